This is an optimization exercise on Yosys and OpenROAD, whose aim is small area, not a production implementation. Only simulation tests tie the RTL to the original design; equivalence was not proved. The runs stand in the order in which they began. Some may have run side by side, so a run need not build on the results above it, and the first need not be the original design. Some runs may be left out. An edit can pass the tests and still lose a function that they never use. No activity file was given, so power comes from the tool's default toggle rates.

===== design/flow/config.mk =====
export PLATFORM = sky130hd
export DESIGN_NAME = act_quant_unit
export DESIGN_NICKNAME = act_quant_unit
export VERILOG_FILES = /design/flow/design.v
export SDC_FILE = /design/flow/constraint.sdc
export NUM_CORES = 4
export LEC_CHECK = 0
export CAP_MARGIN = 20
export CORE_MARGIN = 2
export CORE_UTILIZATION = 40
export SLEW_MARGIN = 20

===== design/flow/constraint.sdc =====
create_clock -name core_clock -period 7.0 [get_ports {clk}]
set_input_delay 1.4000 -clock core_clock [delete_from_list [all_inputs] [get_ports {clk}]]
set_output_delay 1.4000 -clock core_clock [all_outputs]
set_load 0.01 [all_outputs]

===== design/flow/design.v =====
package npu_act_pkg;
    typedef enum logic [1:0] {
        ACT_SAT   = 2'd0,
        ACT_RELU  = 2'd1,
        ACT_LEAKY = 2'd2,
        ACT_CLAMP = 2'd3
    } act_mode_e;
    localparam int LEAKY_SHIFT   = 3;
    localparam int SAT_CNT_WIDTH = 16;
endpackage
import npu_act_pkg::*;
module act_lane
#(
    parameter int DATA_WIDTH  = 16,
    parameter int ACC_WIDTH   = 32,
    parameter int SHIFT_WIDTH = 5
) (
    input  logic                   clk,
    input  logic                   rst_n,
    input  logic                   clear,
    input  logic                   ld1_i,
    input  logic                   ld2_i,
    input  logic [ACC_WIDTH-1:0]   x_i,
    input  logic [SHIFT_WIDTH-1:0] shift_i,
    input  logic [1:0]             mode_i,
    input  logic [DATA_WIDTH-1:0]  clip_i,
    output logic [DATA_WIDTH-1:0]  y_o,
    output logic                   sat_o,
    output logic                   sat_d_o
);
    localparam int AW = ACC_WIDTH;
    localparam logic signed [AW:0] MAXV = (AW+1)'((1 << (DATA_WIDTH-1)) - 1);
    localparam logic signed [AW:0] MINV = ~MAXV;
    logic signed [AW:0] xe, rnd, sh_r, r_d, r_q, lk, c, relu, a;
    logic sat_hi, sat_lo;
    logic [DATA_WIDTH-1:0] y_d, y_q;
    logic sat_q;
    always_comb begin
        xe      = $signed({x_i[AW-1], x_i});
        rnd     = (shift_i == '0) ? '0 : (AW+1)'(1) << (shift_i - 1'b1);
        sh_r    = (xe + rnd) >>> shift_i;
        r_d     = (32'(shift_i) >= AW) ? $signed({(AW+1){x_i[AW-1]}}) : sh_r;
        lk      = r_q >>> LEAKY_SHIFT;
        c       = clip_i[DATA_WIDTH-1] ? '0 : (AW+1)'($signed(clip_i));
        relu    = r_q[AW] ? '0 : r_q;
        a       = (mode_i == ACT_SAT)   ? r_q :
                  (mode_i == ACT_RELU)  ? relu :
                  (mode_i == ACT_LEAKY) ? (r_q[AW] ? lk : r_q) :
                  (relu > c ? c : relu);
        sat_hi  = a > MAXV;
        sat_lo  = a < MINV;
        y_d     = sat_hi ? MAXV[DATA_WIDTH-1:0] : sat_lo ? MINV[DATA_WIDTH-1:0] : a[DATA_WIDTH-1:0];
        sat_d_o = sat_hi | sat_lo;
    end
    always_ff @(posedge clk or negedge rst_n) begin
        if (!rst_n) begin
            r_q   <= '0;
            y_q   <= '0;
            sat_q <= 1'b0;
        end else begin
            if (ld1_i) r_q <= r_d;
            if (clear) begin
                y_q   <= '0;
                sat_q <= 1'b0;
            end else if (ld2_i) begin
                y_q   <= y_d;
                sat_q <= sat_d_o;
            end
        end
    end
    assign y_o   = y_q;
    assign sat_o = sat_q;
endmodule
import npu_act_pkg::*;
module act_quant_unit
#(
    parameter int DATA_WIDTH  = 16,
    parameter int ACC_WIDTH   = 32,
    parameter int MATRIX_SIZE = 8,
    parameter int SHIFT_WIDTH = 5
) (
    input  logic                              clk,
    input  logic                              rst_n,
    input  logic                              clear,
    input  logic [MATRIX_SIZE*ACC_WIDTH-1:0]  in_data,
    input  logic                              in_valid,
    input  logic [1:0]                        act_mode,
    input  logic [SHIFT_WIDTH-1:0]            shift,
    input  logic [DATA_WIDTH-1:0]             clip_max,
    output logic [MATRIX_SIZE*DATA_WIDTH-1:0] act_output_data,
    output logic                              act_output_valid,
    output logic [MATRIX_SIZE-1:0]            sat_mask,
    output logic [SAT_CNT_WIDTH-1:0]          sat_count
);
    logic ld1, v1_d, v1_q, v2_d, v2_q;
    logic [1:0] mode_d;
    logic [1:0] mode_q;
    logic [DATA_WIDTH-1:0] clip_d, clip_q;
    logic [SAT_CNT_WIDTH-1:0] cnt_d, cnt_q;
    logic [MATRIX_SIZE-1:0] sat_nx;
    always_comb begin
        ld1    = in_valid & ~clear;
        v1_d   = ld1;
        v2_d   = v1_q & ~clear;
        mode_d = ld1 ? act_mode : mode_q;
        clip_d = ld1 ? clip_max : clip_q;
        cnt_d  = clear ? '0 : (v2_d && |sat_nx && cnt_q != '1) ? cnt_q + 1'b1 : cnt_q;
    end
    always_ff @(posedge clk or negedge rst_n) begin
        if (!rst_n) begin
            v1_q   <= 1'b0;
            v2_q   <= 1'b0;
            mode_q <= ACT_SAT;
            clip_q <= '0;
            cnt_q  <= '0;
        end else begin
            v1_q   <= v1_d;
            v2_q   <= v2_d;
            mode_q <= mode_d;
            clip_q <= clip_d;
            cnt_q  <= cnt_d;
        end
    end
    for (genvar k = 0; k < MATRIX_SIZE; k++) begin : g_lane
        act_lane #(
            .DATA_WIDTH (DATA_WIDTH),
            .ACC_WIDTH  (ACC_WIDTH),
            .SHIFT_WIDTH(SHIFT_WIDTH)
        ) u_lane (
            .clk    (clk),
            .rst_n  (rst_n),
            .clear  (clear),
            .ld1_i  (ld1),
            .ld2_i  (v1_q),
            .x_i    (in_data[k*ACC_WIDTH +: ACC_WIDTH]),
            .shift_i(shift),
            .mode_i (mode_q),
            .clip_i (clip_q),
            .y_o    (act_output_data[k*DATA_WIDTH +: DATA_WIDTH]),
            .sat_o  (sat_mask[k]),
            .sat_d_o(sat_nx[k])
        );
    end
    assign act_output_valid = v2_q;
    assign sat_count        = cnt_q;
endmodule

===== design/flow/run.sh =====
#!/bin/bash
# synth_recipe.tcl (not shown) runs the flow's synth.tcl, then flattens the netlist and writes it again
# the make line also repeats each setting of config.mk as NAME=value (left out here)
make -C /OpenROAD-flow-scripts/flow DESIGN_CONFIG=/design/flow/config.mk WORK_HOME=/design/flow/orfs CLKGATE_MAP_FILE= SYNTH_SCRIPT=/design/flow/synth_recipe.tcl finish

==> flow_metrics.tcl, run 1 <==
set metrics [dict create \
    skew_ns 0.0200 \
    r2r-start "clip_q[15]$_DFFE_PN0P_" \
    instances_no_fill 10100 \
    place_inst 10000 \
    worstPathMaxFanout 43 \
    num_vias 68100 \
    yosys-top-cells-count "nand2_1 (828), nor2_1 (719), a21oi_1 (714)" \
    overflow 0 \
    cts-buffers-inserted 49 \
    dieHeight_um 384 \
    startpoint_type "primary input" \
    final_nets 8814 \
    async_flop_share 1.00 \
    clock_latency_ns 0.62 \
    yosysTopAreaCell "dfrtp_1" \
    nFillCells 14600 \
    worstHoldStart "clip_q[9]$_DFFE_PN0P_" \
    avgSynthCellArea_um2 7.48 \
    hold_violations 0 \
    yosysUniqueCellTypes 105 \
    ir_drop_mv 0.214 \
    pwr-share-seq 0.298 \
    clockRootBuffer "clkbuf_16" \
    synth-main-ff-cell "dfrtp_1" \
    worstSetupPathType "in -> reg" \
    synth_edf_count 0 \
    setup_violations 0 \
    cts_sinks 436 \
    synth_nets 8376 \
    switching_share 0.444 \
    hold_class "reg -> reg" \
    place_area_um2 67000 \
    met2_usage 0.571 \
    p_total_mw 12.3 \
    htreeDepth 2 \
    busiest_layer "met1" \
    clk_path_buf_depth 3 \
    yosysMostFrequentCell "nand2_1" \
    antenna_left 0 \
    clockPowerShare 0.235 \
    syn_area_um2 57700 \
    post-route-period-util 0.940 \
    ctsResizeCount 0 \
    fmax_ghz 0.152 \
    drt-total-wl_mm 315 \
    drc 0 \
    drv_slew 0 \
    synth_top_area_frac 0.189 \
    cts_setup_buffers 0 \
    internal_power_mw 6.82 \
    coreArea_um2 143000 \
    postSynthCellCount 7714 \
    drive_gt1_frac 0.120 \
    start_util 0.402 \
    stdcell_area_um2 68700 \
    slew-limit-headroom 0.145 \
    cp-startpoint "shift[1]" \
    grt_pass1_vias 61600 \
    crit_path_end_kind "flip-flop" \
    yosys-top-cells-area "dfrtp_1 (19%), ha_1 (8.0%), a21oi_1 (6.2%), nand2_1 (5.4%), o21ai_0 (4.8%)" \
    routedWlPerCell_um 31.2 \
    worst_pin_slew_ns 1.28 \
    antenna_found_initial 8 \
    pwr_density_cell_nw_per_um2 179 \
    period_needed_ns 6.58 \
    dr.pass1.iters 8 \
    drv_cap 0 \
    grt_setup_unrepaired "false" \
    portBuffers 435 \
    cp_data_arrival_time_ns 7.13 \
    grt_max_degree 149 \
    power.net_switching_mw 5.45 \
    cellLeakagePower_nw 29.3 \
    hpwl_mm 246 \
    combPwrFrac 0.467 \
    outcome "complete, no violations" \
    row_count 139 \
    cts_hold_buf 0 \
    die-width_um 384 \
    synth-seq-cells 436 \
    grt_pass1_wl_mm 450 \
    synth_warnings 2 \
    cts_tree "done" \
    synth-seq-area-share 0.189 \
    ios 436 \
    drt_iter0_drc 9716 \
    die_area_um2 147000 \
    finalWeightedCongestion 1.02 \
    syn_to_final_growth_pct 19.1 \
    clk_pin_slew_worst_paths_ns 0.06 \
    grt_use_met1 0.597 \
    use_met3 0.0905 \
    route.detailed.vias_per_inst 6.75 \
    grtUsageTotal 0.411 \
    critPathRequiredTime_ns 7.55 \
]
## per-stage QoR
step	util	hold slack, ns	worst slack, ns	setup TNS [ns]
6_report	0.479	0.473	0.423	0
5_1_grt	0.479	0.499	0.144	0
4_1_cts	0.479	0.475	0.654	0
3_5_place_dp	0.467	0.454	0.0333	0
3_3_place_gp	0.467	0.452	-0.232	-0.747
2_1_floorplan	-	0.438	0.00825	0
## state kept, by name (all words and copies together) (netlist names)
name,count
clip_q,16
cnt_q,16
g_lane.u_lane.r_q,264
g_lane.u_lane.sat_q,8
g_lane.u_lane.y_q,128
mode_q,2
v1_q,1
v2_q,1
## worst max-delay path: stages
cell and delay, ns:
buf_6 0.14, buf_4 0.58, nand2_1 0.37, nor3_4 0.29, buf_4 0.24, ha_1 0.33
a21oi_1 0.31, o21ai_0 0.22, or2_2 0.32, o221ai_1 0.32, a211oi_1 0.08, a211oi_1 0.57
buf_4 0.24, nor2_1 0.04, or3_1 0.45, and2_1 0.21, o311ai_0 0.77, o21a_1 0.22
## cells by family (layout without fill, tap and decap cells)
group | Yosys count | count (layout) | share of synthesized area
compound gates | 2984 | 2984 | 0.354
simple gates | 2564 | 2564 | 0.208
buf+inv | 730 | 1204 | 0.0484
flops | 436 | 436 | 0.189
mux | 390 | 390 | 0.0817
fa+ha+maj | 382 | 382 | 0.0837
xor+xnor | 228 | 228 | 0.0349
other cells | 0 | 5 | 0
## path summary, 6_finish.rpt
| check | cells after the start | slack [ns] | end |
|---|---|---|---|
| max in group asynchronous | 2 | 4.88 | g_lane[5].u_lane.r_q[1]$_DFFE_PN0P_ |
| min | 2 | 0.47 | clip_q[9]$_DFFE_PN0P_ |
| max | 18 | 0.42 | g_lane[3].u_lane.r_q[27]$_DFFE_PN0P_ |
| min reg2reg | 2 | 0.47 | clip_q[9]$_DFFE_PN0P_ |
| min in group asynchronous | 1 | 0.77 | g_lane[0].u_lane.y_q[3]$_DFFE_PN0P_ |
| max reg2reg | 14 | 1.71 | cnt_q[6]$_DFFE_PN0P_ |
## power groups by stage
stage               Sequential (mW)  Combinational (mW)  Clock (mW)
finish                         3.66                5.73        2.89
detailed placement             3.65                5.51           0
CTS                            3.60                5.54        2.90
global placement               3.65                5.48           0
global route                   3.67                6.12        3.00
floorplan                      3.26                3.40           0
## metal layers
metal	up-vias	wire length, um
met4	2	17700
met5	-	19
li1	30400	-
met3	628	34100
met2	4207	125000
met1	32900	139000
## placed cells by master, fill, tap and decap left out, types with 70 or more instances in the layout
cell type and instances:
mux2i_1 227, nand3_1 169, o21a_1 97, inv_1 113
ha_1 371, mux2_2 107, o22ai_1 94, nor2_1 697
nand2_1 824, nor3_1 133, o21ai_0 555, and3_1 70
xor2_1 94, nor2b_1 178, nand4_1 107, o211ai_1 133
dfrtp_1 433, a21oi_1 711, o22a_1 74, xnor2_1 133
a21o_1 164, clkdlybuf4s50_1 428, a211oi_1 176, o221ai_1 107
buf_4 529, a31oi_1 70
## final cells by class
class	count	area, um^2	area share
Tap cell	1903	2380	0.0346
Inverter	123	489	0.00712
Timing Repair Buffer	994	8920	0.130
Clock buffer	64	1340	0.0195
Multi-Input combinational cell	6548	44300	0.644
Antenna cell	5	12.5	0.000182
Clock inverter	23	367	0.00533
Sequential cell	436	10900	0.159
==> run 2, diff against run 1 <==
==> design/flow/design.v (replaced) <==
package npu_act_pkg;
    typedef enum logic [1:0] {
        ACT_SAT   = 2'd0,
        ACT_RELU  = 2'd1,
        ACT_LEAKY = 2'd2,
        ACT_CLAMP = 2'd3
    } act_mode_e;
    localparam int LEAKY_SHIFT   = 3;
    localparam int SAT_CNT_WIDTH = 16;
endpackage
import npu_act_pkg::*;
module act_lane (
    input  logic [31:0] x_i,
    input  logic [4:0]  shift_i,
    input  logic [3:0]  mode_i,     
    input  logic [15:0] k_i,        
    output logic [15:0] y_o,
    output logic        sat_o
);
    logic [2:0] dig0;
    logic [2:0] dig1;
    logic [2:0] dig2;
    logic [2:0] dig3;
    assign dig0 = 3'((shift_i / 1) % 3);
    assign dig1 = 3'((shift_i / 3) % 3);
    assign dig2 = 3'((shift_i / 9) % 3);
    assign dig3 = 3'((shift_i / 27) % 2);
    logic sd0_0;
    logic sd0_1;
    logic sd0_2;
    logic sd1_0;
    logic sd1_1;
    logic sd1_2;
    logic sd2_0;
    logic sd2_1;
    logic sd2_2;
    logic sd3_0;
    assign sd0_0 = (dig0 == 3'd0);
    assign sd0_1 = (dig0 == 3'd1);
    assign sd0_2 = (dig0 == 3'd2);
    assign sd1_0 = (dig1 == 3'd0);
    assign sd1_1 = (dig1 == 3'd1);
    assign sd1_2 = (dig1 == 3'd2);
    assign sd2_0 = (dig2 == 3'd0);
    assign sd2_1 = (dig2 == 3'd1);
    assign sd2_2 = (dig2 == 3'd2);
    assign sd3_0 = (dig3 == 3'd0);
    logic [31:0] w0;
    assign w0[0] = sd3_0 ? 1'b0 : x_i[26];
    assign w0[1] = sd3_0 ? x_i[0] : x_i[27];
    assign w0[2] = sd3_0 ? x_i[1] : x_i[28];
    assign w0[3] = sd3_0 ? x_i[2] : x_i[29];
    assign w0[4] = sd3_0 ? x_i[3] : x_i[30];
    assign w0[5] = sd3_0 ? x_i[4] : x_i[31];
    assign w0[6] = sd3_0 ? x_i[5] : x_i[31];
    assign w0[7] = sd3_0 ? x_i[6] : x_i[31];
    assign w0[8] = sd3_0 ? x_i[7] : x_i[31];
    assign w0[9] = sd3_0 ? x_i[8] : x_i[31];
    assign w0[10] = sd3_0 ? x_i[9] : x_i[31];
    assign w0[11] = sd3_0 ? x_i[10] : x_i[31];
    assign w0[12] = sd3_0 ? x_i[11] : x_i[31];
    assign w0[13] = sd3_0 ? x_i[12] : x_i[31];
    assign w0[14] = sd3_0 ? x_i[13] : x_i[31];
    assign w0[15] = sd3_0 ? x_i[14] : x_i[31];
    assign w0[16] = sd3_0 ? x_i[15] : x_i[31];
    assign w0[17] = sd3_0 ? x_i[16] : x_i[31];
    assign w0[18] = sd3_0 ? x_i[17] : x_i[31];
    assign w0[19] = sd3_0 ? x_i[18] : x_i[31];
    assign w0[20] = sd3_0 ? x_i[19] : x_i[31];
    assign w0[21] = sd3_0 ? x_i[20] : x_i[31];
    assign w0[22] = sd3_0 ? x_i[21] : x_i[31];
    assign w0[23] = sd3_0 ? x_i[22] : x_i[31];
    assign w0[24] = sd3_0 ? x_i[23] : x_i[31];
    assign w0[25] = x_i[24];
    assign w0[26] = x_i[25];
    assign w0[27] = x_i[26];
    assign w0[28] = x_i[27];
    assign w0[29] = x_i[28];
    assign w0[30] = x_i[29];
    assign w0[31] = x_i[30];
    logic [28:0] w1;
    assign w1[0] = (sd2_0 & w0[0]) | (sd2_1 & w0[9]) | (sd2_2 & w0[18]);
    assign w1[1] = (sd2_0 & w0[1]) | (sd2_1 & w0[10]) | (sd2_2 & w0[19]);
    assign w1[2] = (sd2_0 & w0[2]) | (sd2_1 & w0[11]) | (sd2_2 & w0[20]);
    assign w1[3] = (sd2_0 & w0[3]) | (sd2_1 & w0[12]) | (sd2_2 & w0[21]);
    assign w1[4] = (sd2_0 & w0[4]) | (sd2_1 & w0[13]) | (sd2_2 & w0[22]);
    assign w1[5] = (sd2_0 & w0[5]) | (sd2_1 & w0[14]) | (sd2_2 & w0[23]);
    assign w1[6] = (sd2_0 & w0[6]) | (sd2_1 & w0[15]) | (sd2_2 & w0[24]);
    assign w1[7] = (sd2_0 & w0[7]) | (sd2_1 & w0[16]) | (sd2_2 & w0[25]);
    assign w1[8] = (sd2_0 & w0[8]) | (sd2_1 & w0[17]) | (sd2_2 & w0[26]);
    assign w1[9] = (sd2_0 & w0[9]) | (sd2_1 & w0[18]) | (sd2_2 & w0[27]);
    assign w1[10] = (sd2_0 & w0[10]) | (sd2_1 & w0[19]) | (sd2_2 & w0[28]);
    assign w1[11] = (sd2_0 & w0[11]) | (sd2_1 & w0[20]) | (sd2_2 & w0[29]);
    assign w1[12] = (sd2_0 & w0[12]) | (sd2_1 & w0[21]) | (sd2_2 & w0[30]);
    assign w1[13] = (sd2_0 & w0[13]) | (sd2_1 & w0[22]) | (sd2_2 & w0[31]);
    assign w1[14] = (sd2_0 & w0[14]) | (sd2_1 & w0[23]) | (sd2_2 & x_i[31]);
    assign w1[15] = (sd2_0 & w0[15]) | (sd2_1 & w0[24]) | (sd2_2 & x_i[31]);
    assign w1[16] = (sd2_0 & w0[16]) | (sd2_1 & w0[25]) | (sd2_2 & x_i[31]);
    assign w1[17] = (sd2_0 & w0[17]) | (sd2_1 & w0[26]) | (sd2_2 & x_i[31]);
    assign w1[18] = (sd2_0 & w0[18]) | (sd2_1 & w0[27]) | (sd2_2 & x_i[31]);
    assign w1[19] = (sd2_0 & w0[19]) | (sd2_1 & w0[28]) | (sd2_2 & x_i[31]);
    assign w1[20] = (sd2_0 & w0[20]) | (sd2_1 & w0[29]) | (sd2_2 & x_i[31]);
    assign w1[21] = (sd2_0 & w0[21]) | (sd2_1 & w0[30]) | (sd2_2 & x_i[31]);
    assign w1[22] = (sd2_0 & w0[22]) | (sd2_1 & w0[31]) | (sd2_2 & x_i[31]);
    assign w1[23] = sd2_0 ? w0[23] : x_i[31];
    assign w1[24] = sd2_0 ? w0[24] : x_i[31];
    assign w1[25] = sd2_0 ? w0[25] : x_i[31];
    assign w1[26] = sd2_0 ? w0[26] : x_i[31];
    assign w1[27] = sd2_0 ? w0[27] : x_i[31];
    assign w1[28] = sd2_0 ? w0[28] : x_i[31];
    logic [22:0] w2;
    assign w2[0] = (sd1_0 & w1[0]) | (sd1_1 & w1[3]) | (sd1_2 & w1[6]);
    assign w2[1] = (sd1_0 & w1[1]) | (sd1_1 & w1[4]) | (sd1_2 & w1[7]);
    assign w2[2] = (sd1_0 & w1[2]) | (sd1_1 & w1[5]) | (sd1_2 & w1[8]);
    assign w2[3] = (sd1_0 & w1[3]) | (sd1_1 & w1[6]) | (sd1_2 & w1[9]);
    assign w2[4] = (sd1_0 & w1[4]) | (sd1_1 & w1[7]) | (sd1_2 & w1[10]);
    assign w2[5] = (sd1_0 & w1[5]) | (sd1_1 & w1[8]) | (sd1_2 & w1[11]);
    assign w2[6] = (sd1_0 & w1[6]) | (sd1_1 & w1[9]) | (sd1_2 & w1[12]);
    assign w2[7] = (sd1_0 & w1[7]) | (sd1_1 & w1[10]) | (sd1_2 & w1[13]);
    assign w2[8] = (sd1_0 & w1[8]) | (sd1_1 & w1[11]) | (sd1_2 & w1[14]);
    assign w2[9] = (sd1_0 & w1[9]) | (sd1_1 & w1[12]) | (sd1_2 & w1[15]);
    assign w2[10] = (sd1_0 & w1[10]) | (sd1_1 & w1[13]) | (sd1_2 & w1[16]);
    assign w2[11] = (sd1_0 & w1[11]) | (sd1_1 & w1[14]) | (sd1_2 & w1[17]);
    assign w2[12] = (sd1_0 & w1[12]) | (sd1_1 & w1[15]) | (sd1_2 & w1[18]);
    assign w2[13] = (sd1_0 & w1[13]) | (sd1_1 & w1[16]) | (sd1_2 & w1[19]);
    assign w2[14] = (sd1_0 & w1[14]) | (sd1_1 & w1[17]) | (sd1_2 & w1[20]);
    assign w2[15] = (sd1_0 & w1[15]) | (sd1_1 & w1[18]) | (sd1_2 & w1[21]);
    assign w2[16] = (sd1_0 & w1[16]) | (sd1_1 & w1[19]) | (sd1_2 & w1[22]);
    assign w2[17] = (sd1_0 & w1[17]) | (sd1_1 & w1[20]) | (sd1_2 & w1[23]);
    assign w2[18] = (sd1_0 & w1[18]) | (sd1_1 & w1[21]) | (sd1_2 & w1[24]);
    assign w2[19] = (sd1_0 & w1[19]) | (sd1_1 & w1[22]) | (sd1_2 & w1[25]);
    assign w2[20] = (sd1_0 & w1[20]) | (sd1_1 & w1[23]) | (sd1_2 & w1[26]);
    assign w2[21] = (sd1_0 & w1[21]) | (sd1_1 & w1[24]) | (sd1_2 & w1[27]);
    assign w2[22] = (sd1_0 & w1[22]) | (sd1_1 & w1[25]) | (sd1_2 & w1[28]);
    logic [20:0] w3;
    assign w3[0] = (sd0_0 & w2[0]) | (sd0_1 & w2[1]) | (sd0_2 & w2[2]);
    assign w3[1] = (sd0_0 & w2[1]) | (sd0_1 & w2[2]) | (sd0_2 & w2[3]);
    assign w3[2] = (sd0_0 & w2[2]) | (sd0_1 & w2[3]) | (sd0_2 & w2[4]);
    assign w3[3] = (sd0_0 & w2[3]) | (sd0_1 & w2[4]) | (sd0_2 & w2[5]);
    assign w3[4] = (sd0_0 & w2[4]) | (sd0_1 & w2[5]) | (sd0_2 & w2[6]);
    assign w3[5] = (sd0_0 & w2[5]) | (sd0_1 & w2[6]) | (sd0_2 & w2[7]);
    assign w3[6] = (sd0_0 & w2[6]) | (sd0_1 & w2[7]) | (sd0_2 & w2[8]);
    assign w3[7] = (sd0_0 & w2[7]) | (sd0_1 & w2[8]) | (sd0_2 & w2[9]);
    assign w3[8] = (sd0_0 & w2[8]) | (sd0_1 & w2[9]) | (sd0_2 & w2[10]);
    assign w3[9] = (sd0_0 & w2[9]) | (sd0_1 & w2[10]) | (sd0_2 & w2[11]);
    assign w3[10] = (sd0_0 & w2[10]) | (sd0_1 & w2[11]) | (sd0_2 & w2[12]);
    assign w3[11] = (sd0_0 & w2[11]) | (sd0_1 & w2[12]) | (sd0_2 & w2[13]);
    assign w3[12] = (sd0_0 & w2[12]) | (sd0_1 & w2[13]) | (sd0_2 & w2[14]);
    assign w3[13] = (sd0_0 & w2[13]) | (sd0_1 & w2[14]) | (sd0_2 & w2[15]);
    assign w3[14] = (sd0_0 & w2[14]) | (sd0_1 & w2[15]) | (sd0_2 & w2[16]);
    assign w3[15] = (sd0_0 & w2[15]) | (sd0_1 & w2[16]) | (sd0_2 & w2[17]);
    assign w3[16] = (sd0_0 & w2[16]) | (sd0_1 & w2[17]) | (sd0_2 & w2[18]);
    assign w3[17] = (sd0_0 & w2[17]) | (sd0_1 & w2[18]) | (sd0_2 & w2[19]);
    assign w3[18] = (sd0_0 & w2[18]) | (sd0_1 & w2[19]) | (sd0_2 & w2[20]);
    assign w3[19] = (sd0_0 & w2[19]) | (sd0_1 & w2[20]) | (sd0_2 & w2[21]);
    assign w3[20] = (sd0_0 & w2[20]) | (sd0_1 & w2[21]) | (sd0_2 & w2[22]);
    logic [20:0] win;
    assign win = w3[20:0];
    logic [30:19] hi_eq;
    logic hi_ok;
    for (genvar i = 19; i < 31; i++) begin : g_hi
        assign hi_eq[i] = (shift_i > 5'(i - 19)) | ~(x_i[i] ^ x_i[31]);
    end
    assign hi_ok = &hi_eq;
    logic [20:0] t, c;
    assign c[0] = win[0];
    for (genvar j = 0; j < 20; j++) begin : g_inc
        assign t[j]   = win[j+1] ^ c[j];
        assign c[j+1] = win[j+1] & c[j];
    end
    assign t[20] = win[20] & ~c[20];
    logic neg, pos_big, neg16, neg19;
    assign neg     = hi_ok ? t[20] : x_i[31];
    assign pos_big = hi_ok ? (~t[20] & (|t[19:15])) : ~x_i[31];
    assign neg16   = hi_ok ? (t[20] & ~(&t[19:15])) : x_i[31];
    assign neg19   = hi_ok ? (t[20] & ~(&t[19:18])) : x_i[31];
    logic [15:0] g;
    assign g[0] = 1'b0;
    for (genvar j = 0; j < 15; j++) begin : g_cmp
        assign g[j+1] = (t[j] & ~k_i[j]) | ((t[j] | ~k_i[j]) & g[j]);
    end
    logic gt;
    assign gt = g[15];
    logic sel_t, sel_lk, sel_k, sel_min;
    assign sel_min = neg & ((mode_i[0] & neg16) | (mode_i[2] & neg19));
    assign sel_lk  = neg & mode_i[2] & ~neg19;
    assign sel_k   = ~neg & (pos_big | (mode_i[3] & gt));
    assign sel_t   = ~neg ? ~(pos_big | (mode_i[3] & gt)) : (mode_i[0] & ~neg16);
    for (genvar j = 0; j < 15; j++) begin : g_y
        assign y_o[j] = (sel_t & t[j]) | (sel_lk & t[j+3]) | (sel_k & k_i[j]);
    end
    assign y_o[15] = (sel_t & t[15]) | (sel_lk & t[18]) | sel_min;
    assign sat_o   = sel_min | (~neg & pos_big & ~mode_i[3]);
endmodule
import npu_act_pkg::*;
module act_quant_unit
#(
    parameter int DATA_WIDTH  = 16,
    parameter int ACC_WIDTH   = 32,
    parameter int MATRIX_SIZE = 8,
    parameter int SHIFT_WIDTH = 5
) (
    input  logic                              clk,
    input  logic                              rst_n,
    input  logic                              clear,
    input  logic [MATRIX_SIZE*ACC_WIDTH-1:0]  in_data,
    input  logic                              in_valid,
    input  logic [1:0]                        act_mode,
    input  logic [SHIFT_WIDTH-1:0]            shift,
    input  logic [DATA_WIDTH-1:0]             clip_max,
    output logic [MATRIX_SIZE*DATA_WIDTH-1:0] act_output_data,
    output logic                              act_output_valid,
    output logic [MATRIX_SIZE-1:0]            sat_mask,
    output logic [SAT_CNT_WIDTH-1:0]          sat_count
);
    localparam int LW = DATA_WIDTH + 1;
    logic [3:0] mode_oh;
    logic [DATA_WIDTH-1:0] kval;
    always_comb begin
        mode_oh = 4'b0001 << act_mode;
        kval = (act_mode == ACT_CLAMP) ? (clip_max[DATA_WIDTH-1] ? '0 : clip_max)
                                        : 16'h7fff;
    end
    logic [MATRIX_SIZE*LW-1:0] res_d, res_q, out_q;
    for (genvar k = 0; k < MATRIX_SIZE; k++) begin : g_lane
        act_lane u_lane (
            .x_i    (in_data[k*ACC_WIDTH +: ACC_WIDTH]),
            .shift_i(shift),
            .mode_i (mode_oh),
            .k_i    (kval),
            .y_o    (res_d[k*LW +: DATA_WIDTH]),
            .sat_o  (res_d[k*LW + DATA_WIDTH])
        );
    end
    logic v1_q, v2_q, dlv;
    logic [MATRIX_SIZE-1:0] sat_q;
    logic [SAT_CNT_WIDTH-1:0] cnt_q;
    assign dlv = v1_q & ~clear;
    always_comb
        for (int k = 0; k < MATRIX_SIZE; k++) sat_q[k] = res_q[k*LW + DATA_WIDTH];
    logic [SAT_CNT_WIDTH-1:0] cnt_nx;
    logic [SAT_CNT_WIDTH:0] cc;
    assign cc[0] = |sat_q & ~(&cnt_q);
    for (genvar j = 0; j < SAT_CNT_WIDTH; j++) begin : g_cnt
        assign cnt_nx[j] = cnt_q[j] ^ cc[j];
        assign cc[j+1]   = cnt_q[j] & cc[j];
    end
    always_ff @(posedge clk) res_q <= res_d;
    always_ff @(posedge clk or negedge rst_n) begin
        if (!rst_n) begin
            v1_q  <= 1'b0;
            v2_q  <= 1'b0;
            out_q <= '0;
            cnt_q <= '0;
        end else begin
            v1_q <= in_valid & ~clear;
            v2_q <= dlv;
            if (clear) begin
                out_q <= '0;
                cnt_q <= '0;
            end else if (v1_q) begin
                out_q <= res_q;
                cnt_q <= cnt_nx;
            end
        end
    end
    for (genvar k = 0; k < MATRIX_SIZE; k++) begin : g_out
        assign act_output_data[k*DATA_WIDTH +: DATA_WIDTH] = out_q[k*LW +: DATA_WIDTH];
        assign sat_mask[k] = out_q[k*LW + DATA_WIDTH];
    end
    assign act_output_valid = v2_q;
    assign sat_count        = cnt_q;
endmodule
--- a/design/flow/config.mk
+++ b/design/flow/config.mk
@@ -8,4 +8,4 @@
 export CAP_MARGIN = 20
 export CORE_MARGIN = 2
-export CORE_UTILIZATION = 40
+export CORE_UTILIZATION = 60
 export SLEW_MARGIN = 20
==> flow_metrics.tcl, run 2 <==
set metrics [dict create \
    outcome "aborted with a tool error" \
    failed_stage "global routing" \
    error_line "[ERROR GRT-0116] Global routing finished with congestion. Check the congestion regions in the DRC Viewer." \
    start_util 0.606 \
    cts-buffers-inserted 26 \
    synth-main-ff-cell "dfrtp_1" \
    synth_warnings 1 \
    postSynthCellCount 4148 \
    async_flop_share 0.531 \
    grt_max_degree 100 \
    synth-seq-area-share 0.211 \
    grt_pass1_vias 60500 \
    finalWeightedCongestion 1.36 \
    avgSynthCellArea_um2 7.50 \
    htreeDepth 1 \
    synth-seq-cells 290 \
    grt_pass1_wl_mm 401 \
    grtUsageTotal 0.992 \
    cts_sinks 290 \
    yosysTopAreaCell "dfrtp_1" \
    dieHeight_um 232 \
    synth_edf_count 0 \
    yosys-top-cells-area "dfrtp_1 (12%), dfxtp_1 (8.8%), ha_1 (7.6%), mux2i_1 (7.1%), nand2_1 (6.3%)" \
    synth_top_area_frac 0.124 \
    yosys-top-cells-count "nand2_1 (523), nor2_1 (515), a21oi_1 (272)" \
    clk_path_buf_depth 3 \
    hpwl_mm 135 \
    yosysUniqueCellTypes 115 \
    yosysMostFrequentCell "nand2_1" \
    row_count 83 \
    synth_nets 4621 \
    clockRootBuffer "clkbuf_16" \
    portBuffers 435 \
    die-width_um 232 \
    syn_area_um2 31100 \
    overflow 3774 \
    ios 436 \
]
## run 2: layer usage
metal / global-route usage / overflow
met1: 0.901 / 199
met2: 1.23 / 2588
met3: 0.813 / 137
met4: 1.07 / 834
met5: 0.710 / 16
## run 2: worst min path at each step
| stage | to | cells past startpoint |
|---|---|---|
| after CTS | out_q[97]$_DFFE_PN0P_ | 2 |
| after detailed placement | out_q[5]$_DFFE_PN0P_ | 2 |
| after global placement | out_q[1]$_DFFE_PN0P_ | 2 |
| after floorplan | out_q[66]$_DFFE_PN0P_ | 2 |
## run 2: power groups by stage
| stage | Combinational [mW] | Clock [mW] | Sequential, mW |
|---|---|---|---|
| after floorplan | 4.69 | 0 | 2.22 |
| after global placement | 8.38 | 0 | 2.29 |
| after detailed placement | 8.83 | 0 | 2.32 |
| after CTS | 9.86 | 1.58 | 2.31 |
## run 2: cell families after synthesis
logic type                 Yosys count  share of synthesized area
adders and majority gates          210                     0.0829
AOI/OAI and AO/OA                 1658                      0.386
DFF                                290                      0.211
muxes                              224                     0.0727
xor gates and xnor gates             5                    0.00141
buffers and inverters              439                     0.0621
and+or+nand+nor                   1322                      0.184
## run 2: repair_timing
item                       4_1_cts
setup endpoints to repair      136
gates resized for setup        175
pin swaps                      100
setup buffers                   60
hold buffers                     0
cloned                          13
## run 2: stage by stage
step	hold WS (ns)	std cells	setup WS, ns	area [um^2]	TNS (ns)
after floorplan	0.450	4148	-4.03	33800	-498.82
after global placement	0.455	6116	-4.14	46800	-537.59
after detailed placement	0.464	6116	-4.60	46800	-590.07
after CTS	0.503	6234	-3.44	49200	-437.91
==> run 3, diff against run 2 <==
==> design/flow/design.v (replaced) <==
package npu_act_pkg;
    typedef enum logic [1:0] {
        ACT_SAT   = 2'd0,
        ACT_RELU  = 2'd1,
        ACT_LEAKY = 2'd2,
        ACT_CLAMP = 2'd3
    } act_mode_e;
    localparam int LEAKY_SHIFT   = 3;
    localparam int SAT_CNT_WIDTH = 16;
endpackage
import npu_act_pkg::*;
module act_shift_dec (
    input  logic [4:0]         shift_i,
    output logic [4:0]        sel_o,      
    output logic [11:0]        th_o        
);
    always_comb begin
        case (shift_i)
            5'd0: sel_o = 5'b11111;
            5'd1: sel_o = 5'b01111;
            5'd2: sel_o = 5'b10111;
            5'd3: sel_o = 5'b00111;
            5'd4: sel_o = 5'b11011;
            5'd5: sel_o = 5'b01011;
            5'd6: sel_o = 5'b10011;
            5'd7: sel_o = 5'b00011;
            5'd8: sel_o = 5'b11101;
            5'd9: sel_o = 5'b01101;
            5'd10: sel_o = 5'b10101;
            5'd11: sel_o = 5'b00101;
            5'd12: sel_o = 5'b11001;
            5'd13: sel_o = 5'b01001;
            5'd14: sel_o = 5'b10001;
            5'd15: sel_o = 5'b00001;
            5'd16: sel_o = 5'b11110;
            5'd17: sel_o = 5'b01110;
            5'd18: sel_o = 5'b10110;
            5'd19: sel_o = 5'b00110;
            5'd20: sel_o = 5'b11010;
            5'd21: sel_o = 5'b01010;
            5'd22: sel_o = 5'b10010;
            5'd23: sel_o = 5'b00010;
            5'd24: sel_o = 5'b11100;
            5'd25: sel_o = 5'b01100;
            5'd26: sel_o = 5'b10100;
            5'd27: sel_o = 5'b00100;
            5'd28: sel_o = 5'b11000;
            5'd29: sel_o = 5'b01000;
            5'd30: sel_o = 5'b10000;
            5'd31: sel_o = 5'b00000;
            default: sel_o = '0;
        endcase
        for (int i = 0; i < 12; i++) th_o[i] = shift_i > 5'(i);
    end
endmodule
module act_lane (
    input  logic [31:0] x_i,
    input  logic [4:0] sel_i,
    input  logic [11:0] th_i,
    input  logic [3:0]  mode_i,     
    output logic [15:0] yp_o,       
    output logic        inc_o,
    output logic        sat_o
);
    logic [31:0] w0;
    assign w0[0] = sel_i[0] ? 1'b0 : x_i[15];
    assign w0[1] = sel_i[0] ? x_i[0] : x_i[16];
    assign w0[2] = sel_i[0] ? x_i[1] : x_i[17];
    assign w0[3] = sel_i[0] ? x_i[2] : x_i[18];
    assign w0[4] = sel_i[0] ? x_i[3] : x_i[19];
    assign w0[5] = sel_i[0] ? x_i[4] : x_i[20];
    assign w0[6] = sel_i[0] ? x_i[5] : x_i[21];
    assign w0[7] = sel_i[0] ? x_i[6] : x_i[22];
    assign w0[8] = sel_i[0] ? x_i[7] : x_i[23];
    assign w0[9] = sel_i[0] ? x_i[8] : x_i[24];
    assign w0[10] = sel_i[0] ? x_i[9] : x_i[25];
    assign w0[11] = sel_i[0] ? x_i[10] : x_i[26];
    assign w0[12] = sel_i[0] ? x_i[11] : x_i[27];
    assign w0[13] = sel_i[0] ? x_i[12] : x_i[28];
    assign w0[14] = sel_i[0] ? x_i[13] : x_i[29];
    assign w0[15] = sel_i[0] ? x_i[14] : x_i[30];
    assign w0[16] = sel_i[0] ? x_i[15] : x_i[31];
    assign w0[17] = sel_i[0] ? x_i[16] : x_i[31];
    assign w0[18] = sel_i[0] ? x_i[17] : x_i[31];
    assign w0[19] = sel_i[0] ? x_i[18] : x_i[31];
    assign w0[20] = sel_i[0] ? x_i[19] : x_i[31];
    assign w0[21] = sel_i[0] ? x_i[20] : x_i[31];
    assign w0[22] = sel_i[0] ? x_i[21] : x_i[31];
    assign w0[23] = sel_i[0] ? x_i[22] : x_i[31];
    assign w0[24] = sel_i[0] ? x_i[23] : x_i[31];
    assign w0[25] = sel_i[0] ? x_i[24] : x_i[31];
    assign w0[26] = sel_i[0] ? x_i[25] : x_i[31];
    assign w0[27] = sel_i[0] ? x_i[26] : x_i[31];
    assign w0[28] = sel_i[0] ? x_i[27] : x_i[31];
    assign w0[29] = sel_i[0] ? x_i[28] : x_i[31];
    assign w0[30] = sel_i[0] ? x_i[29] : x_i[31];
    assign w0[31] = sel_i[0] ? x_i[30] : x_i[31];
    logic [27:0] w1;
    assign w1[0] = sel_i[1] ? w0[0] : w0[8];
    assign w1[1] = sel_i[1] ? w0[1] : w0[9];
    assign w1[2] = sel_i[1] ? w0[2] : w0[10];
    assign w1[3] = sel_i[1] ? w0[3] : w0[11];
    assign w1[4] = sel_i[1] ? w0[4] : w0[12];
    assign w1[5] = sel_i[1] ? w0[5] : w0[13];
    assign w1[6] = sel_i[1] ? w0[6] : w0[14];
    assign w1[7] = sel_i[1] ? w0[7] : w0[15];
    assign w1[8] = sel_i[1] ? w0[8] : w0[16];
    assign w1[9] = sel_i[1] ? w0[9] : w0[17];
    assign w1[10] = sel_i[1] ? w0[10] : w0[18];
    assign w1[11] = sel_i[1] ? w0[11] : w0[19];
    assign w1[12] = sel_i[1] ? w0[12] : w0[20];
    assign w1[13] = sel_i[1] ? w0[13] : w0[21];
    assign w1[14] = sel_i[1] ? w0[14] : w0[22];
    assign w1[15] = sel_i[1] ? w0[15] : w0[23];
    assign w1[16] = sel_i[1] ? w0[16] : w0[24];
    assign w1[17] = sel_i[1] ? w0[17] : w0[25];
    assign w1[18] = sel_i[1] ? w0[18] : w0[26];
    assign w1[19] = sel_i[1] ? w0[19] : w0[27];
    assign w1[20] = sel_i[1] ? w0[20] : w0[28];
    assign w1[21] = sel_i[1] ? w0[21] : w0[29];
    assign w1[22] = sel_i[1] ? w0[22] : w0[30];
    assign w1[23] = sel_i[1] ? w0[23] : w0[31];
    assign w1[24] = sel_i[1] ? w0[24] : x_i[31];
    assign w1[25] = sel_i[1] ? w0[25] : x_i[31];
    assign w1[26] = sel_i[1] ? w0[26] : x_i[31];
    assign w1[27] = sel_i[1] ? w0[27] : x_i[31];
    logic [23:0] w2;
    assign w2[0] = sel_i[2] ? w1[0] : w1[4];
    assign w2[1] = sel_i[2] ? w1[1] : w1[5];
    assign w2[2] = sel_i[2] ? w1[2] : w1[6];
    assign w2[3] = sel_i[2] ? w1[3] : w1[7];
    assign w2[4] = sel_i[2] ? w1[4] : w1[8];
    assign w2[5] = sel_i[2] ? w1[5] : w1[9];
    assign w2[6] = sel_i[2] ? w1[6] : w1[10];
    assign w2[7] = sel_i[2] ? w1[7] : w1[11];
    assign w2[8] = sel_i[2] ? w1[8] : w1[12];
    assign w2[9] = sel_i[2] ? w1[9] : w1[13];
    assign w2[10] = sel_i[2] ? w1[10] : w1[14];
    assign w2[11] = sel_i[2] ? w1[11] : w1[15];
    assign w2[12] = sel_i[2] ? w1[12] : w1[16];
    assign w2[13] = sel_i[2] ? w1[13] : w1[17];
    assign w2[14] = sel_i[2] ? w1[14] : w1[18];
    assign w2[15] = sel_i[2] ? w1[15] : w1[19];
    assign w2[16] = sel_i[2] ? w1[16] : w1[20];
    assign w2[17] = sel_i[2] ? w1[17] : w1[21];
    assign w2[18] = sel_i[2] ? w1[18] : w1[22];
    assign w2[19] = sel_i[2] ? w1[19] : w1[23];
    assign w2[20] = sel_i[2] ? w1[20] : w1[24];
    assign w2[21] = sel_i[2] ? w1[21] : w1[25];
    assign w2[22] = sel_i[2] ? w1[22] : w1[26];
    assign w2[23] = sel_i[2] ? w1[23] : w1[27];
    logic [21:0] w3;
    assign w3[0] = sel_i[3] ? w2[0] : w2[2];
    assign w3[1] = sel_i[3] ? w2[1] : w2[3];
    assign w3[2] = sel_i[3] ? w2[2] : w2[4];
    assign w3[3] = sel_i[3] ? w2[3] : w2[5];
    assign w3[4] = sel_i[3] ? w2[4] : w2[6];
    assign w3[5] = sel_i[3] ? w2[5] : w2[7];
    assign w3[6] = sel_i[3] ? w2[6] : w2[8];
    assign w3[7] = sel_i[3] ? w2[7] : w2[9];
    assign w3[8] = sel_i[3] ? w2[8] : w2[10];
    assign w3[9] = sel_i[3] ? w2[9] : w2[11];
    assign w3[10] = sel_i[3] ? w2[10] : w2[12];
    assign w3[11] = sel_i[3] ? w2[11] : w2[13];
    assign w3[12] = sel_i[3] ? w2[12] : w2[14];
    assign w3[13] = sel_i[3] ? w2[13] : w2[15];
    assign w3[14] = sel_i[3] ? w2[14] : w2[16];
    assign w3[15] = sel_i[3] ? w2[15] : w2[17];
    assign w3[16] = sel_i[3] ? w2[16] : w2[18];
    assign w3[17] = sel_i[3] ? w2[17] : w2[19];
    assign w3[18] = sel_i[3] ? w2[18] : w2[20];
    assign w3[19] = sel_i[3] ? w2[19] : w2[21];
    assign w3[20] = sel_i[3] ? w2[20] : w2[22];
    assign w3[21] = sel_i[3] ? w2[21] : w2[23];
    logic [20:0] w4;
    assign w4[0] = sel_i[4] ? w3[0] : w3[1];
    assign w4[1] = sel_i[4] ? w3[1] : w3[2];
    assign w4[2] = sel_i[4] ? w3[2] : w3[3];
    assign w4[3] = sel_i[4] ? w3[3] : w3[4];
    assign w4[4] = sel_i[4] ? w3[4] : w3[5];
    assign w4[5] = sel_i[4] ? w3[5] : w3[6];
    assign w4[6] = sel_i[4] ? w3[6] : w3[7];
    assign w4[7] = sel_i[4] ? w3[7] : w3[8];
    assign w4[8] = sel_i[4] ? w3[8] : w3[9];
    assign w4[9] = sel_i[4] ? w3[9] : w3[10];
    assign w4[10] = sel_i[4] ? w3[10] : w3[11];
    assign w4[11] = sel_i[4] ? w3[11] : w3[12];
    assign w4[12] = sel_i[4] ? w3[12] : w3[13];
    assign w4[13] = sel_i[4] ? w3[13] : w3[14];
    assign w4[14] = sel_i[4] ? w3[14] : w3[15];
    assign w4[15] = sel_i[4] ? w3[15] : w3[16];
    assign w4[16] = sel_i[4] ? w3[16] : w3[17];
    assign w4[17] = sel_i[4] ? w3[17] : w3[18];
    assign w4[18] = sel_i[4] ? w3[18] : w3[19];
    assign w4[19] = sel_i[4] ? w3[19] : w3[20];
    assign w4[20] = sel_i[4] ? w3[20] : w3[21];
    logic [20:0] win;
    assign win = w4[20:0];
    logic [19:0] q;       
    logic r;              
    assign q = win[20:1];
    assign r = win[0];
    logic [30:19] hi_eq;
    logic hi_ok;
    for (genvar i = 19; i < 31; i++) begin : g_hi
        assign hi_eq[i] = th_i[i-19] | ~(x_i[i] ^ x_i[31]);
    end
    assign hi_ok = &hi_eq;
    logic c3, c15, c20;
    assign c3  = r & (&q[2:0]);
    assign c15 = c3 & (&q[14:3]);
    assign c20 = c15 & (&q[19:15]);
    logic [20:15] th;     
    assign th = {q[19], q[19:15]} + 6'(c15);
    logic neg, pos_big, neg16, neg19;
    assign neg     = hi_ok ? th[20] : x_i[31];
    assign pos_big = hi_ok ? (~th[20] & (|th[19:15])) : ~x_i[31];
    assign neg16   = hi_ok ? (th[20] & ~(&th[19:15])) : x_i[31];
    assign neg19   = hi_ok ? (th[20] & ~(&th[19:18])) : x_i[31];
    logic sel_t, sel_lk, sel_max, sel_min;
    assign sel_min = neg & ((mode_i[0] & neg16) | (mode_i[2] & neg19));
    assign sel_lk  = neg & mode_i[2] & ~neg19;
    assign sel_max = ~neg & pos_big;
    assign sel_t   = (~neg ? ~pos_big : (mode_i[0] & ~neg16)) & ~c20;
    for (genvar j = 0; j < 15; j++) begin : g_y
        assign yp_o[j] = (sel_t & q[j]) | (sel_lk & q[j+3]) | sel_max;
    end
    assign yp_o[15] = (sel_t & q[15]) | (sel_lk & q[18]) | sel_min;
    assign inc_o    = (sel_t & r) | (sel_lk & c3);
    assign sat_o    = sel_min | (sel_max & ~mode_i[3]);
endmodule
module act_lane2 (
    input  logic [15:0] yp_i,
    input  logic        inc_i,
    input  logic        clamp_i,    
    input  logic [14:0] k_i,        
    output logic [15:0] y_o,
    output logic        gt_o        
);
    logic [16:0] c;
    assign c[0] = inc_i;
    for (genvar j = 0; j < 16; j++) begin : g_inc
        assign y_o[j]  = yp_i[j] ^ c[j];
        assign c[j+1]  = yp_i[j] & c[j];
    end
    logic [15:0] g;
    assign g[0] = inc_i;
    for (genvar j = 0; j < 15; j++) begin : g_cmp
        assign g[j+1] = (yp_i[j] & ~k_i[j]) | ((yp_i[j] | ~k_i[j]) & g[j]);
    end
    assign gt_o = clamp_i & g[15];
endmodule
module act_stage1 (
    input  logic [255:0] x_i,
    input  logic [4:0]   shift_i,
    input  logic [3:0]   mode_i,
    output logic [127:0] yp_o,
    output logic [7:0]   inc_o,
    output logic [7:0]   sat_o
);
    logic [4:0] sel;
    logic [11:0] th;
    act_shift_dec u_dec (.shift_i(shift_i), .sel_o(sel), .th_o(th));
    for (genvar k = 0; k < 8; k++) begin : g_lane
        act_lane u_lane (
            .x_i   (x_i[32*k +: 32]),
            .sel_i (sel),
            .th_i  (th),
            .mode_i(mode_i),
            .yp_o  (yp_o[16*k +: 16]),
            .inc_o (inc_o[k]),
            .sat_o (sat_o[k])
        );
    end
endmodule
import npu_act_pkg::*;
module act_quant_unit
#(
    parameter int DATA_WIDTH  = 16,
    parameter int ACC_WIDTH   = 32,
    parameter int MATRIX_SIZE = 8,
    parameter int SHIFT_WIDTH = 5
) (
    input  logic                              clk,
    input  logic                              rst_n,
    input  logic                              clear,
    input  logic [MATRIX_SIZE*ACC_WIDTH-1:0]  in_data,
    input  logic                              in_valid,
    input  logic [1:0]                        act_mode,
    input  logic [SHIFT_WIDTH-1:0]            shift,
    input  logic [DATA_WIDTH-1:0]             clip_max,
    output logic [MATRIX_SIZE*DATA_WIDTH-1:0] act_output_data,
    output logic                              act_output_valid,
    output logic [MATRIX_SIZE-1:0]            sat_mask,
    output logic [SAT_CNT_WIDTH-1:0]          sat_count
);
    localparam int DW = DATA_WIDTH;
    logic [3:0] mode_oh;
    assign mode_oh = 4'b0001 << act_mode;
    logic [MATRIX_SIZE*DW-1:0] yp_d, yp_q;
    logic [MATRIX_SIZE-1:0]    inc_d, inc_q, sat_d, sat_q;
    logic                      clamp_q;
    logic [DW-2:0]             k_q;
    act_stage1 u_stage1 (
        .x_i    (in_data),
        .shift_i(shift),
        .mode_i (mode_oh),
        .yp_o   (yp_d),
        .inc_o  (inc_d),
        .sat_o  (sat_d)
    );
    always_ff @(posedge clk) begin
        yp_q    <= yp_d;
        inc_q   <= inc_d;
        sat_q   <= sat_d;
        clamp_q <= act_mode == ACT_CLAMP;
        k_q     <= clip_max[DW-1] ? '0 : clip_max[DW-2:0];
    end
    logic v1_q, v2_q, dlv;
    logic [MATRIX_SIZE*DW-1:0] y2, out_q;
    logic [MATRIX_SIZE-1:0]    gt2, mask_q;
    logic [SAT_CNT_WIDTH-1:0]  cnt_q;
    for (genvar k = 0; k < MATRIX_SIZE; k++) begin : g_lane2
        act_lane2 u_lane2 (
            .yp_i   (yp_q[k*DW +: DW]),
            .inc_i  (inc_q[k]),
            .clamp_i(clamp_q),
            .k_i    (k_q),
            .y_o    (y2[k*DW +: DW]),
            .gt_o   (gt2[k])
        );
    end
    assign dlv = v1_q & ~clear;
    logic [SAT_CNT_WIDTH-1:0] cnt_nx;
    logic [SAT_CNT_WIDTH:0] cc;
    assign cc[0] = |sat_q & ~(&cnt_q);
    for (genvar j = 0; j < SAT_CNT_WIDTH; j++) begin : g_cnt
        assign cnt_nx[j] = cnt_q[j] ^ cc[j];
        assign cc[j+1]   = cnt_q[j] & cc[j];
    end
    always_ff @(posedge clk or negedge rst_n) begin
        if (!rst_n) begin
            v1_q   <= 1'b0;
            v2_q   <= 1'b0;
            out_q  <= '0;
            mask_q <= '0;
            cnt_q  <= '0;
        end else begin
            v1_q <= in_valid & ~clear;
            v2_q <= dlv;
            if (clear) begin
                out_q  <= '0;
                mask_q <= '0;
                cnt_q  <= '0;
            end else if (v1_q) begin
                for (int k = 0; k < MATRIX_SIZE; k++)
                    out_q[k*DW +: DW] <= gt2[k] ? {1'b0, k_q} : y2[k*DW +: DW];
                mask_q <= sat_q;
                cnt_q  <= cnt_nx;
            end
        end
    end
    assign act_output_data  = out_q;
    assign act_output_valid = v2_q;
    assign sat_mask         = mask_q;
    assign sat_count        = cnt_q;
endmodule
--- a/design/flow/config.mk
+++ b/design/flow/config.mk
@@ -6,6 +6,7 @@
 export NUM_CORES = 4
 export LEC_CHECK = 0
+export ABC_AREA = 1
 export CAP_MARGIN = 20
 export CORE_MARGIN = 2
-export CORE_UTILIZATION = 60
+export CORE_UTILIZATION = 55
 export SLEW_MARGIN = 20
==> flow_metrics.tcl, run 3 <==
set metrics [dict create \
    outcome "complete, no violations" \
    row_count 86 \
    grt_setup_unrepaired "false" \
    post-route-period-util 0.819 \
    route.detailed.vias_per_inst 5.77 \
    hold_violations 0 \
    critPathRequiredTime_ns 7.48 \
    synth_top_area_frac 0.233 \
    grtUsageTotal 0.376 \
    worst-path-stages 23 \
    final_common_cell "nand2_1" \
    syn_area_um2 30900 \
    synth_edf_count 0 \
    r2r_end "cnt_q[14]$_DFFE_PN0P_" \
    max_stage_delay_ns 0.55 \
    worst_pin_slew_ns 1.17 \
    synth_nets 5692 \
    yosysMostFrequentCell "nand2_1" \
    cts_hold_buf 0 \
    slew-limit-headroom 0.212 \
    setup_violations 0 \
    nFillCells 5326 \
    min_path_cells 2 \
    final_cell_mix "nand2_1 (1,921), nand3_1 (638), inv_1 (485)" \
    portBuffers 435 \
    antenna_found_initial 0 \
    antenna_left 0 \
    final_nets 5901 \
    cts-buffers-inserted 27 \
    dieHeight_um 241 \
    yosysTopAreaCell "nand2_1" \
    worst_slack_ns 1.27 \
    finalWeightedCongestion 1.02 \
    synthSimpleGateAreaFrac 0.405 \
    cts_tree "done" \
    largestRegisters "out_q: 128 flops, yp_q: 128 flops, cnt_q: 16 flops" \
    r2r_slack_ns 2.65 \
    num_vias 36000 \
    fmax_ghz 0.174 \
    grt_pass1_vias 30500 \
    worstHoldStart "sat_q[4]$_DFF_P_" \
    cp-startpoint "shift[4]" \
    grt_max_degree 127 \
    period_needed_ns 5.73 \
    cts_sinks 314 \
    yosys-top-cells-count "nand2_1 (1,921), nand3_1 (638), inv_1 (487)" \
    drv_cap 0 \
    grt_pass1_wl_mm 174 \
    synth-main-ff-cell "dfxtp_1" \
    skew_ns 0.0173 \
    ff2ff_path_depth 21 \
    clockRootBuffer "clkbuf_16" \
    worstPathCellList "buf_4 -> inv_4 -> buf_12 -> nand2_1 -> a22oi_1 -> nand2_1 -> o21ai_0 -> o21ai_1 -> o21ai_0 -> nand2_1 -> nor2_1 -> and3_1 -> ha_1 -> ha_1 -> nand2_1 -> o21ai_1 -> nand3_1 -> nor2_2 -> buf_4 -> nand2_1 -> nand2_1 -> nand2_1 -> o21bai_1" \
    ctsResizeCount 0 \
    synth-seq-area-share 0.228 \
    drc 0 \
    crit_path_end_kind "flip-flop" \
    dp_slack_ns 0.880 \
    dr.pass1.iters 7 \
    cp_data_arrival_time_ns 6.21 \
    postSynthCellCount 5258 \
    startpoint_type "primary input" \
    clock_latency_ns 0.56 \
    r2r-start "sat_q[0]$_DFF_P_" \
    crit_buf_inv 4 \
    synth-seq-cells 314 \
    routedWlPerCell_um 18.3 \
    diodes 0 \
    synth_warnings 2 \
    worstSetupPathType "in -> reg" \
    ios 436 \
    yosys-top-cells-area "nand2_1 (23%), dfrtp_1 (12%), dfxtp_1 (10%), nand3_1 (10%), o21ai_0 (6.8%)" \
    synth_fa_ha_area_frac 0.0611 \
    htreeDepth 1 \
    yosysUniqueCellTypes 55 \
    ir_drop_mv 0.175 \
    avgSynthCellArea_um2 5.88 \
    yosys-mux-area-fraction 0.0104 \
    pwr_density_cell_nw_per_um2 182 \
    synth-compound-area-share 0.165 \
    clk_path_buf_depth 3 \
    worstPathMaxFanout 82 \
    drive_gt1_frac 0.0399 \
    min_to "mask_q[4]$_DFFE_PN0P_" \
    die_area_um2 58100 \
    start_util 0.559 \
    drt_iter0_drc 4936 \
    cellLeakagePower_nw 18.4 \
    synth_comb_area_leader "simple AND/OR/NAND/NOR gates" \
    cpMostUsedCell "nand2_1" \
    drv_slew 0 \
    cts_setup_buffers 0 \
    critPathTopFamily "simple AND/OR/NAND/NOR gates" \
    async_flop_share 0.490 \
    overflow 0 \
    drt-total-wl_mm 114 \
    coreArea_um2 55300 \
    syn_to_final_growth_pct 17.1 \
    setup_tns_ns 0 \
    cp_slowest_cell "inv_4" \
    synth_xor_area_frac 0.0204 \
    hpwl_mm 88.4 \
    clk_pin_slew_worst_paths_ns 0.08 \
    hold_class "reg -> reg" \
    die-width_um 241 \
]
[run 3: cell count changes after synthesis, moves of 94 or more]
cell      delta
nor2_1     -282
a21oi_1    -174
mux2i_1    -188
a21o_1     -140
inv_1      +419
o21ai_0    +221
a22oi_1     -95
a222oi_1    -94
nand2_1   +1398
nand3_1    +578
o22ai_1    -126
[run 3: kinds of logic (layout without fill, tap and decap cells)]
logic type,count (synthesis),after routing
buf+inv,825,1054
xor+xnor,72,72
mux,32,32
fa+ha+maj,151,151
compound gates,885,885
simple gates,2979,2979
flops,314,314
[run 3: worst reg2reg max path, cell delays in order, from the launching register on]
cell     delay, ns
dfxtp_1       0.31
inv_1         0.16
nand4_1       0.22
nor3_1        0.39
a41oi_1       0.12
ha_1          0.23
ha_1          0.18
ha_1          0.18
ha_1          0.18
ha_1          0.18
ha_1          0.18
ha_1          0.18
ha_1          0.18
ha_1          0.18
ha_1          0.18
ha_1          0.19
ha_1          0.19
ha_1          0.18
ha_1          0.18
ha_1          0.28
nand2_1       0.07
o21ai_0       0.08
[run 3: per-stage QoR]
stage / cell area, um^2 / hold WS, ns / util / power [mW] / instances
3_3_place_gp: 35300 / 0.461 / 0.638 / 4.96 / 6186
3_5_place_dp: 35300 / 0.464 / 0.638 / 4.99 / 6186
5_1_grt: 36200 / 0.506 / 0.655 / 7.00 / 6235
4_1_cts: 36200 / 0.471 / 0.655 / 6.52 / 6235
6_report: 36200 / 0.466 / 0.655 / 6.60 / 6235
2_1_floorplan: 30900 / 0.447 / - / 4.01 / 5258
[run 3: how the worst max path moves through the flow]
stage | end | slack (ns)
detailed placement | yp_q[74]$_DFF_P_ | 0.88
finish | yp_q[74]$_DFF_P_ | 1.27
global placement | yp_q[91]$_DFF_P_ | 0.98
global route | yp_q[88]$_DFF_P_ | 0.83
floorplan | sat_q[0]$_DFF_P_ | 2.26
CTS | yp_q[74]$_DFF_P_ | 1.46
[run 3: area by class of cell]
type	count	area, um^2	share of cell area
repair buffers	500	4910	0.135
multi-input cells	4119	20500	0.566
inverters	505	1910	0.0527
clock inverters	12	82.6	0.00228
clock buffers	37	827	0.0228
well taps	748	936	0.0258
flip-flops and latches	314	7060	0.195
[run 3: per-layer routing]
metal	routed length, um	global-route usage	vias to the layer above
li1	-	-	17600
met2	45200	0.521	2085
met5	0	0	-
met4	4100	0.128	0
met1	52600	0.590	16000
met3	12100	0.0460	251
[run 3: power by group]
group	leakage [nW]	internal, mW	switching, mW
clock network	0.442	0.835	0.698
registers	3.43	2.07	0.247
logic	14.6	1.01	1.75
total	18.4	3.91	2.69
==> run 4, diff against run 3 <==
==> design/flow/flow/run.sh (new file) <==
#!/bin/bash
# Own layout flow: the standard flow with two changes.
#  1. Synthesis maps the logic with an area-oriented ABC script (flow/abc_area.script,
#     used through ABC_AREA=1); everything else in synthesis, including the registers,
#     is the standard synthesis.
#  2. Port buffers are sky130_fd_sc_hd__buf_1 instead of the resizer's default choice.
# Each tool's full output stays in orfs/logs/; make's output goes to flow_make.log.
set -euo pipefail
W=$PWD
rm -rf "$W/scripts_mod"
cp -r "$FLOW_HOME/scripts" "$W/scripts_mod"
cp "$W/flow/abc_area.script" "$W/scripts_mod/abc_area.script"
export SCRIPTS_DIR="$W/scripts_mod"
export BUFFER_PORTS_ARGS="-buffer_cell sky130_fd_sc_hd__buf_1"
bash "$W/standard.sh" finish > "$W/flow_make.log" 2>&1 || { tail -40 "$W/flow_make.log"; exit 1; }
tail -5 "$W/flow_make.log"
==> design/flow/flow/abc_area.script (new file) <==
&get -n
&st
&dch -f
&nf -R 1000
&st
&dch -f
&nf -R 1000
&put
==> design/flow/standard.sh (new file) <==
#!/bin/bash
# synth_recipe.tcl (not shown) runs the flow's synth.tcl, then flattens the netlist and writes it again
# the make line also repeats each setting of config.mk as NAME=value (left out here)
make -C /OpenROAD-flow-scripts/flow DESIGN_CONFIG=/design/flow/config.mk WORK_HOME=/design/flow/orfs CLKGATE_MAP_FILE= SYNTH_SCRIPT=/design/flow/synth_recipe.tcl "${@:-finish}"
removed: design/flow/run.sh
==> flow_metrics.tcl, run 4 <==
set metrics [dict create \
    cts_hold_buf 0 \
    clk_path_buf_depth 3 \
    postSynthCellCount 3436 \
    portBuffers 435 \
    worstSetupPathType "in -> reg" \
    cellLeakagePower_nw 12.2 \
    critPathRequiredTime_ns 7.41 \
    dieHeight_um 221 \
    coreArea_um2 46600 \
    yosys-top-cells-area "dfrtp_1 (15%), dfxtp_1 (12%), o21ai_0 (11%), nand2_1 (7.9%), ha_1 (7.3%)" \
    cts_setup_buffers 0 \
    antenna_left 0 \
    outcome "complete, no violations" \
    nFillCells 4063 \
    fmax_ghz 0.162 \
    routedWlPerCell_um 23.9 \
    htreeDepth 1 \
    slew-limit-headroom 0.190 \
    die_area_um2 48900 \
    grt_pass1_vias 27900 \
    grt_setup_unrepaired "false" \
    drv_slew 0 \
    die-width_um 221 \
    num_vias 31200 \
    clockRootBuffer "clkbuf_16" \
    synth-seq-area-share 0.272 \
    skew_ns 0.0160 \
    yosysTopAreaCell "dfrtp_1" \
    cts-buffers-inserted 28 \
    yosysMostFrequentCell "o21ai_0" \
    final_cell_mix "o21ai_0 (557), nand2_1 (546), nor2_1 (454)" \
    setup_tns_ns 0 \
    internal_power_mw 3.78 \
    post-route-period-util 0.883 \
    dp_slack_ns 0.514 \
    ir_drop_mv 0.249 \
    row_count 79 \
    grt_pass1_wl_mm 166 \
    finalWeightedCongestion 1.07 \
    final_nets 4416 \
    switching_share 0.392 \
    grt_max_degree 200 \
    dr.pass1.iters 9 \
    antenna_found_initial 2 \
    drive_gt1_frac 0.0447 \
    ctsResizeCount 0 \
    synth_edf_count 0 \
    p_total_mw 6.22 \
    pwr_density_cell_nw_per_um2 207 \
    cts_tree "done" \
    r2r_slack_ns 1.79 \
    worstPathMaxFanout 88 \
    period_needed_ns 6.18 \
    avgSynthCellArea_um2 7.55 \
    combPwrFrac 0.358 \
    startpoint_type "primary input" \
    drc 0 \
    pwr-share-seq 0.378 \
    synth-main-ff-cell "dfxtp_1" \
    hold_violations 0 \
    synth_nets 3870 \
    synth_warnings 2 \
    drt-total-wl_mm 110 \
    synth-seq-cells 314 \
    setup_violations 0 \
    drt_iter0_drc 4805 \
    syn_to_final_growth_pct 16.0 \
    hpwl_mm 85.5 \
    async_flop_share 0.490 \
    grtUsageTotal 0.426 \
    final_common_cell "o21ai_0" \
    hold_class "reg -> reg" \
    syn_area_um2 25900 \
    worst_pin_slew_ns 1.21 \
    worst_slack_ns 0.819 \
    crit_path_end_kind "flip-flop" \
    ios 436 \
    largestRegisters "out_q: 128 flops, yp_q: 128 flops, cnt_q: 16 flops" \
    cp_data_arrival_time_ns 6.59 \
    power.net_switching_mw 2.44 \
    start_util 0.557 \
    clock_latency_ns 0.56 \
    overflow 0 \
    drv_cap 0 \
    yosysUniqueCellTypes 62 \
    yosys-top-cells-count "o21ai_0 (557), nand2_1 (546), nor2_1 (458)" \
    route.detailed.vias_per_inst 6.75 \
    clk_pin_slew_worst_paths_ns 0.07 \
    synth_top_area_frac 0.149 \
    cts_sinks 314 \
    clockPowerShare 0.263 \
]
==> run 4: stage by stage <==
step / cell area (um^2) / util / hold slack (ns) / cells
CTS: 30100 / 0.646 / 0.472 / 4608
finish: 30100 / 0.646 / 0.473 / 4612
floorplan: 26000 / - / 0.457 / 3436
detailed placement: 29100 / 0.624 / 0.458 / 4556
global route: 30100 / 0.646 / 0.500 / 4612
global placement: 29100 / 0.624 / 0.449 / 4556
==> run 4: cell type report <==
type | instances | area (um^2) | area share
Clock buffer | 44 | 895 | 0.0297
Antenna cell | 1 | 2.50 | 0.0000832
Tap cell | 607 | 759 | 0.0252
Multi-Input combinational cell | 3043 | 18700 | 0.620
Inverter | 79 | 298 | 0.00990
Clock inverter | 8 | 98.8 | 0.00328
Sequential cell | 314 | 7060 | 0.235
Timing Repair Buffer | 516 | 2320 | 0.0772
==> run 4: per-layer routing <==
metal | share of wire | track usage
met5 | 0.00012 | 0
met4 | 0.051 | 0.187
met3 | 0.13 | 0.0825
met2 | 0.41 | 0.610
met1 | 0.41 | 0.622
==> run 4: path summary, 6_finish.rpt <==
check                                      startpoint                     end  cells after the start
max in group asynchronous                       rst_n   mask_q[6]$_DFFE_PN0P_                      2
worst max register to register      k_q[1]$_SDFF_PP0_  out_q[109]$_DFFE_PN0P_                     15
min in group asynchronous                       rst_n   out_q[89]$_DFFE_PN0P_                      1
worst min register to register  out_q[94]$_DFFE_PN0P_   out_q[94]$_DFFE_PN0P_                      2
worst min-delay path            out_q[94]$_DFFE_PN0P_   out_q[94]$_DFFE_PN0P_                      2
worst max-delay path                         shift[4]       yp_q[106]$_DFF_P_                     20
==> run 4: cell families (layout without fill, tap and decap cells) <==
group           count (synthesis)  in the layout  share of synthesized area
other cells                     0              1                          0
flops                         314            314                      0.272
simple gates                 1307           1307                      0.214
buf+inv                        79            647                     0.0114
mux                           216            216                      0.103
xor+xnor                       50             50                     0.0169
compound gates               1303           1303                      0.303
fa+ha+maj                     167            167                     0.0790
==> run 4: power groups by stage <==
stage | clock network [mW] | logic (mW) | registers [mW]
floorplan | 0 | 1.24 | 2.29
global placement | 0 | 2.04 | 2.35
detailed placement | 0 | 2.10 | 2.37
CTS | 1.63 | 2.13 | 2.33
global route | 1.71 | 2.41 | 2.37
finish | 1.64 | 2.23 | 2.36
==> run 4: worst max-delay path: stages <==
cell       delay, ns
clkbuf_4        0.35
buf_12          0.41
nand2_1         0.25
nand2_1         0.27
o22ai_1         0.15
o21ai_0         0.39
a21oi_1         0.16
mux2_1          0.39
or4_1           0.44
nor3_1          0.18
nand4b_1        0.12
clkinv_1        0.08
ha_1            0.17
ha_1            0.19
xor2_1          0.09
a2111oi_0       0.59
a31oi_1         0.39
buf_4           0.28
nor2_1          0.09
o21ai_0         0.12
==> run 5, diff against run 4 <==
--- a/design/flow/flow/run.sh
+++ b/design/flow/flow/run.sh
@@ -5,4 +5,5 @@
 #     is the standard synthesis.
 #  2. Port buffers are sky130_fd_sc_hd__buf_1 instead of the resizer's default choice.
+#  3. Clock tree synthesis builds from clkbuf_4/clkbuf_8 and adds no dummy loads.
 # Each tool's full output stays in orfs/logs/; make's output goes to flow_make.log.
 set -euo pipefail
@@ -13,4 +14,5 @@
 export SCRIPTS_DIR="$W/scripts_mod"
 export BUFFER_PORTS_ARGS="-buffer_cell sky130_fd_sc_hd__buf_1"
+export CTS_ARGS="-sink_clustering_enable -repair_clock_nets -buf_list {sky130_fd_sc_hd__clkbuf_4 sky130_fd_sc_hd__clkbuf_8} -dont_use_dummy_load"
 bash "$W/standard.sh" finish > "$W/flow_make.log" 2>&1 || { tail -40 "$W/flow_make.log"; exit 1; }
 tail -5 "$W/flow_make.log"
==> design/flow/flow/abc_area.script (replaced) <==
&get -n
&st
&deepsyn -T 120
&dch -f
&nf -R 1000 -p
&put
==> flow_metrics.tcl, run 5 <==
set metrics [dict create \
    outcome "complete, no violations" \
    cts_setup_buffers 0 \
    wl_met3_mm 15.4 \
    yosys-mux-area-fraction 0.0897 \
    ios 436 \
    syn_to_final_growth_pct 15.5 \
    regArea_um2 7060 \
    ff2ff_path_depth 16 \
    drt_iter0_drc 4939 \
    die_area_um2 46000 \
    instances_no_fill 4295 \
    setup_violations 0 \
    drc 0 \
    cts_tree "done" \
    highest_layer "met4" \
    drv_slew 0 \
    synthSimpleGateAreaFrac 0.217 \
    min_path_cells 2 \
    cp_data_arrival_time_ns 6.87 \
    critPathRequiredTime_ns 7.43 \
    yosysUniqueCellTypes 61 \
    synth_edf_count 0 \
    synth_comb_area_leader "compound AO/OA/AOI/OAI gates" \
    pwr_density_cell_nw_per_um2 183 \
    route.detailed.vias_per_inst 6.98 \
    routedWlPerCell_um 26.4 \
    dr.pass1.iters 9 \
    clockRootBuffer "clkbuf_8" \
    nFillCells 3771 \
    synth-main-ff-cell "dfxtp_1" \
    start_util 0.554 \
    drv_cap 0 \
    drt-total-wl_mm 113 \
    worstPathMaxFanout 19 \
    antenna_found_initial 4 \
    clk_path_buf_depth 3 \
    post-route-period-util 0.920 \
    die-width_um 214 \
    setup_tns_ns 0 \
    worst_pin_slew_ns 1.21 \
    cellLeakagePower_nw 11.9 \
    fmax_ghz 0.155 \
    ir_drop_mv 0.168 \
    drive_gt1_frac 0.0403 \
    cts-buffers-inserted 43 \
    dieHeight_um 214 \
    yosys-top-cells-count "nand2_1 (599), nor2_1 (326), o21ai_0 (273)" \
    grt_setup_unrepaired "false" \
    skew_ns 0.0344 \
    crit_path_end_kind "flip-flop" \
    dr_wl_met2_mm 44.9 \
    ctsResizeCount 0 \
    startpoint_type "primary input" \
    clock_latency_ns 0.57 \
    hold_violations 0 \
    cts_hold_buf 0 \
    worstSetupPathType "in -> reg" \
    cts_sinks 314 \
    yosysMostFrequentCell "nand2_1" \
    grt_max_degree 93 \
    yosys-top-cells-area "dfrtp_1 (16%), dfxtp_1 (13%), nand2_1 (9.2%), ha_1 (7.8%), o21ai_0 (5.6%)" \
    row_count 77 \
    final_cell_mix "nand2_1 (598), buf_1 (429), nor2_1 (322)" \
    htreeDepth 2 \
    grt_pass1_vias 28000 \
    synth_xor_area_frac 0.00899 \
    slew-limit-headroom 0.189 \
    synth-seq-cells 314 \
    finalWeightedCongestion 1.08 \
    synth-compound-area-share 0.300 \
    antenna_left 0 \
    syn_area_um2 24300 \
    avgSynthCellArea_um2 7.77 \
    worst_hold_slack_ns 0.465 \
    grt_pass1_wl_mm 170 \
    final_common_cell "nand2_1" \
    hold_class "reg -> reg" \
    synth_top_area_frac 0.158 \
    largestRegisters "out_q: 128 flops, yp_q: 128 flops, cnt_q: 16 flops" \
    hpwl_mm 85.6 \
    overflow 0 \
    synth-seq-area-share 0.290 \
    place_inst 4248 \
    num_vias 30000 \
    postSynthCellCount 3134 \
    coreArea_um2 43900 \
    period_needed_ns 6.44 \
    synth_warnings 2 \
    grtUsageTotal 0.471 \
    multi_input_area_um2 17100 \
    final_nets 4135 \
    clk_pin_slew_worst_paths_ns 0.06 \
    synth_nets 3568 \
    portBuffers 435 \
    synth_fa_ha_area_frac 0.0838 \
    wl_met1_mm 46.1 \
    async_flop_share 0.490 \
    yosysTopAreaCell "dfrtp_1" \
]
run 5: changes by cell type after synthesis, moves of 23 or more:
cell,delta
o21ai_0,-284
a22oi_1,+139
nor2_1,-132
nand2_1,+53
a21oi_1,-45
o221ai_1,+40
mux4_2,-34
nor2b_1,-32
a221o_1,-30
o22ai_1,-26
o21a_1,+23
run 5: metal layers:
layer / up-vias / GRT usage
met4: 0 / 0.236
met5: - / 0
met1: 13800 / 0.665
met2: 2638 / 0.668
li1: 13100 / -
met3: 514 / 0.114
run 5: report_power, final:
part / total [mW] / switching (mW) / internal, mW
Combinational: 1.82 / 1.23 / 0.593
Clock: 1.17 / 0.621 / 0.544
Sequential: 2.16 / 0.186 / 1.97
run 5: final timing paths:
path | start | to | slack [ns]
setup / recovery | shift[3] | yp_q[88]$_DFF_P_ | 0.56
hold / removal | out_q[88]$_DFFE_PN0P_ | out_q[88]$_DFFE_PN0P_ | 0.47
setup reg to reg | k_q[2]$_SDFF_PP0_ | out_q[124]$_DFFE_PN0P_ | 1.36
hold reg to reg | out_q[88]$_DFFE_PN0P_ | out_q[88]$_DFFE_PN0P_ | 0.47
max in group asynchronous | rst_n | out_q[32]$_DFFE_PN0P_ | 4.71
min in group asynchronous | rst_n | out_q[48]$_DFFE_PN0P_ | 0.94
run 5: kinds of logic (layout without fill, tap and decap cells):
group	count (synthesis)	after routing
buf+inv	65	630
mux	207	207
simple gates	1236	1236
flops	314	314
fa+ha+maj	166	166
xor+xnor	25	25
other cells	0	4
compound gates	1121	1121
run 5: final cells by class:
class                      count  area share
multi-input combinational   2755       0.609
sequential                   314       0.251
timing repair buffer         522      0.0839
tap                          592      0.0263
clock buffer                  43      0.0211
inverter                      65     0.00868
antenna                        4    0.000356
run 5: stage by stage:
stage | worst slack (ns) | power [mW] | util | area (um^2)
floorplan | 0.134 | 3.09 | - | 24400
global placement | 0.448 | 3.82 | 0.626 | 27500
detailed placement | 0.285 | 3.87 | 0.626 | 27500
CTS | 0.836 | 5.02 | 0.639 | 28100
global route | 0.409 | 5.32 | 0.640 | 28100
finish | 0.560 | 5.14 | 0.640 | 28100
run 5: critical path, cell delays in order:
cell       delay [ns]
clkbuf_4         0.31
nor2b_4          0.53
buf_4            0.31
a222oi_1         0.11
nor2_1           0.14
a21oi_1          0.11
a2111oi_0        0.73
buf_4            0.22
nor2b_1          0.04
or4_1            0.54
nor3_1           0.32
ha_1             0.23
ha_1             0.21
nand3b_1         0.14
or2_0            0.22
a41oi_1          0.61
clkinv_1         0.46
o221ai_1         0.22
==> run 6, diff against run 5 <==
--- a/design/flow/design.v
+++ b/design/flow/design.v
@@ -201,10 +201,11 @@
     assign q = win[20:1];
     assign r = win[0];
-    logic [30:19] hi_eq;
+    logic [30:19] hi_one, hi_zero;
     logic hi_ok;
     for (genvar i = 19; i < 31; i++) begin : g_hi
-        assign hi_eq[i] = th_i[i-19] | ~(x_i[i] ^ x_i[31]);
+        assign hi_one[i]  = th_i[i-19] | x_i[i];
+        assign hi_zero[i] = th_i[i-19] | ~x_i[i];
     end
-    assign hi_ok = &hi_eq;
+    assign hi_ok = x_i[31] ? &hi_one : &hi_zero;
     logic c3, c15, c20;
     assign c3  = r & (&q[2:0]);
==> design/flow/flow/abc_area.script (replaced) <==
&get -n
&st
&deepsyn -T 300
&dch -f
&nf -R 1000 -p
&put
--- a/design/flow/config.mk
+++ b/design/flow/config.mk
@@ -9,4 +9,4 @@
 export CAP_MARGIN = 20
 export CORE_MARGIN = 2
-export CORE_UTILIZATION = 55
+export CORE_UTILIZATION = 45
 export SLEW_MARGIN = 20
==> flow_metrics.tcl, run 6 <==
set metrics [dict create \
    r2r_slack_ns 2.20 \
    dr.pass1.iters 8 \
    grt_pass1_wl_mm 167 \
    final_common_cell "nand2_1" \
    grtUsageTotal 0.389 \
    crit_path_end_kind "flip-flop" \
    cts_tree "done" \
    yosys-top-cells-area "dfrtp_1 (16%), dfxtp_1 (13%), nand2_1 (9.3%), ha_1 (7.9%), o21ai_0 (6.2%)" \
    fmax_ghz 0.161 \
    outcome "complete, no violations" \
    cts-buffers-inserted 45 \
    slew-limit-headroom 0.175 \
    synth_top_area_frac 0.161 \
    ir_drop_mv 0.0925 \
    syn_area_um2 24000 \
    r2r-start "k_q[1]$_SDFF_PP0_" \
    worstPathMaxFanout 24 \
    clk_pin_slew_worst_paths_ns 0.06 \
    final_nets 4080 \
    overflow 0 \
    cts_hold_buf 0 \
    async_flop_share 0.490 \
    setup_tns_ns 0 \
    ff2ff_path_depth 17 \
    largestRegisters "out_q: 128 flops, yp_q: 128 flops, cnt_q: 16 flops" \
    yosys-top-cells-count "nand2_1 (591), nor2_1 (331), o21ai_0 (297)" \
    syn_to_final_growth_pct 16.3 \
    drive_gt1_frac 0.0395 \
    clockRootBuffer "clkbuf_8" \
    cts_setup_buffers 0 \
    cp-startpoint "shift[4]" \
    die_area_um2 55100 \
    worst_pin_slew_ns 1.23 \
    postSynthCellCount 3082 \
    grt_setup_unrepaired "false" \
    skew_ns 0.0394 \
    hpwl_mm 87.9 \
    critPathRequiredTime_ns 7.50 \
    drt_iter0_drc 4104 \
    grt_pass1_vias 26300 \
    route.detailed.vias_per_inst 6.66 \
    htreeDepth 2 \
    row_count 84 \
    hold_violations 0 \
    worstSetupPathType "in -> reg" \
    portBuffers 435 \
    dr_wl_met2_mm 45.5 \
    setup_violations 0 \
    post-route-period-util 0.885 \
    synth_nets 3516 \
    drt-total-wl_mm 112 \
    synth-main-ff-cell "dfxtp_1" \
    r2r_end "out_q[22]$_DFFE_PN0P_" \
    yosysTopAreaCell "dfrtp_1" \
    dieHeight_um 235 \
    synth_edf_count 0 \
    worst_slack_ns 0.803 \
    cp_data_arrival_time_ns 6.70 \
    wl_met1_mm 49.8 \
    num_vias 28800 \
    cts_sinks 314 \
    yosysMostFrequentCell "nand2_1" \
    synth_warnings 2 \
    hold_class "reg -> reg" \
    grt_max_degree 171 \
    final_cell_mix "nand2_1 (589), buf_1 (429), nor2_1 (326)" \
    antenna_found_initial 2 \
    pwr_density_cell_nw_per_um2 184 \
    clock_latency_ns 0.59 \
    ios 436 \
    routedWlPerCell_um 25.9 \
    wl_met3_mm 12.6 \
    synth-seq-area-share 0.295 \
    crit_end "inc_q[6]$_DFF_P_" \
    drv_cap 0 \
    synth-seq-cells 314 \
    coreArea_um2 52600 \
    die-width_um 235 \
    clk_path_buf_depth 3 \
    yosysUniqueCellTypes 62 \
    avgSynthCellArea_um2 7.77 \
    cellLeakagePower_nw 11.8 \
    dp_slack_ns 0.496 \
    antenna_left 0 \
    ctsResizeCount 0 \
    highest_layer "met4" \
    finalWeightedCongestion 1.04 \
    period_needed_ns 6.20 \
    start_util 0.456 \
    drc 0 \
    startpoint_type "primary input" \
    drv_slew 0 \
]
## run 6: cell types whose count changed after synthesis, moves of 11 or more
cell | before | now
o221ai_1 | 70 | 111
o21ai_0 | 273 | 297
o211ai_1 | 39 | 22
nand2b_1 | 26 | 15
mux2_1 | 89 | 60
mux2i_1 | 118 | 132
o21a_1 | 29 | 18
clkinv_1 | 65 | 53
maj3_1 | 15 | 0
a222oi_1 | 22 | 2
nand3_1 | 86 | 71
a21oi_1 | 243 | 260
and2_0 | 23 | 12
## run 6: cells by family (layout without fill, tap and decap cells)
group	Yosys count	in the layout	synth area share
other	0	2	0
adder cells (fa/ha/maj)	151	151	0.0789
AO/OA/AOI/OAI	1185	1185	0.323
multiplexers	193	193	0.0843
buffers and inverters	53	615	0.00831
AND/OR/NAND/NOR	1169	1169	0.204
XOR/XNOR	17	17	0.00622
flip-flops	314	314	0.295
## run 6: metal layers
layer	vias up	global-route usage
met3	328	0.0820
met2	2019	0.549
li1	13000	-
met1	13500	0.577
met4	0	0.146
met5	-	0
## run 6: how the worst min path moves through the flow
stage / from / end / slack, ns / cells past startpoint
5_1_grt: out_q[4]$_DFFE_PN0P_ / out_q[4]$_DFFE_PN0P_ / 0.48 / 2
4_1_cts: out_q[58]$_DFFE_PN0P_ / out_q[58]$_DFFE_PN0P_ / 0.47 / 2
2_1_floorplan: sat_q[2]$_DFF_P_ / mask_q[2]$_DFFE_PN0P_ / 0.46 / 1
6_report: out_q[4]$_DFFE_PN0P_ / out_q[4]$_DFFE_PN0P_ / 0.47 / 2
3_3_place_gp: out_q[58]$_DFFE_PN0P_ / out_q[58]$_DFFE_PN0P_ / 0.45 / 2
3_5_place_dp: out_q[58]$_DFFE_PN0P_ / out_q[58]$_DFFE_PN0P_ / 0.46 / 2
## run 6: area by class of cell
type | instances | area [um^2]
inverter | 53 | 199
antenna | 2 | 5.00
fill | 5286 | 24700
clock buffer | 45 | 619
sequential | 314 | 7060
tap | 688 | 861
timing repair buffer | 517 | 2360
multi-input combinational | 2715 | 16700
## run 6: report_power, final
group          internal [mW]  switching [mW]
Clock                  0.568           0.623
Combinational          0.573            1.21
Sequential              1.98           0.176
## run 6: worst max-delay path, stage by stage
cell and delay (ns):
clkbuf_4 0.26, clkinv_1 0.25, nand2_2 0.55, o22ai_1 0.16, or3_1 0.37, nand2_1 0.08, o21ai_0 0.11, mux2i_1 0.49
nand2_1 0.12, a2111oi_0 0.60, nor4b_1 0.47, ha_1 0.30, ha_1 0.20, xnor2_1 0.17, a31oi_1 0.17, o41ai_2 0.33
buf_4 0.27, nand2_1 0.07, o21ai_0 0.16, o21a_1 0.14
## run 6: per-stage QoR
step | power [mW] | instances | hold WS, ns | util | cell area, um^2
2_1_floorplan | 3.08 | 3082 | 0.457 | - | 24000
3_5_place_dp | 3.87 | 4286 | 0.456 | 0.518 | 27200
3_3_place_gp | 3.85 | 4286 | 0.449 | 0.518 | 27200
6_report | 5.12 | 4334 | 0.467 | 0.530 | 27800
5_1_grt | 5.36 | 4334 | 0.485 | 0.530 | 27800
4_1_cts | 5.06 | 4331 | 0.470 | 0.530 | 27800
==> run 7, diff against run 6 <==
--- a/design/flow/flow/run.sh
+++ b/design/flow/flow/run.sh
@@ -5,5 +5,5 @@
 #     is the standard synthesis.
 #  2. Port buffers are sky130_fd_sc_hd__buf_1 instead of the resizer's default choice.
-#  3. Clock tree synthesis builds from clkbuf_4/clkbuf_8 and adds no dummy loads.
+#  3. Clock tree synthesis builds from clkbuf_4/clkbuf_8, clusters up to 12 sinks and adds no dummy loads.
 # Each tool's full output stays in orfs/logs/; make's output goes to flow_make.log.
 set -euo pipefail
@@ -14,5 +14,5 @@
 export SCRIPTS_DIR="$W/scripts_mod"
 export BUFFER_PORTS_ARGS="-buffer_cell sky130_fd_sc_hd__buf_1"
-export CTS_ARGS="-sink_clustering_enable -repair_clock_nets -buf_list {sky130_fd_sc_hd__clkbuf_4 sky130_fd_sc_hd__clkbuf_8} -dont_use_dummy_load"
+export CTS_ARGS="-sink_clustering_enable -sink_clustering_size 12 -sink_clustering_max_diameter 40 -repair_clock_nets -buf_list {sky130_fd_sc_hd__clkbuf_4 sky130_fd_sc_hd__clkbuf_8} -dont_use_dummy_load"
 bash "$W/standard.sh" finish > "$W/flow_make.log" 2>&1 || { tail -40 "$W/flow_make.log"; exit 1; }
 tail -5 "$W/flow_make.log"
--- a/design/flow/config.mk
+++ b/design/flow/config.mk
@@ -7,6 +7,6 @@
 export LEC_CHECK = 0
 export ABC_AREA = 1
-export CAP_MARGIN = 20
+export CAP_MARGIN = 10
 export CORE_MARGIN = 2
 export CORE_UTILIZATION = 45
-export SLEW_MARGIN = 20
+export SLEW_MARGIN = 10
==> flow_metrics.tcl, run 7 <==
set metrics [dict create \
    drv_slew 0 \
    cts-buffers-inserted 34 \
    row_count 84 \
    clock_latency_ns 0.56 \
    dp_slack_ns 0.328 \
    num_vias 28700 \
    grt_max_degree 204 \
    worst_slack_ns 0.706 \
    ios 436 \
    wl_met3_mm 13.3 \
    worstSetupPathType "in -> reg" \
    async_flop_share 0.490 \
    worst_pin_slew_ns 1.17 \
    synth-seq-area-share 0.294 \
    avgSynthCellArea_um2 7.64 \
    cts_sinks 314 \
    synth_nets 3577 \
    drv_cap 0 \
    wl_met1_mm 49.8 \
    synth-main-ff-cell "dfxtp_1" \
    synth_warnings 2 \
    syn_to_final_growth_pct 16.0 \
    nFillCells 5206 \
    grt_pass1_wl_mm 167 \
    portBuffers 435 \
    setup_tns_ns 0 \
    drc 0 \
    post-route-period-util 0.899 \
    multi_input_area_um2 16800 \
    cellLeakagePower_nw 11.8 \
    routedWlPerCell_um 25.6 \
    antenna_found_initial 2 \
    die_area_um2 55300 \
    grtUsageTotal 0.388 \
    regArea_um2 7060 \
    place_area_um2 27400 \
    ctsResizeCount 0 \
    clk_pin_slew_worst_paths_ns 0.07 \
    postSynthCellCount 3143 \
    synth_top_area_frac 0.160 \
    clockRootBuffer "clkbuf_8" \
    setup_violations 0 \
    htreeDepth 2 \
    start_util 0.456 \
    drive_gt1_frac 0.0380 \
    skew_ns 0.0309 \
    yosysTopAreaCell "dfrtp_1" \
    drt_iter0_drc 3819 \
    fmax_ghz 0.159 \
    coreArea_um2 52700 \
    hpwl_mm 88.4 \
    syn_area_um2 24000 \
    yosys-top-cells-area "dfrtp_1 (16%), dfxtp_1 (13%), nand2_1 (9.2%), ha_1 (7.9%), o21ai_0 (6.2%)" \
    cp_slowest_cell "or4_1" \
    highest_layer "met5" \
    drt-total-wl_mm 113 \
    route.detailed.vias_per_inst 6.53 \
    antenna_left 0 \
    pwr_density_cell_nw_per_um2 178 \
    yosysMostFrequentCell "nand2_1" \
    cp_data_arrival_time_ns 6.68 \
    instances_no_fill 4396 \
    worstPathMaxFanout 11 \
    dr.pass1.iters 9 \
    startpoint_type "primary input" \
    clk_path_buf_depth 3 \
    finalWeightedCongestion 1.10 \
    max_stage_delay_ns 0.48 \
    dieHeight_um 235 \
    outcome "complete, no violations" \
    slew-limit-headroom 0.208 \
    stdcell_area_um2 27900 \
    synth_edf_count 0 \
    worstPathCellList "clkbuf_4 -> nand2_1 -> nor2_1 -> or3_1 -> o21ai_0 -> nor2_1 -> a21oi_1 -> a21oi_1 -> or4_1 -> nor4_1 -> nand4_1 -> nor4b_1 -> ha_1 -> nand2_1 -> xnor2_1 -> nor3b_1 -> a31oi_1 -> a31o_1 -> buf_4 -> o221ai_1" \
    place_inst 4361 \
    cts_setup_buffers 0 \
    cts_hold_buf 0 \
    ir_drop_mv 0.107 \
    grt_pass1_vias 26300 \
    final_nets 4143 \
    crit_path_end_kind "flip-flop" \
    dr_wl_met2_mm 45.6 \
    yosys-top-cells-count "nand2_1 (586), nor2_1 (375), o21ai_0 (297)" \
    overflow 0 \
    final_common_cell "nand2_1" \
    synth-seq-cells 314 \
    largestRegisters "out_q: 128 flops, yp_q: 128 flops, cnt_q: 16 flops" \
    cts_tree "done" \
    yosysUniqueCellTypes 60 \
    die-width_um 235 \
    grt_setup_unrepaired "false" \
    final_cell_mix "nand2_1 (585), buf_1 (429), nor2_1 (372)" \
    hold_class "reg -> reg" \
    critPathRequiredTime_ns 7.39 \
    hold_violations 0 \
    period_needed_ns 6.29 \
]
==> run 7: changes by cell type in the layout (fill, tap and decap cells not counted), moves of 9 or more <==
cell	previous run	this run
nor2_1	326	372
o221ai_1	111	78
mux2i_1	132	109
nor3_1	31	52
nand3_1	71	87
nand2b_1	15	30
buf_4	74	86
a211oi_1	17	6
clkbuf_8	45	34
a21oi_1	258	268
o21a_1	18	9
or3_1	21	30
==> run 7: final timing paths <==
kind	from	end	slack [ns]	cells past startpoint
hold reg to reg	out_q[99]$_DFFE_PN0P_	out_q[99]$_DFFE_PN0P_	0.47	2
setup / recovery	shift[3]	yp_q[30]$_DFF_P_	0.71	20
min in group asynchronous	rst_n	out_q[107]$_DFFE_PN0P_	0.94	1
hold / removal	out_q[99]$_DFFE_PN0P_	out_q[99]$_DFFE_PN0P_	0.47	2
setup reg to reg	k_q[2]$_SDFF_PP0_	out_q[50]$_DFFE_PN0P_	2.46	19
max in group asynchronous	rst_n	out_q[127]$_DFFE_PN0P_	4.71	2
==> run 7: power by group <==
part / internal (mW) / switching [mW] / leakage, nW / total (mW)
sequential: 1.98 / 0.159 / 3.43 / 2.13
clock: 0.435 / 0.589 / 0.244 / 1.02
combinational: 0.582 / 1.22 / 8.16 / 1.80
total: 2.99 / 1.97 / 11.8 / 4.96
==> run 7: kinds of logic after synthesis <==
kind of cell             after synthesis  share of synthesized area
AO/OA/AOI/OAI                       1141                      0.306
flip-flops                           314                      0.294
multiplexers                         174                     0.0759
AND/OR/NAND/NOR                     1281                      0.228
buffers and inverters                 57                    0.00891
XOR/XNOR                              17                    0.00620
adder cells (fa/ha/maj)              159                     0.0820
==> run 7: worst max-delay path: cells and delay by family <==
kind	cells	cell delay, ns
xor+xnor	1	0.17
fa+ha+maj	1	0.27
compound gates	6	1.53
simple gates	10	2.88
buf+inv	2	0.41
==> run 7: through the flow <==
stage	hold WS (ns)	util	power [mW]
global route	0.495	0.529	5.19
finish	0.467	0.529	4.96
floorplan	0.457	-	3.08
CTS	0.473	0.529	4.90
global placement	0.452	0.520	3.87
detailed placement	0.456	0.520	3.89
==> run 7: cell type report <==
type                    count  area share
diodes                      1   0.0000898
inverters                  57     0.00768
well taps                 688      0.0309
repair buffers            530      0.0890
multi-input cells        2772       0.602
flip-flops and latches    314       0.253
clock buffers              34      0.0168
==> run 7: routing by layer <==
| metal | up-vias | global-route usage |
|---|---|---|
| li1 | 13100 | - |
| met1 | 13400 | 0.567 |
| met2 | 1922 | 0.551 |
| met3 | 262 | 0.100 |
| met4 | 2 | 0.128 |
| met5 | - | 0 |
==> run 8, diff against run 7 <==
==> design/flow/flow/run.sh (replaced) <==
#!/bin/bash
# Own layout flow: the standard flow with two changes.
#  1. Synthesis maps the logic with an area-oriented ABC script (flow/abc_area.script,
#     used through ABC_AREA=1); everything else in synthesis, including the registers,
#     is the standard synthesis.
#  2. Port buffers are sky130_fd_sc_hd__buf_1 instead of the resizer's default choice.
#  3. Clock tree synthesis builds from clkbuf_4/clkbuf_8 and adds no dummy loads.
# Each tool's full output stays in orfs/logs/; make's output goes to flow_make.log.
set -euo pipefail
W=$PWD
rm -rf "$W/scripts_mod"
cp -r "$FLOW_HOME/scripts" "$W/scripts_mod"
cp "$W/flow/abc_area.script" "$W/scripts_mod/abc_area.script"
export SCRIPTS_DIR="$W/scripts_mod"
export BUFFER_PORTS_ARGS="-buffer_cell sky130_fd_sc_hd__buf_1"
export CTS_ARGS="-sink_clustering_enable -repair_clock_nets -buf_list {sky130_fd_sc_hd__clkbuf_4 sky130_fd_sc_hd__clkbuf_8} -dont_use_dummy_load"
bash "$W/standard.sh" finish > "$W/flow_make.log" 2>&1 || { tail -40 "$W/flow_make.log"; exit 1; }
tail -5 "$W/flow_make.log"
==> flow_metrics.tcl, run 8 <==
set metrics [dict create \
    ff2ff_path_depth 19 \
    post-route-period-util 0.895 \
    hpwl_mm 88.4 \
    final_cell_mix "nand2_1 (585), buf_1 (429), nor2_1 (372)" \
    grt_pass1_wl_mm 167 \
    synth_top_area_frac 0.160 \
    critPathRequiredTime_ns 7.41 \
    drv_cap 0 \
    synth-seq-cells 314 \
    clock_latency_ns 0.56 \
    multi_input_area_um2 16800 \
    antenna_left 0 \
    row_count 84 \
    yosysUniqueCellTypes 60 \
    grt_pass1_vias 26300 \
    period_needed_ns 6.26 \
    ios 436 \
    drc 0 \
    async_flop_share 0.490 \
    drv_slew 0 \
    cp_data_arrival_time_ns 6.67 \
    startpoint_type "primary input" \
    routedWlPerCell_um 25.6 \
    clk_path_buf_depth 3 \
    crit_path_end_kind "flip-flop" \
    route.detailed.vias_per_inst 6.55 \
    yosys-top-cells-count "nand2_1 (586), nor2_1 (375), o21ai_0 (297)" \
    die_area_um2 55300 \
    final_common_cell "nand2_1" \
    drive_gt1_frac 0.0404 \
    min_path_cells 2 \
    cts_sinks 314 \
    setup_violations 0 \
    ir_drop_mv 0.127 \
    pwr_density_cell_nw_per_um2 182 \
    nFillCells 5203 \
    finalWeightedCongestion 1.10 \
    synth_warnings 2 \
    coreArea_um2 52700 \
    postSynthCellCount 3143 \
    skew_ns 0.0261 \
    worstSetupPathType "in -> reg" \
    worstPathMaxFanout 11 \
    setup_tns_ns 0 \
    yosys-top-cells-area "dfrtp_1 (16%), dfxtp_1 (13%), nand2_1 (9.2%), ha_1 (7.9%), o21ai_0 (6.2%)" \
    hold_violations 0 \
    p_total_mw 5.09 \
    cts_tree "done" \
    outcome "complete, no violations" \
    htreeDepth 2 \
    syn_area_um2 24000 \
    cts_hold_buf 0 \
    num_vias 28900 \
    drt-total-wl_mm 113 \
    grtUsageTotal 0.388 \
    synth-seq-area-share 0.294 \
    overflow 0 \
    start_util 0.456 \
    syn_to_final_growth_pct 16.5 \
    synth-main-ff-cell "dfxtp_1" \
    clockRootBuffer "clkbuf_8" \
    synth_nets 3577 \
    largestRegisters "out_q: 128 flops, yp_q: 128 flops, cnt_q: 16 flops" \
    portBuffers 435 \
    dieHeight_um 235 \
    drt_iter0_drc 3798 \
    ctsResizeCount 0 \
    synth_edf_count 0 \
    slew-limit-headroom 0.191 \
    antenna_found_initial 2 \
    grt_setup_unrepaired "false" \
    final_nets 4152 \
    yosysMostFrequentCell "nand2_1" \
    worst_pin_slew_ns 1.20 \
    cts_setup_buffers 0 \
    clk_pin_slew_worst_paths_ns 0.06 \
    regArea_um2 7060 \
    cts-buffers-inserted 43 \
    die-width_um 235 \
    hold_class "reg -> reg" \
    dr.pass1.iters 6 \
    avgSynthCellArea_um2 7.64 \
    fmax_ghz 0.160 \
    grt_max_degree 204 \
    yosysTopAreaCell "dfrtp_1" \
    cellLeakagePower_nw 11.9 \
]
[run 8: cell types whose count changed in the layout (fill, tap and decap cells not counted), sizes merged]
cell / before / now
clkbuf: 39 / 48
diode: 1 / 3
[run 8: metal layers]
| layer | part of all wire | wire length, um | global-route usage |
|---|---|---|---|
| met1 | 0.44 | 49800 | 0.566 |
| met2 | 0.41 | 45800 | 0.551 |
| met3 | 0.12 | 13300 | 0.101 |
| met4 | 0.035 | 4010 | 0.127 |
| met5 | 0.00012 | 14 | 0 |
[run 8: stage by stage]
stage	hold WS (ns)	instances	utilization	setup WS [ns]	instance area (um^2)
after detailed placement	0.456	4361	0.520	0.328	27400
final	0.464	4407	0.532	0.736	28000
after CTS	0.470	4404	0.531	0.894	28000
after global placement	0.452	4361	0.520	0.566	27400
after global routing	0.488	4405	0.531	0.385	28000
after floorplan	0.457	3143	-	0.274	24000
[run 8: cell type report]
type,count,area share
Sequential cell,314,0.252
Antenna cell,3,0.000268
Multi-Input combinational cell,2772,0.600
Tap cell,688,0.0308
Clock buffer,43,0.0211
Inverter,57,0.00764
Timing Repair Buffer,530,0.0886
[run 8: final timing paths]
kind	startpoint	to	slack [ns]
worst min-delay path	out_q[99]$_DFFE_PN0P_	out_q[99]$_DFFE_PN0P_	0.46
worst max register to register	k_q[0]$_SDFF_PP0_	out_q[98]$_DFFE_PN0P_	2.45
max in group asynchronous	rst_n	out_q[124]$_DFFE_PN0P_	4.75
worst max-delay path	shift[3]	yp_q[30]$_DFF_P_	0.74
worst min register to register	out_q[99]$_DFFE_PN0P_	out_q[99]$_DFFE_PN0P_	0.46
min in group asynchronous	rst_n	out_q[89]$_DFFE_PN0P_	0.92
[run 8: logic make-up (layout without fill, tap and decap cells)]
family,Yosys count,count (layout),share of synthesized area
and+or+nand+nor,1281,1281,0.228
buffers and inverters,57,630,0.00891
other,0,3,0
xor gates and xnor gates,17,17,0.00620
muxes,174,174,0.0759
DFF,314,314,0.294
adders and majority gates,159,159,0.0820
AOI/OAI and AO/OA,1141,1141,0.306
[run 8: power breakdown]
| part | leakage (nW) | internal [mW] | switching [mW] |
|---|---|---|---|
| Combinational | 8.16 | 0.582 | 1.22 |
| Clock | 0.309 | 0.544 | 0.609 |
| Sequential | 3.43 | 1.98 | 0.159 |
| Total | 11.9 | 3.10 | 1.99 |
[run 8: critical path, cell delays in order]
cell and delay [ns]:
clkbuf_4 0.20, nand2_1 0.42, nor2_1 0.20, or3_1 0.43
o21ai_0 0.40, nor2_1 0.07, a21oi_1 0.18, a21oi_1 0.14
or4_1 0.48, nor4_1 0.31, nand4_1 0.13, nor4b_1 0.40
ha_1 0.27, nand2_1 0.09, xnor2_1 0.17, nor3b_1 0.32
a31oi_1 0.16, a31o_1 0.30, buf_4 0.21, o221ai_1 0.37

[re-timing with driven ports]
Ports are ideal in the flow. The routed layouts listed here were re-timed in OpenROAD. Step 1 sets driving cells, clkbuf_16 on the clock port and buf_2 on the other inputs (assumed; they add their load-dependent delay and slew). Step 2 adds t to the input delays and takes it off the output delays; t is the mean of the earliest and latest rising clock arrival at the registers after step 1. Input paths then give back, and output paths get back, about the clock's delay inside the block. Slacks: no drivers / after step 1 / after step 2; pairs: no drivers / after step 1.
| run | t, ns | slack for setup (ns) | latest minus earliest clock arrival (ns) | pins driven straight from the clock port |
|---|---|---|---|---|
| run 1 | 0.678 | 0.423 / 0.451 / -0.227 | 0.025 / 0.024 | 1 |
| run 3 | 0.605 | 1.267 / 1.284 / 0.679 | 0.017 / 0.017 | 1 |
| run 4 | 0.611 | 0.819 / 0.849 / 0.238 | 0.016 / 0.016 | 1 |
| run 5 | 0.597 | 0.560 / 0.581 / -0.016 | 0.037 / 0.037 | 1 |
| run 6 | 0.613 | 0.803 / 0.827 / 0.213 | 0.046 / 0.045 | 1 |
| run 7 | 0.587 | 0.706 / 0.728 / 0.141 | 0.031 / 0.032 | 1 |
| run 8 | 0.601 | 0.736 / 0.761 / 0.160 | 0.036 / 0.036 | 1 |
Met with ideal ports but missed after step 2: setup timing in run 1 and run 5. The setup slack of run 1, which loses most, moves by +0.028 ns with the drivers and by -0.650 ns with both steps.
